This is an optimization exercise on Yosys and OpenROAD, whose aim is small area, not a production implementation.
Function was checked by simulation only, so behaviour that the tests miss may differ from the original.
Runs are listed by start time; runs that overlapped did not see each other's results, and the first one shown may already differ from the original design.
Not every run is shown, and edits may drop behaviour that the tests do not exercise.
Power figures rest on the tool's default switching activity, not on a simulated workload.

<file path="design/flow/config.mk">
export PLATFORM = sky130hd
export DESIGN_NAME = gpr_bank
export DESIGN_NICKNAME = gpr_bank
export VERILOG_FILES = /design/flow/design.v
export SDC_FILE = /design/flow/constraint.sdc
export NUM_CORES = 4
export LEC_CHECK = 0
export CAP_MARGIN = 20
export CORE_MARGIN = 2
export CORE_UTILIZATION = 40
export SETUP_SLACK_MARGIN = 0.3
export SLEW_MARGIN = 20
</file>
<file path="design/flow/design.v">
package gpr_cfg_pkg;
   localparam int DATA_W    = 32;    
   localparam int ADDR_W    = 4;     
   localparam int NUM_SLOTS = 16;    
   localparam int NUM_LO    = 8;     
   typedef logic [DATA_W-1:0]            data_t;
   typedef logic [ADDR_W-1:0]            addr_t;
   typedef logic [$clog2(NUM_SLOTS)-1:0] slot_t;
   localparam addr_t ARCH_SP  = 4'd13;    
   localparam addr_t ARCH_LR  = 4'd14;
   localparam addr_t ARCH_AUX = 4'd15;    
   localparam slot_t SLOT_MSP = 4'd13;
   localparam slot_t SLOT_PSP = 4'd14;
   localparam slot_t SLOT_LR  = 4'd15;
   localparam data_t RESET_VAL = '1;      
endpackage
package gpr_ctl_pkg;
   typedef enum logic [1:0] {
      LS_BYTE = 2'd0,    
      LS_HALF = 2'd1,    
      LS_WORD = 2'd2,    
      LS_NONE = 2'd3     
   } ls_size_e;
   typedef enum logic {
      SP_MSP = 1'b0,     
      SP_PSP = 1'b1      
   } sp_sel_e;
endpackage
`timescale 1ns/1ps
module gpr_write_decode (
   input  logic               rclk1,
   input  logic               rar_reset_n,
   input  logic               hready_i,        
   input  logic               wr_en_i,
   input  logic               sp_sel_en_i,     
   input  logic               sp_sel_psp_i,    
   input  logic               sp_sel_auto_i,   
   input  logic               sp_auto_i,
   input  gpr_cfg_pkg::addr_t wr_addr_i,
   input  gpr_cfg_pkg::addr_t ra_addr_i,
   input  gpr_cfg_pkg::addr_t rb_addr_i,
   input  gpr_cfg_pkg::data_t wdata_i,
   output gpr_cfg_pkg::slot_t wr_slot_o,       
   output logic               wr_go_o,         
   output gpr_cfg_pkg::data_t wdata_o,         
   output gpr_cfg_pkg::slot_t ra_slot_o,       
   output gpr_cfg_pkg::slot_t rb_slot_o,       
   output logic               ra_ok_o,         
   output logic               rb_ok_o
);
   gpr_ctl_pkg::sp_sel_e sp_sel_q;      
   gpr_ctl_pkg::sp_sel_e sp_sel_nxt;
   logic                 wr_ok;         
   function automatic gpr_cfg_pkg::slot_t arch_to_slot(
      input gpr_cfg_pkg::addr_t   addr,
      input gpr_ctl_pkg::sp_sel_e sel);
      gpr_cfg_pkg::slot_t slot;
      case (addr)
         gpr_cfg_pkg::ARCH_SP:
            slot = (sel == gpr_ctl_pkg::SP_PSP) ? gpr_cfg_pkg::SLOT_PSP
                                                : gpr_cfg_pkg::SLOT_MSP;
         gpr_cfg_pkg::ARCH_LR: slot = gpr_cfg_pkg::SLOT_LR;
         default:              slot = addr;    
      endcase
      arch_to_slot = slot;
   endfunction
   assign sp_sel_nxt = (sp_sel_psp_i | (sp_sel_auto_i & sp_auto_i)) ?
                       gpr_ctl_pkg::SP_PSP : gpr_ctl_pkg::SP_MSP;
   always_ff @(posedge rclk1 or negedge rar_reset_n) begin
      if (!rar_reset_n)
         sp_sel_q <= gpr_ctl_pkg::SP_PSP;
      else if (sp_sel_en_i && hready_i)    
         sp_sel_q <= sp_sel_nxt;
   end
   assign wr_ok     = (wr_addr_i != gpr_cfg_pkg::ARCH_AUX);
   assign wr_slot_o = arch_to_slot(wr_addr_i, sp_sel_q);
   assign wr_go_o   = wr_en_i & hready_i & wr_ok;
   assign wdata_o   = wdata_i;
   assign ra_slot_o = arch_to_slot(ra_addr_i, sp_sel_q);
   assign rb_slot_o = arch_to_slot(rb_addr_i, sp_sel_q);
   assign ra_ok_o   = (ra_addr_i != gpr_cfg_pkg::ARCH_AUX);    
   assign rb_ok_o   = (rb_addr_i != gpr_cfg_pkg::ARCH_AUX);
endmodule
`timescale 1ns/1ps
module gpr_reg_slot #(
   parameter int SLOT_IDX = 0           
) (
   input  logic               rclk1,
   input  logic               rar_reset_n,
   input  gpr_cfg_pkg::slot_t wr_slot_i,
   input  logic               wr_go_i,
   input  gpr_cfg_pkg::data_t wdata_i,
   input  gpr_cfg_pkg::slot_t ra_slot_i,
   input  gpr_cfg_pkg::slot_t rb_slot_i,
   input  logic               ra_ok_i,
   input  logic               rb_ok_i,
   output gpr_cfg_pkg::data_t ra_part_o,   
   output gpr_cfg_pkg::data_t rb_part_o
);
   localparam gpr_cfg_pkg::slot_t MY_SLOT = SLOT_IDX;
   localparam logic IS_SP = (MY_SLOT == gpr_cfg_pkg::SLOT_MSP) ||
                            (MY_SLOT == gpr_cfg_pkg::SLOT_PSP);
   localparam gpr_cfg_pkg::data_t KEEP = IS_SP ? 32'hffff_fffc : 32'hffff_ffff;
   gpr_cfg_pkg::data_t q;               
   logic               wr_hit;
   logic               ra_hit;
   logic               rb_hit;
   assign wr_hit = wr_go_i & (wr_slot_i == MY_SLOT);
   always_ff @(posedge rclk1 or negedge rar_reset_n) begin
      if (!rar_reset_n)
         q <= gpr_cfg_pkg::RESET_VAL & KEEP;
      else if (wr_hit)
         q <= wdata_i & KEEP;           
   end
   assign ra_hit = ra_ok_i & (ra_slot_i == MY_SLOT);
   assign rb_hit = rb_ok_i & (rb_slot_i == MY_SLOT);
   assign ra_part_o = ra_hit ? q : '0;
   assign rb_part_o = rb_hit ? q : '0;
endmodule
`timescale 1ns/1ps
module gpr_read_merge (
   input  logic [gpr_cfg_pkg::NUM_SLOTS*gpr_cfg_pkg::DATA_W-1:0] ra_part_i,
   input  logic [gpr_cfg_pkg::NUM_SLOTS*gpr_cfg_pkg::DATA_W-1:0] rb_part_i,
   output gpr_cfg_pkg::data_t       ra_lo_o,    
   output gpr_cfg_pkg::data_t       ra_hi_o,    
   output gpr_cfg_pkg::data_t       rb_lo_o,
   output gpr_cfg_pkg::data_t       rb_hi_o
);
   always_comb begin
      gpr_cfg_pkg::data_t ra_lo;
      gpr_cfg_pkg::data_t ra_hi;
      gpr_cfg_pkg::data_t rb_lo;
      gpr_cfg_pkg::data_t rb_hi;
      ra_lo = '0;
      rb_lo = '0;
      for (int k = 0; k < gpr_cfg_pkg::NUM_LO; k++) begin
         ra_lo = ra_lo | ra_part_i[k*gpr_cfg_pkg::DATA_W +: gpr_cfg_pkg::DATA_W];
         rb_lo = rb_lo | rb_part_i[k*gpr_cfg_pkg::DATA_W +: gpr_cfg_pkg::DATA_W];
      end
      ra_hi = ra_lo;
      rb_hi = rb_lo;
      for (int k = gpr_cfg_pkg::NUM_LO; k < gpr_cfg_pkg::NUM_SLOTS; k++) begin
         ra_hi = ra_hi | ra_part_i[k*gpr_cfg_pkg::DATA_W +: gpr_cfg_pkg::DATA_W];
         rb_hi = rb_hi | rb_part_i[k*gpr_cfg_pkg::DATA_W +: gpr_cfg_pkg::DATA_W];
      end
      ra_lo_o = ra_lo;
      ra_hi_o = ra_hi;
      rb_lo_o = rb_lo;
      rb_hi_o = rb_hi;
   end
endmodule
`timescale 1ns/1ps
module gpr_store_lanes (
   input  gpr_cfg_pkg::data_t    rb_data_i,      
   input  logic [1:0]            ls_size_i,      
   input  logic                  write_last_i,   
   output gpr_cfg_pkg::data_t    hwdata_o
);
   logic [7:0] b0;
   logic [7:0] b1;
   logic [7:0] b2;
   logic [7:0] b3;
   assign b0 = rb_data_i[7:0];
   assign b1 = rb_data_i[15:8];
   assign b2 = rb_data_i[23:16];
   assign b3 = rb_data_i[31:24];
   always_comb begin
      if (write_last_i) begin
         case (ls_size_i)
            gpr_ctl_pkg::LS_BYTE: hwdata_o = {b0, b0, b0, b0};    
            gpr_ctl_pkg::LS_HALF: hwdata_o = {b1, b0, b1, b0};    
            gpr_ctl_pkg::LS_WORD: hwdata_o = {b3, b2, b1, b0};
            default:              hwdata_o = {8'h00, b0, b1, b0};
         endcase
      end
      else begin
         hwdata_o = {8'h00, b0, b1, 8'h00};
      end
   end
endmodule
`timescale 1ns/1ps
module gpr_bank (
   input  logic                             rclk1,
   input  logic                             rar_reset_n,
   input  logic                             hready_i,        
   input  logic                             wr_en_i,
   input  logic                             sp_sel_en_i,
   input  logic                             sp_sel_psp_i,
   input  logic                             sp_sel_auto_i,
   input  logic                             sp_auto_i,       
   input  logic                             write_last_i,
   input  logic [gpr_cfg_pkg::ADDR_W-1:0]   wr_addr_i,
   input  logic [gpr_cfg_pkg::ADDR_W-1:0]   ra_addr_i,
   input  logic [gpr_cfg_pkg::ADDR_W-1:0]   rb_addr_i,
   input  logic [1:0]                       ls_size_i,       
   input  logic [gpr_cfg_pkg::DATA_W-1:0]   wdata_i,
   output logic [gpr_cfg_pkg::DATA_W-1:0]   ra_data_lo_o,
   output logic [gpr_cfg_pkg::DATA_W-1:0]   ra_data_hi_o,
   output logic [gpr_cfg_pkg::DATA_W-1:0]   rb_data_lo_o,
   output logic [gpr_cfg_pkg::DATA_W-1:0]   rb_data_hi_o,
   output logic [gpr_cfg_pkg::DATA_W-1:0]   hwdata_o
);
   gpr_cfg_pkg::slot_t wr_slot;
   logic               wr_go;
   gpr_cfg_pkg::data_t wdata;
   gpr_cfg_pkg::slot_t ra_slot;
   gpr_cfg_pkg::slot_t rb_slot;
   logic               ra_ok;
   logic               rb_ok;
   logic [gpr_cfg_pkg::NUM_SLOTS*gpr_cfg_pkg::DATA_W-1:0] ra_part;
   logic [gpr_cfg_pkg::NUM_SLOTS*gpr_cfg_pkg::DATA_W-1:0] rb_part;
   gpr_write_decode u_decode (
      .rclk1         (rclk1),
      .rar_reset_n   (rar_reset_n),
      .hready_i      (hready_i),
      .wr_en_i       (wr_en_i),
      .sp_sel_en_i   (sp_sel_en_i),
      .sp_sel_psp_i  (sp_sel_psp_i),
      .sp_sel_auto_i (sp_sel_auto_i),
      .sp_auto_i     (sp_auto_i),
      .wr_addr_i     (wr_addr_i),
      .ra_addr_i     (ra_addr_i),
      .rb_addr_i     (rb_addr_i),
      .wdata_i       (wdata_i),
      .wr_slot_o     (wr_slot),
      .wr_go_o       (wr_go),
      .wdata_o       (wdata),
      .ra_slot_o     (ra_slot),
      .rb_slot_o     (rb_slot),
      .ra_ok_o       (ra_ok),
      .rb_ok_o       (rb_ok)
   );
   for (genvar k = 0; k < gpr_cfg_pkg::NUM_SLOTS; k++) begin : g_slot
      gpr_reg_slot #(
         .SLOT_IDX (k)
      ) u_slot (
         .rclk1       (rclk1),
         .rar_reset_n (rar_reset_n),
         .wr_slot_i   (wr_slot),
         .wr_go_i     (wr_go),
         .wdata_i     (wdata),
         .ra_slot_i   (ra_slot),
         .rb_slot_i   (rb_slot),
         .ra_ok_i     (ra_ok),
         .rb_ok_i     (rb_ok),
         .ra_part_o   (ra_part[k*gpr_cfg_pkg::DATA_W +: gpr_cfg_pkg::DATA_W]),
         .rb_part_o   (rb_part[k*gpr_cfg_pkg::DATA_W +: gpr_cfg_pkg::DATA_W])
      );
   end
   gpr_read_merge u_merge (
      .ra_part_i (ra_part),
      .rb_part_i (rb_part),
      .ra_lo_o (ra_data_lo_o),
      .ra_hi_o (ra_data_hi_o),
      .rb_lo_o (rb_data_lo_o),
      .rb_hi_o (rb_data_hi_o)
   );
   gpr_store_lanes u_lanes (
      .rb_data_i    (rb_data_hi_o),
      .ls_size_i    (ls_size_i),
      .write_last_i (write_last_i),
      .hwdata_o     (hwdata_o)
   );
endmodule
</file>
<file path="design/flow/run.sh">
#!/bin/bash
# synth_recipe.tcl (not shown) runs the flow's synth.tcl, then flattens the netlist and writes it again
# the make line also repeats each setting of config.mk as NAME=value (left out here)
make -C /OpenROAD-flow-scripts/flow DESIGN_CONFIG=/design/flow/config.mk WORK_HOME=/design/flow/orfs CLKGATE_MAP_FILE= SYNTH_SCRIPT=/design/flow/synth_recipe.tcl finish
</file>
<file path="design/flow/constraint.sdc">
create_clock -name core_clock -period 7.0 [get_ports {rclk1}]
set_input_delay 1.4000 -clock core_clock [delete_from_list [all_inputs] [get_ports {rclk1}]]
set_output_delay 1.4000 -clock core_clock [all_outputs]
set_load 0.01 [all_outputs]
</file>
==> flow_results.org, run 1 <==
** Setup path
- Worst Setup Start Kind :: input port
- Worst EP arrival :: about 5200 ps
- The startpoint identified for the worst register-to-register timing path is u_decode.sp_sel_q.
- Tracing the worst setup path back leads to its startpoint at rb_addr_i[2].
- The worst setup path is captured at an output pin.
- By startpoint and endpoint, the worst setup path is classified as input port to output pin.
- Top fanout value on the critical path :: 35
- At the worst endpoint, the required time is 5600 ps.
- Number of cells traversed by the worst register-to-register path :: 4

** Run
- The tool flagged a number of max-cap violations equal to 0.

** Detailed routing
- DR WL/cell :: 34.8 microns
- The first detailed-routing pass ran for 10 iterations.
- DR vias/cell :: 6.73
- Via count :: 22,177
- The routed design has 115,000 microns of wire.
- Remaining design rule violation count :: 0
- Antenna violation net count after detailed routing :: 0
- For this block, the initial DRC count from the detailed router was 2,810.

** STA
- Final critical delay including setup and external delays :: 6580 ps
- RSZ-0062 raised after global routing :: no
- Actual transition at the worst max-transition pin :: 1230 ps
- The number of max-slew violations in the final report came to 0.
- Final critical-path share of the clock period :: 93.9%
- On the final layout, the worst clock skew is approximately 33 ps.
- The number of endpoints with negative hold slack in the final report is 0.
- After layout, the worst setup slack is 424 ps.
- Measured against its own limit, the worst slew margin works out to between 15 and 20%.
- Setup total negative slack on the finished layout was measured at 0 ps.
- For this run, the top clock speed supported by timing is around 150 MHz.
- Number of setup violations in the final report :: 0

** Clocking
- The number of hold buffers added after CTS was 0.
- H-tree depth :: 2
- Number of instances resized during post-cts repair :: 0
- Clock tree from TritonCTS :: built
- The longest clock path from root to sink contains 3 buffers.
- Clock net sink count :: 509
- Inserted Clock Buffers :: 56
- Clock-pin slew was measured on the worst setup and hold paths at 60 ps.
- Clk root buf :: clkbuf_16
- Clock insertion delay at the later pin of the skew report :: 650 ps
- Buffers added to address setup during post-CTS repair amount to 0.

** Yosys
- After synthesis the netlist holds a flip-flop and latch count of 509.
- Prevailing post-synth register cell :: dfstp_2
- Library cell with the largest summed area after synthesis :: dfstp_2
- Synth async-reset ratio :: 100%
- The Yosys step of the flow raised 19 warnings.
- Number of synthesized flops with an enable pin :: 0
- The top cell type by area accounts for 48.5% of the synthesized area.
- Number of library cell types mapped by synthesis :: approximately 70
- In this run the mean area of a mapped cell was 12.6 sq um.
- After synthesis the cells add up to approximately 28,000 sq um.
- mux2_2 is the most common cell in the netlist.
- After synthesis, the most frequently instantiated cells are mux2_2 (545), dfstp_2 (509), mux2i_1 (142).
- Synthesis produced 2,189 cells.
- The share of the Yosys chip area taken by registers is 48.5%.
- Sorting the synthesized cells by area gives the leading types as dfstp_2 (49%), mux2_2 (22%), mux2i_1 (5.2%), a22oi_1 (3.8%), a22o_1 (1.9%).

** Die
- For this configuration, the core starts out at a cell density of 40.3%.
- The core region is between 60,000 and 70,000 sq um.
- The die covers 71,000 sq um.
- Die span in y :: approximately 270 microns
- The die is 267 microns wide.
- Row generation in the floorplan step produced 96 rows.
- I/O pin total :: 215

** Finish
- Share of cells above drive strength 1 :: a little under three fifths
- After the last flow step, the layout net total stands at 2,423.
- Signed area change from the synthesized netlist to the final layout :: 19.5%
- The repair_antennas step left the layout with diodes totalling 0.
- Counting the fill cells in the layout gives 6,029.

** Pwr
- Cell internal power was estimated by the tool at about 6900 uW.
- Of the total power, combinational logic draws 21.9%.
- Clock group share of total power :: about a third
- Worst-case vdd ir drop :: 0.000205 V
- Total power per unit cell area :: 296 nW/um^2
- Summed over all cells, the static leakage comes to between 0.01 and 0.015 uW.
- Sw frac :: 29.3%
- Sw Pwr :: 2850 uW
- Relative contribution of sequential cells to total power :: a little under half

** Global routing
- Pin count of the biggest net entering global routing :: around 170
- Total congestion overflow after global routing :: 0
- The first global-routing pass estimated about 160,000 microns of wire.
- Via count of the first global-routing pass :: 21,966
- Global router's overall resource usage :: 31.8%
- Antenna violations before repair :: 4

** Place
- Count of input and output buffers :: roughly 210
- At the end of routability-driven placement, the weighted congestion stood at 1.00.
- Pre-CTS worst setup slack :: 683 ps
- HPWL Detailed :: 75,900 microns

** Min path
- The path class of the tightest hold or removal check is register to register.
- The worst hold path begins at g_slot[11].u_slot.q[27].
- Hold-critical path depth :: 1

** Run status
- The run finished with no timing, DRC or antenna violations.
cell families after synthesis:
kind of cell / count (synthesis) / share of synthesized area (%)
mux: 694 / 28.0
flops: 509 / 48.5
compound gates: 484 / 14.4
simple gates: 269 / 5.29
buf+inv: 233 / 3.83
metal layers:
layer	wire length (microns)	vias to the layer above	global-route usage, %
li1	-	8848	-
met1	46600	11555	42.9
met2	48800	1431	45.9
met3	12900	331	9.54
met4	6240	12	15.9
met5	172	-	1.52
power groups by stage:
stage | clock, uW | combinational (uW) | sequential (uW)
2_1_floorplan | 0 | 1220 | 4250
3_3_place_gp | 0 | 2070 | 4420
3_5_place_dp | 0 | 2100 | 4440
4_1_cts | 3210 | 2110 | 4410
5_1_grt | 3330 | 2250 | 4500
6_report | 3180 | 2140 | 4430
area by class of cell:
type | count | area (sq um) | share of cell area [%]
sequential | 509 | 13400 | 40.6
multi-input combinational | 1447 | 13300 | 40.5
timing repair buffer | 330 | 3060 | 9.30
clock buffer | 82 | 1680 | 5.10
tap | 882 | 1100 | 3.35
clock inverter | 23 | 300 | 0.911
inverter | 24 | 90.1 | 0.273
metrics by stage:
stage | cell area [sq um] | hold WS (ps) | instances | utilization (%) | total power [uW]
after CTS | 32900 | 625 | 3297 | 48.1 | 9730
after detailed placement | 31000 | 616 | 3192 | 45.2 | 6550
final | 32900 | 625 | 3297 | 48.1 | 9740
after global routing | 32900 | 632 | 3297 | 48.1 | 10100
after floorplan | 27600 | 605 | 2189 | - | 5470
after global placement | 31000 | 610 | 3192 | 45.2 | 6490
layout by cell type, fill, tap and decap left out, drive strengths merged, types with 51 or more instances in the layout:
cell and n:
clkbuf 82, a222oi 51, nor2 60, mux2 546, dfstp 509, a22oi 141, a22o 59, mux2i 142
buf 122, clkdlybuf4s50 208
state kept, by name, indices dropped and copies added (netlist names):
register,count
g_slot.u_slot.q,508
u_decode.sp_sel_q,1
worst max-delay path: stages:
cell	delay (ps)
buf_4	470
buf_4	350
nand2_1	240
nor3_1	620
buf_4	350
a22o_1	270
nor3_2	50
buf_4	200
o221ai_1	470
clkdlybuf4s50_1	650
final timing paths:
| path | slack (ps) | to |
|---|---|---|
| setup / recovery | 420 | hwdata_o[24] |
| hold / removal | 620 | g_slot[11].u_slot.q[27] |
| setup reg to reg | 4070 | g_slot[14].u_slot.q[6] |
| hold reg to reg | 620 | g_slot[11].u_slot.q[27] |
| max in group asynchronous | 5040 | g_slot[4].u_slot.q[0] |
| min in group asynchronous | 1010 | g_slot[15].u_slot.q[22] |
==> run 2, diff against run 1 <==
==> design/flow/design.v (replaced) <==
package gpr_cfg_pkg;
   localparam int DATA_W    = 32;    
   localparam int ADDR_W    = 4;     
   localparam int NUM_SLOTS = 16;    
   localparam int NUM_LO    = 8;     
   typedef logic [DATA_W-1:0]            data_t;
   typedef logic [ADDR_W-1:0]            addr_t;
   typedef logic [$clog2(NUM_SLOTS)-1:0] slot_t;
   localparam addr_t ARCH_SP  = 4'd13;    
   localparam addr_t ARCH_LR  = 4'd14;
   localparam addr_t ARCH_AUX = 4'd15;    
   localparam slot_t SLOT_MSP = 4'd13;
   localparam slot_t SLOT_PSP = 4'd14;
   localparam slot_t SLOT_LR  = 4'd15;
   localparam data_t RESET_VAL = '1;      
endpackage
package gpr_ctl_pkg;
   typedef enum logic [1:0] {
      LS_BYTE = 2'd0,    
      LS_HALF = 2'd1,    
      LS_WORD = 2'd2,    
      LS_NONE = 2'd3     
   } ls_size_e;
   typedef enum logic {
      SP_MSP = 1'b0,     
      SP_PSP = 1'b1      
   } sp_sel_e;
endpackage
`timescale 1ns/1ps
module gpr_write_decode (
   input  logic               rclk1,
   input  logic               rar_reset_n,
   input  logic               hready_i,        
   input  logic               wr_en_i,
   input  logic               sp_sel_en_i,     
   input  logic               sp_sel_psp_i,    
   input  logic               sp_sel_auto_i,   
   input  logic               sp_auto_i,
   input  gpr_cfg_pkg::addr_t wr_addr_i,
   input  gpr_cfg_pkg::addr_t ra_addr_i,
   input  gpr_cfg_pkg::addr_t rb_addr_i,
   output logic [15:0]        wr_on_o,         
   output logic [15:0]        wr_off_o,        
   output logic [15:0]        ra_sel_o,        
   output logic [15:0]        rb_sel_o,
   output logic [1:0]         ra_rst_o,        
   output logic [1:0]         rb_rst_o,
   output logic               ra_rst_sp_o,     
   output logic               rb_rst_sp_o
);
   logic        sp_sel_q;       
   logic [15:0] vld_q;          
   logic [15:0] wr_hit;
   function automatic logic [15:0] arch_to_onehot(
      input logic [3:0] addr,
      input logic       psp);
      logic [15:0] oh;
      oh = '0;
      if (addr <= 4'd12)       oh[addr] = 1'b1;
      else if (addr == 4'd13)  oh[psp ? 14 : 13] = 1'b1;
      else if (addr == 4'd14)  oh[15] = 1'b1;
      arch_to_onehot = oh;
   endfunction
   always_ff @(posedge rclk1 or negedge rar_reset_n) begin
      if (!rar_reset_n)
         sp_sel_q <= 1'b1;
      else if (sp_sel_en_i && hready_i)
         sp_sel_q <= sp_sel_psp_i | (sp_sel_auto_i & sp_auto_i);
   end
   assign wr_hit   = (wr_en_i & hready_i) ? arch_to_onehot(wr_addr_i, sp_sel_q) : 16'h0;
   assign wr_on_o  = wr_hit;
   assign wr_off_o = ~wr_hit;
   always_ff @(posedge rclk1 or negedge rar_reset_n) begin
      if (!rar_reset_n)
         vld_q <= '0;
      else
         vld_q <= vld_q | wr_hit;
   end
   logic [15:0] ra_oh, rb_oh;
   assign ra_oh = arch_to_onehot(ra_addr_i, sp_sel_q);
   assign rb_oh = arch_to_onehot(rb_addr_i, sp_sel_q);
   assign ra_sel_o    = ra_oh & vld_q;
   assign rb_sel_o    = rb_oh & vld_q;
   assign ra_rst_o[0] = |(ra_oh[7:0]  & ~vld_q[7:0]);
   assign ra_rst_o[1] = |(ra_oh[15:8] & ~vld_q[15:8]);
   assign rb_rst_o[0] = |(rb_oh[7:0]  & ~vld_q[7:0]);
   assign rb_rst_o[1] = |(rb_oh[15:8] & ~vld_q[15:8]);
   assign ra_rst_sp_o = |(ra_oh[14:13] & ~vld_q[14:13]);
   assign rb_rst_sp_o = |(rb_oh[14:13] & ~vld_q[14:13]);
endmodule
`timescale 1ns/1ps
module gpr_reg_slot (
   input  logic                 rclk1,
   input  logic [15:0]          wr_on_i,      
   input  logic [15:0]          wr_off_i,     
   input  gpr_cfg_pkg::data_t   wdata_i,
   output logic [16*32-1:0]     q_o           
);
   logic [16*32-1:0] q;
   for (genvar k = 0; k < 16; k++) begin : g_slot
      localparam int LSB = (k == 13 || k == 14) ? 2 : 0;
      always_ff @(posedge rclk1)
         q[32*k+LSB +: 32-LSB] <= ({32-LSB{wr_on_i[k]}}  & wdata_i[31:LSB]) |
                                  ({32-LSB{wr_off_i[k]}} & q[32*k+LSB +: 32-LSB]);
      if (LSB != 0) begin : g_zero
         assign q[32*k +: LSB] = '0;
      end
   end
   assign q_o = q;
endmodule
`timescale 1ns/1ps
module gpr_read_merge (
   input  logic [16*32-1:0]   q_i,        
   input  logic [15:0]        sel_i,      
   input  logic [1:0]         rst_i,      
   input  logic               rst_sp_i,   
   output gpr_cfg_pkg::data_t lo_o,       
   output gpr_cfg_pkg::data_t hi_o        
);
   always_comb begin
      gpr_cfg_pkg::data_t lo;
      gpr_cfg_pkg::data_t up;
      lo = {32{rst_i[0]}};
      for (int k = 0; k < 8; k++)
         lo = lo | ({32{sel_i[k]}} & q_i[32*k +: 32]);
      up = {{30{rst_i[1]}}, {2{rst_i[1] & ~rst_sp_i}}};
      for (int k = 8; k < 16; k++)
         up = up | ({32{sel_i[k]}} & q_i[32*k +: 32]);
      lo_o = lo;
      hi_o = lo | up;
   end
endmodule
`timescale 1ns/1ps
module gpr_store_lanes (
   input  gpr_cfg_pkg::data_t    rb_data_i,      
   input  logic [1:0]            ls_size_i,      
   input  logic                  write_last_i,   
   output gpr_cfg_pkg::data_t    hwdata_o
);
   logic [7:0] b0;
   logic [7:0] b1;
   logic [7:0] b2;
   logic [7:0] b3;
   assign b0 = rb_data_i[7:0];
   assign b1 = rb_data_i[15:8];
   assign b2 = rb_data_i[23:16];
   assign b3 = rb_data_i[31:24];
   always_comb begin
      if (write_last_i) begin
         case (ls_size_i)
            gpr_ctl_pkg::LS_BYTE: hwdata_o = {b0, b0, b0, b0};    
            gpr_ctl_pkg::LS_HALF: hwdata_o = {b1, b0, b1, b0};    
            gpr_ctl_pkg::LS_WORD: hwdata_o = {b3, b2, b1, b0};
            default:              hwdata_o = {8'h00, b0, b1, b0};
         endcase
      end
      else begin
         hwdata_o = {8'h00, b0, b1, 8'h00};
      end
   end
endmodule
`timescale 1ns/1ps
module gpr_bank (
   input  logic                             rclk1,
   input  logic                             rar_reset_n,
   input  logic                             hready_i,        
   input  logic                             wr_en_i,
   input  logic                             sp_sel_en_i,
   input  logic                             sp_sel_psp_i,
   input  logic                             sp_sel_auto_i,
   input  logic                             sp_auto_i,       
   input  logic                             write_last_i,
   input  logic [gpr_cfg_pkg::ADDR_W-1:0]   wr_addr_i,
   input  logic [gpr_cfg_pkg::ADDR_W-1:0]   ra_addr_i,
   input  logic [gpr_cfg_pkg::ADDR_W-1:0]   rb_addr_i,
   input  logic [1:0]                       ls_size_i,       
   input  logic [gpr_cfg_pkg::DATA_W-1:0]   wdata_i,
   output logic [gpr_cfg_pkg::DATA_W-1:0]   ra_data_lo_o,
   output logic [gpr_cfg_pkg::DATA_W-1:0]   ra_data_hi_o,
   output logic [gpr_cfg_pkg::DATA_W-1:0]   rb_data_lo_o,
   output logic [gpr_cfg_pkg::DATA_W-1:0]   rb_data_hi_o,
   output logic [gpr_cfg_pkg::DATA_W-1:0]   hwdata_o
);
   logic [15:0]      wr_on, wr_off;
   logic [15:0]      ra_sel, rb_sel;
   logic [1:0]       ra_rst, rb_rst;
   logic             ra_rst_sp, rb_rst_sp;
   logic [16*32-1:0] q;
   gpr_write_decode u_decode (
      .rclk1         (rclk1),
      .rar_reset_n   (rar_reset_n),
      .hready_i      (hready_i),
      .wr_en_i       (wr_en_i),
      .sp_sel_en_i   (sp_sel_en_i),
      .sp_sel_psp_i  (sp_sel_psp_i),
      .sp_sel_auto_i (sp_sel_auto_i),
      .sp_auto_i     (sp_auto_i),
      .wr_addr_i     (wr_addr_i),
      .ra_addr_i     (ra_addr_i),
      .rb_addr_i     (rb_addr_i),
      .wr_on_o       (wr_on),
      .wr_off_o      (wr_off),
      .ra_sel_o      (ra_sel),
      .rb_sel_o      (rb_sel),
      .ra_rst_o      (ra_rst),
      .rb_rst_o      (rb_rst),
      .ra_rst_sp_o   (ra_rst_sp),
      .rb_rst_sp_o   (rb_rst_sp)
   );
   gpr_reg_slot u_regs (
      .rclk1    (rclk1),
      .wr_on_i  (wr_on),
      .wr_off_i (wr_off),
      .wdata_i  (wdata_i),
      .q_o      (q)
   );
   gpr_read_merge u_rd_a (
      .q_i      (q),
      .sel_i    (ra_sel),
      .rst_i    (ra_rst),
      .rst_sp_i (ra_rst_sp),
      .lo_o     (ra_data_lo_o),
      .hi_o     (ra_data_hi_o)
   );
   gpr_read_merge u_rd_b (
      .q_i      (q),
      .sel_i    (rb_sel),
      .rst_i    (rb_rst),
      .rst_sp_i (rb_rst_sp),
      .lo_o     (rb_data_lo_o),
      .hi_o     (rb_data_hi_o)
   );
   gpr_store_lanes u_lanes (
      .rb_data_i    (rb_data_hi_o),
      .ls_size_i    (ls_size_i),
      .write_last_i (write_last_i),
      .hwdata_o     (hwdata_o)
   );
endmodule
--- a/design/flow/config.mk
+++ b/design/flow/config.mk
@@ -7,6 +7,9 @@
 export LEC_CHECK = 0
 export CAP_MARGIN = 20
 export CORE_MARGIN = 2
-export CORE_UTILIZATION = 40
+export CORE_UTILIZATION = 65
+export CTS_BUF_LIST = sky130_fd_sc_hd__clkbuf_4
+export PLACE_DENSITY = 0.75
 export SETUP_SLACK_MARGIN = 0.3
 export SLEW_MARGIN = 20
+export SYNTH_HIERARCHICAL = 1
==> run 2 against run 1 <==
- first-iteration DRC count grew 45%
- non-clock buffer count shrank 36
- critical endpoint is now hwdata_o[31]
- via count is 9.0% higher
- combinational power fell by 5%
- critical path depth increased by 3
==> flow_results.org, run 2 <==
** Run status
- The run finished with no timing, DRC or antenna violations.

** Pwr
- Total power per unit cell area :: slightly above 300 nW/um^2
- Leakage :: 0.0120 uW
- Worst-case vdd ir drop :: 0.000215 V

** Yosys
- Mapped Area :: between 20,000 and 30,000 sq um
- dfxtp_1 takes more of the synthesized area than any other cell.
- Top cell type's share of synthesized area :: 39.6%
- Synth Instances :: 2,244
- Synthesis-stage register bit count :: 525
- The most used flip-flop cell after synthesis is dfxtp_1.
- During synthesis, Yosys emitted a total of 12 warnings.
- Sorting the synthesized cells by area gives the leading types as dfxtp_1 (40%), a22o_1 (21%), nand4b_4 (5.4%), buf_6 (5.4%), a222oi_1 (5.0%).
- Number of synthesized flops with an enable pin :: 0
- Number of library cell types mapped by synthesis :: 65
- Sequential-to-total area share from yosys stat :: between 40% and 50%
- By count the netlist is led by a22o_1 (624), dfxtp_1 (508), a21oi_1 (132).
- Averaged over all synthesized cells, the footprint is 11.4 sq um.
- Synth async-reset ratio :: 3.24%
- Count leader, synth :: a22o_1

** Clocking
- Clock-pin slew was measured on the worst setup and hold paths at 60 ps.
- Clock insertion delay at the later pin of the skew report :: 900 ps
- Clk root buf :: clkbuf_4
- The clock tree synthesis step divided the H-tree into 4 levels.
- Inserted Clock Buffers :: 140
- The longest clock path from root to sink contains 3 buffers.
- Clock net sink count :: 525
- Hold bufs inserted after CTS :: 0
- Number of setup buffers added after CTS :: 0
- TritonCTS built the clock tree.

** Detailed routing
- First drt pass iteration count :: 13
- In the routed layout, each cell is associated on average with a via count of 8.00.
- Dividing the detail-routed wire length by the instance count gives ~34 microns.
- The detail route stage leaves a number of antenna-violating nets equal to 0.
- Via count :: between 20,000 and 25,000
- Remaining design rule violation count :: 0
- Drt total wl :: 101,000 microns
- Drt initial violations :: 4,069

** Setup path
- STA classifies the critical path endpoint as an output pin.
- R2R Path Start :: u_decode.sp_sel_q
- Setup slack on the worst reg-to-reg path comes out at between 4000 and 5000 ps.
- Ordered cell list for the critical path :: clkdlybuf4s50_1 -> or3_1 -> nand2_1 -> o22ai_1 -> and3_2 -> a22o_2 -> a221oi_1 -> nand3_1 -> nand4b_1 -> nand3b_1 -> o21ai_0 -> and2_1 -> clkdlybuf4s50_1
- Tracing the worst setup path back leads to its startpoint at rb_addr_i[3].
- Data arrives at the worst endpoint at 5190 ps.
- Worst path most repeated cell :: clkdlybuf4s50_1
- Worst-path cell with the longest stage delay :: nand4b_1
- STA classifies the critical path startpoint as an input port.
- Number of cells traversed by the worst register-to-register path :: 6
- CP peak stage delay :: between 400 and 500 ps
- WS Path Type :: input port to output pin
- Of all nets on the critical path, the largest fanout is 15.
- CP Data Required Time :: 5600 ps

** Finish
- Relative to the synthesized area, the layout overhead comes to 13.7%.
- Leading cell type in the layout, fill and taps excluded :: a22o_1
- Fill cell count :: 2,764
- The sequential cells in the finished layout cover a total of around 11,000 sq um.
- The register with the most flip-flops in the layout has roughly 510 of them.
- Cells fill 75.1% of the core in the end.
- Top reg by flops :: u_regs.q
- Of the cells placed in the final design, the portion with a size suffix greater than 1 is 21.9%.
- In the final design database the tool counted 2,473 nets.
- The top cell types in the final layout, fill and taps aside, are a22o_1 (624), dfxtp_1 (508), clkdlybuf4s50_1 (212).
- Top Registers :: u_regs.q x508, u_decode.vld_q x16, u_decode.sp_sel_q x1
- The multi-input combinational cells in the finished layout cover a total of 13,000 sq um.

** Global routing
- Pin count of the biggest net entering global routing :: 35
- The first global-routing pass estimated 149,000 microns of wire.
- The number of global-route vias before repair came to 23,724.
- Antenna violations before repair :: 3
- Summed over all layers, the global routing overflow is 0.
- Global router's overall resource usage :: 48.0%

** STA
- Count of pins over their slew limit :: 0
- Total negative slack for setup checks :: 0 ps
- Clock skew after layout :: ~42 ps
- The number of endpoints with negative hold slack in the final report was 0.
- Final critical-path share of the clock period :: 94.2%
- For the pin with the worst max-slew slack, the measured transition is 1210 ps.
- Worst Hold Margin :: 501 ps
- Headroom to the max-slew limit came out at 19.1%.
- Number of setup violations in the final report :: 0
- Setup repair after global routing left no endpoint under its margin.
- The worst path needs between 6000 and 7000 ps of the cycle, external delays included.
- For this run, the top clock speed supported by timing is 152 MHz.

** Die
- Initial core utilization :: 66.1%
- Die span in y :: 203 microns
- From left edge to right edge, the die measures 203 microns.
- Area of the core region :: 38,800 sq um
- The initialized floorplan defines 72 standard-cell rows.
- During I/O placement, the number of pins put on the boundary was 215.
- Total die area :: 41,100 sq um

** Min path
- The worst hold path begins at u_regs.q[481].
- HP Class :: register to register
- Counting instances, the worst hold path has a depth of 1.

** Place
- Once detailed placement completed, the half-perimeter wirelength came to 58,400 microns.
- Count of input and output buffers :: 214
- Gpl congestion :: just over 0.9

** Run
- The tool flagged a number of max-cap violations equal to 0.
## run 2: power breakdown
part           total, uW  switching, uW  internal (uW)
Sequential          4220            580           3640
Clock               2800           1330           1470
Combinational       2030            932           1100
## run 2: critical path: cells and delay by family
family | cells | cell delay, ps
and+or+nand+nor | 7 | 2020
buffers and inverters | 2 | 950
AOI/OAI and AO/OA | 4 | 800
## run 2: what timing repair did
action,4_1_cts,5_1_grt
hold endpoints to repair,0,0
setup endpoints to repair,12,8
gates resized for setup,4,5
## run 2: metrics by stage
| stage | power, uW | cell area, sq um | std cells | setup WS, ps |
|---|---|---|---|---|
| finish | 9050 | 29200 | 3021 | 409 |
| global route | 9370 | 29200 | 3021 | 322 |
| CTS | 8950 | 29200 | 3018 | 319 |
| global placement | 6140 | 27400 | 2779 | 246 |
| detailed placement | 6210 | 27400 | 2779 | 200 |
| floorplan | 5370 | 25700 | 2247 | 1880 |
## run 2: path summary, 6_finish.rpt
check | to
worst min register to register | u_regs.q[481]
min in group asynchronous | u_decode.vld_q[8]
worst max register to register | u_regs.q[434]
worst min-delay path | u_regs.q[481]
max in group asynchronous | u_decode.vld_q[0]
worst max-delay path | hwdata_o[31]
## run 2: per-module statistics from Yosys, one instance, submodules excluded, a selection
module	cells inside	flip-flops and latches	area [sq um]	copies in the design
gpr_read_merge	377	0	3600	2
gpr_reg_slot	1179	508	16100	1
gpr_store_lanes	65	0	561	1
gpr_write_decode	246	17	1820	1
## run 2: cells by family (layout without fill, tap and decap cells)
kind of cell	after synthesis	in the layout	synth area share (%)
other cells	1	7	0.0146
fa+ha+maj	15	15	0.731
compound gates	1082	1082	36.8
flops	525	525	41.3
xor+xnor	2	2	0.0683
simple gates	274	274	11.1
buf+inv	320	573	8.83
mux	25	25	1.17
## run 2: cell type report
type	instances	share of cell area, %
Multi-Input combinational cell	1402	44.4
Sequential cell	525	36.3
Antenna cell	3	0.0257
Inverter	40	0.515
Clock buffer	195	5.02
Timing Repair Buffer	294	10.4
Clock inverter	44	1.06
Tap cell	518	2.22
## run 2: per-layer routing
metal	track usage, %	share of wire, %	vias to the layer above
li1	-	-	9599
met3	19.3	16	576
met1	58.6	35	11592
met2	70.2	42	2397
met4	30.3	6.6	0
met5	0.476	0	-
==> run 3, diff against run 2 <==
--- a/design/flow/design.v
+++ b/design/flow/design.v
@@ -55,10 +55,11 @@
       input logic [3:0] addr,
       input logic       psp);
       logic [15:0] oh;
-      oh = '0;
-      if (addr <= 4'd12)       oh[addr] = 1'b1;
-      else if (addr == 4'd13)  oh[psp ? 14 : 13] = 1'b1;
-      else if (addr == 4'd14)  oh[15] = 1'b1;
+      for (int k = 0; k < 13; k++)
+         oh[k] = (addr == 4'(k));
+      oh[13] = (addr == 4'd13) & ~psp;
+      oh[14] = (addr == 4'd13) &  psp;
+      oh[15] = (addr == 4'd14);
       arch_to_onehot = oh;
    endfunction
    always_ff @(posedge rclk1 or negedge rar_reset_n) begin
@@ -109,6 +110,26 @@
    assign q_o = q;
 endmodule
 `timescale 1ns/1ps
+module gpr_aoi222 (
+   input  logic [2:0] a,
+   input  logic [2:0] b,
+   output logic       y
+);
+   assign y = ~|(a & b);
+endmodule
+module gpr_nand3 (
+   input  logic [2:0] a,
+   output logic       y
+);
+   assign y = ~&a;
+endmodule
+module gpr_or_nand3 (
+   input  logic [2:0] a,
+   input  logic       c,
+   output logic       y
+);
+   assign y = c | ~&a;
+endmodule
 module gpr_read_merge (
    input  logic [16*32-1:0]   q_i,        
    input  logic [15:0]        sel_i,      
@@ -117,20 +138,51 @@
    output gpr_cfg_pkg::data_t lo_o,       
    output gpr_cfg_pkg::data_t hi_o        
 );
-   always_comb begin
-      gpr_cfg_pkg::data_t lo;
-      gpr_cfg_pkg::data_t up;
-      lo = {32{rst_i[0]}};
-      for (int k = 0; k < 8; k++)
-         lo = lo | ({32{sel_i[k]}} & q_i[32*k +: 32]);
-      up = {{30{rst_i[1]}}, {2{rst_i[1] & ~rst_sp_i}}};
-      for (int k = 8; k < 16; k++)
-         up = up | ({32{sel_i[k]}} & q_i[32*k +: 32]);
-      lo_o = lo;
-      hi_o = lo | up;
-   end
-endmodule
-`timescale 1ns/1ps
+   for (genvar i = 0; i < 32; i++) begin : g_bit
+      logic       rst_up;
+      logic [8:0] ls, us;      
+      logic [8:0] ld, ud;      
+      logic [2:0] lp, up;      
+      if (i < 2) begin : g_sp0
+         assign rst_up = rst_i[1] & ~rst_sp_i;
+      end else begin : g_spn
+         assign rst_up = rst_i[1];
+      end
+      for (genvar k = 0; k < 8; k++) begin : g_k
+         assign ls[k] = sel_i[k];
+         assign ld[k] = q_i[32*k + i];
+         assign us[k] = sel_i[8+k];
+         assign ud[k] = q_i[32*(8+k) + i];
+      end
+      assign ls[8] = rst_i[0];
+      assign ld[8] = rst_i[0];
+      assign us[8] = rst_up;
+      assign ud[8] = rst_up;
+      for (genvar j = 0; j < 3; j++) begin : g_j
+         gpr_aoi222 u_l (.a(ls[3*j +: 3]), .b(ld[3*j +: 3]), .y(lp[j]));
+         gpr_aoi222 u_u (.a(us[3*j +: 3]), .b(ud[3*j +: 3]), .y(up[j]));
+      end
+      gpr_nand3    u_lo (.a(lp), .y(lo_o[i]));
+      gpr_or_nand3 u_hi (.a(up), .c(lo_o[i]), .y(hi_o[i]));
+   end
+endmodule
+`timescale 1ns/1ps
+module gpr_ao22 (
+   input  logic [1:0] s,
+   input  logic [1:0] d,
+   output logic       y
+);
+   assign y = |(s & d);
+endmodule
+module gpr_ao222 (
+   input  logic [2:0] s,
+   input  logic [2:0] d,
+   output logic       y
+);
+   logic n;
+   gpr_aoi222 u_aoi (.a(s), .b(d), .y(n));
+   assign y = ~n;
+endmodule
 module gpr_store_lanes (
    input  gpr_cfg_pkg::data_t    rb_data_i,      
    input  logic [1:0]            ls_size_i,      
@@ -145,18 +197,22 @@
    assign b1 = rb_data_i[15:8];
    assign b2 = rb_data_i[23:16];
    assign b3 = rb_data_i[31:24];
-   always_comb begin
-      if (write_last_i) begin
-         case (ls_size_i)
-            gpr_ctl_pkg::LS_BYTE: hwdata_o = {b0, b0, b0, b0};    
-            gpr_ctl_pkg::LS_HALF: hwdata_o = {b1, b0, b1, b0};    
-            gpr_ctl_pkg::LS_WORD: hwdata_o = {b3, b2, b1, b0};
-            default:              hwdata_o = {8'h00, b0, b1, b0};
-         endcase
-      end
-      else begin
-         hwdata_o = {8'h00, b0, b1, 8'h00};
-      end
+   logic wl, byt, half, word;
+   assign wl   = write_last_i;
+   assign byt  = wl & (ls_size_i == gpr_ctl_pkg::LS_BYTE);
+   assign half = wl & (ls_size_i == gpr_ctl_pkg::LS_HALF);
+   assign word = wl & (ls_size_i == gpr_ctl_pkg::LS_WORD);
+   logic [1:0] s1;       
+   logic [1:0] s2;       
+   logic [2:0] s3;       
+   assign s1 = {~byt, byt};
+   assign s2 = {word, ~word};
+   assign s3 = {word, half, byt};
+   for (genvar i = 0; i < 8; i++) begin : g_bit
+      assign hwdata_o[i] = wl & b0[i];
+      gpr_ao22  u_l1 (.s(s1), .d({b1[i], b0[i]}),        .y(hwdata_o[8+i]));
+      gpr_ao22  u_l2 (.s(s2), .d({b2[i], b0[i]}),        .y(hwdata_o[16+i]));
+      gpr_ao222 u_l3 (.s(s3), .d({b3[i], b1[i], b0[i]}), .y(hwdata_o[24+i]));
    end
 endmodule
 `timescale 1ns/1ps
==> design/flow/flow/run.sh (new file) <==
#!/bin/bash
# Layout flow: the standard ORFS flow, with two changes to how the
# layout is made:
#  - after floorplan, every cell is set to the smallest drive strength
#    of its family (repair_design and repair_timing size up again where
#    slew, capacitance or timing need it);
#  - ports are buffered with sky130_fd_sc_hd__buf_1.
# Each make step writes its own logs under orfs/logs; the full output of
# make is kept in flow.log here.
set -euo pipefail
here=$(pwd)
export POST_FLOORPLAN_TCL=$here/flow/downsize.tcl
export BUFFER_PORTS_ARGS="-buffer_cell sky130_fd_sc_hd__buf_1"
bash standard.sh > flow.log 2>&1
==> design/flow/flow/downsize.tcl (new file) <==
# Set every instance to the smallest-area cell of its family (same
# function, different drive strength), skipping don't-use cells.
set dont_use {}
if { [info exists ::env(DONT_USE_CELLS)] } { set dont_use $::env(DONT_USE_CELLS) }
set db [ord::get_db]
array set best {}
foreach lib [$db getLibs] {
  foreach m [$lib getMasters] {
    set n [$m getName]
    if { [lsearch -exact $dont_use $n] >= 0 } { continue }
    if { ![regexp {^(sky130_fd_sc_hd__[a-z0-9]+)_([0-9]+)$} $n -> fam sz] } { continue }
    set a [expr { [$m getWidth] * [$m getHeight] }]
    if { ![info exists best($fam)] } {
      set best($fam) [list $n $a $sz]
    } else {
      lassign $best($fam) bn ba bs
      if { $a < $ba || ($a == $ba && $sz < $bs) } { set best($fam) [list $n $a $sz] }
    }
  }
}
set cnt 0
foreach inst [[ord::get_db_block] getInsts] {
  set n [[$inst getMaster] getName]
  if { ![regexp {^(sky130_fd_sc_hd__[a-z0-9]+)_([0-9]+)$} $n -> fam sz] } { continue }
  if { ![info exists best($fam)] } { continue }
  set b [lindex $best($fam) 0]
  if { $b ne $n } {
    replace_cell [$inst getName] $b
    incr cnt
  }
}
puts "downsize: replaced $cnt instances"
==> design/flow/standard.sh (new file) <==
#!/bin/bash
# synth_recipe.tcl (not shown) runs the flow's synth.tcl, then flattens the netlist and writes it again
# the make line also repeats each setting of config.mk as NAME=value (left out here)
make -C /OpenROAD-flow-scripts/flow DESIGN_CONFIG=/design/flow/config.mk WORK_HOME=/design/flow/orfs CLKGATE_MAP_FILE= SYNTH_SCRIPT=/design/flow/synth_recipe.tcl "${@:-finish}"
removed: design/flow/run.sh
==> run 3 against run 2 <==
- global-route usage rose by 6.0 points
- critical path depth fell by 3
- non-clock buffer count rose by 4
- critical path type unchanged
- highest routed layer is now met5
==> flow_results.org, run 3 <==
** Detailed routing
- Remaining design rule violation count :: 0
- The detailed router finished its first iteration with approximately 6,300 violations.
- The final layout contains routed wiring with a total length of 101,000 microns.
- Dividing the detail-routed via count by the number of cells gives between 8 and 9.
- Dividing the detail-routed wire length by the instance count gives 37.2 microns.
- Via count :: 23,890
- The pre-antenna-repair detailed-routing pass consisted of 28 iterations.
- In this run the remaining antenna-violating nets after routing total 0.

** Clocking
- The clock reaches the later pin of the worst-skew pair after 860 ps.
- Clock net sink count :: roughly 530
- Hold bufs inserted after CTS :: 0
- H-tree depth :: 4
- Clock tree synthesis inserted a total of approximately 140 buffers.
- Number of instances resized during post-cts repair :: 0
- The number of setup buffers added after CTS is 0.
- The clock passes through at most 3 buffers.
- In this run the clock root is driven by a clkbuf_4.
- Clock-pin slew reported for the worst setup and hold paths after clock tree synthesis :: 60 ps
- TritonCTS built the clock tree.

** STA
- Count of pins over their slew limit :: 0
- After layout, the worst path uses 93.1% of the clock period.
- Number of setup violations in the final report :: 0
- RSZ-0062 raised after global routing :: no
- At the pin with the least slew margin, the transition time is ~1300 ps.
- Static timing analysis puts the maximum clock frequency at 153 MHz.
- The number of endpoints with negative hold slack in the final report was 0.
- In this run the tightest slew margin relative to its limit is approximately 11%.
- Clock skew after layout :: 45.7 ps
- Hold timing on the final database bottoms out at a slack of a little under 500 ps.
- Summed over all failing endpoints, the final setup total negative slack is 0 ps.
- Final critical delay including setup and external delays :: 6520 ps

** Finish
- End-of-flow core utilization :: around 72%
- The register with the most flip-flops in the layout has 508 of them.
- Signed area change from the synthesized netlist to the final layout :: 9.89%
- Share of cells above drive strength 1 :: a little over an eighth
- Leading cell types in the layout, fill and taps excluded :: a22o_1 (524), dfxtp_1 (508), a222oi_1 (392)
- Leaving out fill and tap cells, the most frequent cell in the layout is a22o_1.
- Ranked by flip-flop count, first place goes to u_regs.q.
- At the end of the flow, the number of nets in the layout was 2,233.
- The largest registers in the layout are u_regs.q x508, u_decode.vld_q x16, u_decode.sp_sel_q x1.

** Die
- Row Count :: 68
- The total area inside the core boundary comes to around 34,000 sq um.
- Total die area :: 36,200 sq um
- I/O pin total :: 215
- The floorplan step set the die height to 190 microns.
- Initial core utilization :: between 60 and 70%
- Horizontal die dimension :: 190 microns

** Setup path
- CP peak stage delay :: ~800 ps
- Top fanout value on the critical path :: 18
- CP Data Required Time :: 5600 ps
- WS Path Type :: input port to output pin
- The critical path goes through buf_1 -> nor2_1 -> and3_1 -> buf_4 -> a222oi_1 -> nand3_1 -> nand4b_1 -> a222oi_1 -> inv_1 -> buf_1.
- Worst EP arrival :: 5120 ps
- The worst setup path is captured at an output pin.
- Worst Setup Start Kind :: input port
- CP delay by family, top :: simple AND/OR/NAND/NOR gates
- Reg2reg setup slack :: about 4300 ps
- On the critical path, the stage with the largest delay is an instance of a222oi_1.
- Buffer and inverter count on the worst path :: 4

** Global routing
- For this run, the total global-route usage over all layers was measured as 54.0%.
- Global-route wire length before repair :: 145,000 microns
- Via count of the first global-routing pass :: ~23,000
- Global routing finished with a remaining overflow of 0.
- Pin count of the biggest net entering global routing :: slightly above 60
- The number of antenna violations at the first check in global routing was 9.

** Run status
- Status :: timing/DRC/antenna clean

** Yosys
- Top cell type's share of synthesized area :: 45.1%
- Number of library cell types mapped by synthesis :: 43
- Top post-synthesis cells by count :: a22o_1 (518), dfxtp_1 (508), a222oi_1 (392)
- For this run, asynchronously set or reset flops after synthesis account for around 3.2%.
- Prevailing post-synth register cell :: dfxtp_1
- Yosys attributes the largest share of cell area to dfxtp_1 (45%), a22o_1 (20%), a222oi_1 (17%), buf_6 (4.9%), nand4b_1 (2.6%).
- Library cell with the largest summed area after synthesis :: dfxtp_1
- Number of synthesized flops with an enable pin :: 0
- After synthesis the cells add up to 22,500 sq um.
- Average footprint of a synthesized cell :: 11.8 sq um
- Sequential-to-total area share from yosys stat :: between 40% and 50%
- The synthesized design contains 525 register bits.
- Synthesis handed over a netlist of 1,911 instances.
- Yosys instantiated no cell more often than a22o_1.
- Number of warnings reported in the yosys synthesis log :: 10

** Place
- Count of input and output buffers :: between 200 and 250
- HPWL Detailed :: roughly 57,000 microns
- The congestion estimate from routability-driven global placement came to 0.960.

** Min path
- The tightest min-delay check is of the register to register type.

** Pwr
- Worst-case vdd ir drop :: 0.000204 V
- Leakage :: ~0.010 uW
- Total power per unit cell area :: around 330 nW/um^2

** Run
- Across the run, the number of max-cap violations was 0.
==> run 3: cell count changes after synthesis, moves of 60 or more <==
| cell | change |
|---|---|
| a221oi_1 | -68 |
| a21oi_1 | -130 |
| a22o_1 | -106 |
| a221oi_2 | -60 |
| clkbuf_1 | -63 |
| a222oi_1 | +263 |
| nand4b_1 | +63 |
==> run 3: kinds of logic (layout without fill, tap and decap cells) <==
| kind of cell | count (synthesis) | in the layout | synth area share [%] |
|---|---|---|---|
| AOI/OAI and AO/OA | 928 | 928 | 38.2 |
| other | 1 | 8 | 0.0166 |
| DFF | 525 | 525 | 47.0 |
| buffers and inverters | 197 | 550 | 7.11 |
| and+or+nand+nor | 252 | 252 | 7.23 |
| muxes | 8 | 8 | 0.466 |
==> run 3: layer usage <==
| layer | routed length (microns) | GRT usage, % |
|---|---|---|
| met1 | 33400 | 67.1 |
| met2 | 39100 | 73.0 |
| met3 | 20200 | 25.7 |
| met4 | 8520 | 38.2 |
| met5 | 46 | 0 |
==> run 3: worst paths after layout <==
kind / start / end / depth (start not counted)
min reg2reg: u_decode.vld_q[14] / u_decode.vld_q[14] / 1
max reg2reg: u_decode.sp_sel_q / u_regs.q[447] / 5
max: rb_addr_i[2] / hwdata_o[30] / 10
min: u_decode.vld_q[14] / u_decode.vld_q[14] / 1
max in group asynchronous: rar_reset_n / u_decode.vld_q[10] / 1
min in group asynchronous: rar_reset_n / u_decode.vld_q[8] / 1
==> run 3: where the power goes <==
group          internal, uW  switching, uW  total (uW)
sequential             3580            506        4080
clock                  1260           1280        2540
combinational           648            799        1450
total                  5490           2590        8070
==> run 3: final cells by class <==
class,count,area (sq um)
flip-flops and latches,525,10600
well taps,455,569
fillers,2650,9600
repair buffers,298,1450
multi-input cells,1192,10500
clock inverters,40,186
clock buffers,186,1400
inverters,26,97.6
diodes,4,10.0
==> run 3: per-module statistics from Yosys, one instance, submodules excluded, a selection <==
module | cells | flip-flops and latches
gpr_reg_slot | 1179 | 508
gpr_aoi222 | 1 | 0
gpr_or_nand3 | 1 | 0
gpr_nand3 | 1 | 0
gpr_ao22 | 1 | 0
gpr_ao222 | 1 | 0
gpr_write_decode | 172 | 17
gpr_read_merge | 1 | 0
gpr_store_lanes | 14 | 0
==> run 3: stage by stage <==
step | instances | total power, uW | cell area, sq um | setup WS, ps
after global routing | 2725 | 8310 | 24800 | 554
after global placement | 2496 | 5410 | 23200 | 704
after detailed placement | 2496 | 5460 | 23200 | 744
final | 2726 | 8070 | 24800 | 481
after floorplan | 1914 | 4930 | 22600 | 397
after CTS | 2722 | 7950 | 24800 | 721
==> run 4, diff against run 3 <==
--- a/design/flow/config.mk
+++ b/design/flow/config.mk
@@ -8,7 +8,9 @@
 export CAP_MARGIN = 20
 export CORE_MARGIN = 2
 export CORE_UTILIZATION = 65
-export CTS_BUF_LIST = sky130_fd_sc_hd__clkbuf_4
+export CTS_BUF_LIST = sky130_fd_sc_hd__clkbuf_8
+export CTS_CLUSTER_DIAMETER = 60
+export CTS_CLUSTER_SIZE = 16
 export PLACE_DENSITY = 0.75
 export SETUP_SLACK_MARGIN = 0.3
 export SLEW_MARGIN = 20
==> run 4 against run 3 <==
- non-clock buffer count increased by 1
- via count down 3.0%
- die area unchanged
- register-to-register slack is essentially flat
- sequential cell count is the same
- clock skew is 18 ps lower
- first-iteration DRC count grew 5.8%
- clock power shrank 36%
- critical path depth unchanged
- largest power group unchanged
==> flow_results.org, run 4 <==
** Clocking
- Counting along the longest clock path gives a buffer depth of 3.
- Hold repair after CTS inserted 0 buffers.
- Clock insertion delay at the later pin of the skew report :: roughly 660 ps
- Clock net sink count :: 525
- After clock tree synthesis, the setup repair step added 0 buffers.
- Once the clock tree was built, the resizer swapped 0 gates to a different size.
- H-tree depth :: 2
- Clock-pin slew was measured on the worst setup and hold paths at 100 ps.
- TritonCTS created 40 clock buffers.
- TritonCTS built the clock tree.
- The cell sitting at the root of the clock tree is a clkbuf_8.

** Detailed routing
- Drt total wl :: 99,600 microns
- Before antenna repair, the detailed router went through 14 iterations.
- The first routing iteration left between 6,000 and 7,000 violations.
- After detailed routing, the average wire length per cell comes to 39.0 microns.
- Using the TritonRoute via totals, the vias-per-cell ratio works out to 9.08.
- Via count :: 23,178
- Once detail routing completed, the nets flagged for antenna violations numbered 0.
- For this run, design rule violations remaining after detail routing come to 0.

** Place
- Count of input and output buffers :: 214
- After legalization and detailed placement, the total HPWL measured roughly 57,000 microns.
- Post-place instance area :: 23,200 sq um
- At the end of routability-driven placement, the weighted congestion stood at around 0.96.
- Timing analysis after detailed placement gives a worst setup slack of 744 ps.

** Pwr
- Sw frac :: 32.7%
- Sw Pwr :: roughly 2300 uW
- Post-layout total power :: about 7100 uW
- Internal power :: 4810 uW
- Summed over all cells, the static leakage comes to around 0.0094 uW.
- Clock group share of total power :: roughly 23%
- In this run, the combinational gates consume 20.3% of the power.
- Worst-case vdd ir drop :: approximately 0.00026 V
- Per report_power, the sequential group accounts for 57.1% of the total.
- Total power per unit cell area :: 299 nW/um^2

** STA
- Total negative slack for setup checks :: 0 ps
- Slew HR :: 12.1%
- Final worst setup slack :: 447 ps
- Number of setup violations in the final report :: 0
- Of the available clock period, the critical path in the final layout requires 93.6%.
- Clock skew after layout :: 27.4 ps
- Actual transition at the worst max-transition pin :: 1320 ps
- Final critical delay including setup and external delays :: 6550 ps
- Setup repair after global routing left no endpoint under its margin.
- Final-report hold violation count :: 0
- Peak clock frequency supported by timing :: 153 MHz
- Count of pins over their slew limit :: 0

** Die
- The core region is 34,400 sq um.
- The floorplan has 68 rows.
- I/O pin total :: 215
- Measured along the y axis, the die boundary spans 190 microns.
- In this run the horizontal extent of the chip is approximately 190 microns.
- Initial core utilization :: 65.6%
- The die covers between 30,000 and 40,000 sq um.

** Finish
- Cells with a size suffix above 1 make up between 7 and 8% of the layout.
- The final layout contains roughly 2,100 nets.
- Flip-flop count of the largest register, all copies and words added :: 508
- Leading cell types in the layout, fill and taps excluded :: a22o_1 (524), dfxtp_1 (508), a222oi_1 (392)
- In the final layout, flip-flops and latches occupy 10,600 sq um.
- The finished cells cover 23,900 sq um.
- The library cell used most frequently in the layout, excluding fill and tap cells, is a22o_1.
- Top Registers :: u_regs.q x508, u_decode.vld_q x16, u_decode.sp_sel_q x1
- Counting flops per register, the top entry is u_regs.q.
- Fill cell count :: around 2,700
- Compared with the post-synthesis result, the final layout area differs by 5.94%.
- Summing all multi-input logic gate instances after layout gives approximately 10,000 sq um.

** Setup path
- STA classifies the critical path startpoint as an input port.
- Setup crit end :: hwdata_o[30]
- Worst setup path startpoint :: rb_addr_i[0]
- For the worst setup path, the data arrival time is 5150 ps.
- Capture instance of the worst register-to-register path :: u_regs.q[446]
- The worst register-to-register path begins at u_decode.sp_sel_q.
- The largest single stage delay on the critical path is between 700 and 800 ps.
- Buffer and inverter count on the worst path :: 4
- Reg2reg setup slack :: 4330 ps
- Type of destination of the critical path :: output pin
- Top fanout value on the critical path :: 20
- The critical path is of the input port to output pin type.
- Levels on crit path :: 10
- The kind of cell with the highest combined delay along the critical path is simple AND/OR/NAND/NOR gates.
- On the critical path, the stage with the largest delay is an instance of a222oi_1.
- Ordered cell list for the critical path :: buf_1 -> and2b_1 -> and3_2 -> buf_4 -> a222oi_1 -> nand3_1 -> nand4b_1 -> a222oi_1 -> inv_1 -> buf_1
- The worst register-to-register path has a depth of 5.
- STA puts the critical path data required time at approximately 5600 ps.

** Yosys
- The largest total area in the synthesized netlist belongs to dfxtp_1.
- Synth async-reset ratio :: 3.24%
- Yosys printed 10 warnings.
- In this run the mean area of a mapped cell was 11.8 sq um.
- The most used flip-flop cell after synthesis is dfxtp_1.
- The share of synthesized area in the top cell type comes to 45.1%.
- Sequential-to-total area share from yosys stat :: 47.0%
- Ranked by instance count, the synthesized netlist is headed by a22o_1 (518), dfxtp_1 (508), a222oi_1 (392).
- Mapped Area :: 22,500 sq um
- Number of library cell types mapped by synthesis :: 43
- Counting flops and latches in the post-synthesis netlist gives 525.
- Count leader, synth :: a22o_1
- Number of synthesized flops with an enable pin :: 0
- Synthesis handed over a netlist of 1,911 instances.
- By area the synthesized netlist is led by dfxtp_1 (45%), a22o_1 (20%), a222oi_1 (17%), buf_6 (4.9%), nand4b_1 (2.6%).

** Min path
- In this run the most critical hold path is launched from u_decode.vld_q[14].
- HP Class :: register to register

** Run
- Maximum Capacitance Violations :: 0

** Run status
- The run finished with no timing, DRC or antenna violations.

** Global routing
- For this run the aggregate overflow at the end of global routing stands at 0.
- Global-route wire length before repair :: 142,000 microns
- Via count of the first global-routing pass :: 21,789
- Across every metal layer, demand over resource in global routing totals about 53%.
- Entering global routing, the biggest net connects 61 pins.
- The number of antenna violations at the first check in global routing was 5.
[run 4: how the worst min path moves through the flow]
| stage | end | slack, ps | cells after the start |
|---|---|---|---|
| 3_3_place_gp | u_decode.vld_q[14] | 460 | 1 |
| 2_1_floorplan | u_decode.vld_q[14] | 430 | 1 |
| 4_1_cts | u_decode.vld_q[14] | 490 | 1 |
| 6_report | u_decode.vld_q[14] | 500 | 1 |
| 3_5_place_dp | u_decode.vld_q[14] | 460 | 1 |
| 5_1_grt | u_decode.vld_q[14] | 520 | 1 |
[run 4: worst register-to-register path, cell delays in order, from the launching register on]
cell,delay [ps]
dfstp_1,450
nor3_2,200
buf_4,570
inv_1,610
buf_4,470
a22o_1,260
[run 4: power by group through the flow]
stage	clock network [uW]	logic [uW]	registers, uW
floorplan	0	969	3960
finish	1620	1450	4080
detailed placement	0	1370	4090
global route	1700	1500	4120
CTS	1590	1370	4030
global placement	0	1330	4080
[run 4: Yosys stat by module (local to each module, per instance), excerpt]
module / cells / flip-flops and latches
gpr_or_nand3: 1 / 0
gpr_nand3: 1 / 0
gpr_write_decode: 172 / 17
gpr_reg_slot: 1179 / 508
gpr_ao22: 1 / 0
gpr_read_merge: 1 / 0
gpr_store_lanes: 14 / 0
gpr_aoi222: 1 / 0
gpr_ao222: 1 / 0
[run 4: per-stage QoR]
| stage | hold slack [ps] | instances | utilization [%] |
|---|---|---|---|
| after global placement | 456 | 2496 | 67.4 |
| after floorplan | 435 | 1914 | - |
| after detailed placement | 462 | 2496 | 67.4 |
| after CTS | 489 | 2551 | 69.4 |
| final | 504 | 2553 | 69.5 |
| after global routing | 517 | 2552 | 69.5 |
[run 4: kinds of logic (layout without fill, tap and decap cells)]
kind of cell	Yosys count	count (layout)	share of synthesized area, %
buf+inv	197	380	7.11
compound gates	928	928	38.2
other cells	1	5	0.0166
mux	8	8	0.466
simple gates	252	252	7.23
flops	525	525	47.0
[run 4: area by class of cell]
cell class / instances / share of cell area (%)
Inverter: 26 / 0.409
Clock buffer: 41 / 2.36
Multi-Input combinational cell: 1192 / 43.8
Timing Repair Buffer: 299 / 6.17
Sequential cell: 525 / 44.4
Tap cell: 455 / 2.38
Clock inverter: 14 / 0.451
Antenna cell: 1 / 0.0105
[run 4: routing by layer]
metal  track usage, %  up-vias  share of wire [%]
met4             34.6       10                8.3
met5            0.549        -              0.063
li1                 -     8850                  -
met2             72.8     2772                 39
met1             67.0    10811                 33
met3             23.2      735                 20
==> run 5, diff against run 4 <==
--- a/design/flow/design.v
+++ b/design/flow/design.v
@@ -27,6 +27,43 @@
    } sp_sel_e;
 endpackage
 `timescale 1ns/1ps
+module gpr_and3 (
+   input  logic [2:0] a,
+   output logic       y
+);
+   assign y = &a;
+endmodule
+module gpr_nand2 (
+   input  logic [1:0] a,
+   output logic       y
+);
+   assign y = ~&a;
+endmodule
+module gpr_dec2 (
+   input  logic [1:0] a,
+   output logic [3:0] y
+);
+   assign y[0] = ~a[1] & ~a[0];
+   assign y[1] = ~a[1] &  a[0];
+   assign y[2] =  a[1] & ~a[0];
+   assign y[3] =  a[1] &  a[0];
+endmodule
+module gpr_slot_dec (
+   input  logic [3:0]  addr,
+   input  logic        psp,
+   input  logic [15:0] q,
+   output logic [15:0] y
+);
+   logic [3:0] lo, hi;
+   gpr_dec2 u_lo (.a(addr[1:0]), .y(lo));
+   gpr_dec2 u_hi (.a(addr[3:2]), .y(hi));
+   for (genvar k = 0; k < 13; k++) begin : g_r
+      gpr_and3 u_a (.a({lo[k%4], hi[k/4], q[k]}), .y(y[k]));
+   end
+   assign y[13] = lo[1] & hi[3] & ~psp & q[13];
+   assign y[14] = lo[1] & hi[3] &  psp & q[14];
+   gpr_and3 u_lr (.a({lo[2], hi[3], q[15]}), .y(y[15]));
+endmodule
 module gpr_write_decode (
    input  logic               rclk1,
    input  logic               rar_reset_n,
@@ -50,44 +87,44 @@
 );
    logic        sp_sel_q;       
    logic [15:0] vld_q;          
-   logic [15:0] wr_hit;
-   function automatic logic [15:0] arch_to_onehot(
-      input logic [3:0] addr,
-      input logic       psp);
-      logic [15:0] oh;
-      for (int k = 0; k < 13; k++)
-         oh[k] = (addr == 4'(k));
-      oh[13] = (addr == 4'd13) & ~psp;
-      oh[14] = (addr == 4'd13) &  psp;
-      oh[15] = (addr == 4'd14);
-      arch_to_onehot = oh;
-   endfunction
    always_ff @(posedge rclk1 or negedge rar_reset_n) begin
       if (!rar_reset_n)
          sp_sel_q <= 1'b1;
       else if (sp_sel_en_i && hready_i)
          sp_sel_q <= sp_sel_psp_i | (sp_sel_auto_i & sp_auto_i);
    end
-   assign wr_hit   = (wr_en_i & hready_i) ? arch_to_onehot(wr_addr_i, sp_sel_q) : 16'h0;
-   assign wr_on_o  = wr_hit;
-   assign wr_off_o = ~wr_hit;
+   gpr_slot_dec u_wdec (
+      .addr (wr_addr_i),
+      .psp  (sp_sel_q),
+      .q    ({16{wr_en_i & hready_i}}),
+      .y    (wr_on_o)
+   );
+   assign wr_off_o = ~wr_on_o;
    always_ff @(posedge rclk1 or negedge rar_reset_n) begin
       if (!rar_reset_n)
          vld_q <= '0;
       else
-         vld_q <= vld_q | wr_hit;
+         vld_q <= vld_q | wr_on_o;
    end
-   logic [15:0] ra_oh, rb_oh;
-   assign ra_oh = arch_to_onehot(ra_addr_i, sp_sel_q);
-   assign rb_oh = arch_to_onehot(rb_addr_i, sp_sel_q);
-   assign ra_sel_o    = ra_oh & vld_q;
-   assign rb_sel_o    = rb_oh & vld_q;
-   assign ra_rst_o[0] = |(ra_oh[7:0]  & ~vld_q[7:0]);
-   assign ra_rst_o[1] = |(ra_oh[15:8] & ~vld_q[15:8]);
-   assign rb_rst_o[0] = |(rb_oh[7:0]  & ~vld_q[7:0]);
-   assign rb_rst_o[1] = |(rb_oh[15:8] & ~vld_q[15:8]);
-   assign ra_rst_sp_o = |(ra_oh[14:13] & ~vld_q[14:13]);
-   assign rb_rst_sp_o = |(rb_oh[14:13] & ~vld_q[14:13]);
+   logic ra_at_rst, rb_at_rst;
+   gpr_slot_dec u_radec (
+      .addr (ra_addr_i),
+      .psp  (sp_sel_q),
+      .q    (vld_q),
+      .y    (ra_sel_o)
+   );
+   gpr_slot_dec u_rbdec (
+      .addr (rb_addr_i),
+      .psp  (sp_sel_q),
+      .q    (vld_q),
+      .y    (rb_sel_o)
+   );
+   assign ra_at_rst = ~(|ra_sel_o) & ~(&ra_addr_i);
+   assign rb_at_rst = ~(|rb_sel_o) & ~(&rb_addr_i);
+   assign ra_rst_o    = {ra_at_rst & ra_addr_i[3], ra_at_rst & ~ra_addr_i[3]};
+   assign rb_rst_o    = {rb_at_rst & rb_addr_i[3], rb_at_rst & ~rb_addr_i[3]};
+   assign ra_rst_sp_o = ra_at_rst & (ra_addr_i == 4'd13);
+   assign rb_rst_sp_o = rb_at_rst & (rb_addr_i == 4'd13);
 endmodule
 `timescale 1ns/1ps
 module gpr_reg_slot (
--- a/design/flow/config.mk
+++ b/design/flow/config.mk
@@ -7,11 +7,11 @@
 export LEC_CHECK = 0
 export CAP_MARGIN = 20
 export CORE_MARGIN = 2
-export CORE_UTILIZATION = 65
+export CORE_UTILIZATION = 55
 export CTS_BUF_LIST = sky130_fd_sc_hd__clkbuf_8
 export CTS_CLUSTER_DIAMETER = 60
 export CTS_CLUSTER_SIZE = 16
-export PLACE_DENSITY = 0.75
+export PLACE_DENSITY = 0.62
 export SETUP_SLACK_MARGIN = 0.3
 export SLEW_MARGIN = 20
 export SYNTH_HIERARCHICAL = 1
==> run 5 against run 4 <==
- maximum frequency up 6.0%
- critical path depth up 2
- routed wire length up 2.7%
- via count down 3.2%
- sequential cell count unchanged
- still clean on timing, DRC and antenna
- non-clock buffer count down 13
- clock skew down 11 ps
- critical path type unchanged
- count of clock-buffer cells in the layout up 7
- worst setup slack better by 370 ps
- sequential power about the same
- final area down 0.53%
==> flow_results.org, run 5 <==
** Die
- I/O pin total :: 215
- The floorplan has 73 rows.
- The floorplan step set the die height to 206 microns.
- Total die area :: 42,400 sq um
- Area of the core region :: 40,000 sq um
- Initial core utilization :: 56.0%
- From left edge to right edge, the die measures approximately 210 microns.

** Min path
- HP Class :: register to register

** Detailed routing
- Dividing the detail-routed wire length by the instance count gives 39.4 microns.
- For this block, the routed nets add up to about 100,000 microns of wire.
- The count of nets left with antenna violations once routing finished came out at 0.
- Dividing the detail-routed via count by the number of cells gives 8.63.
- Drt initial violations :: around 5,700
- For this run, design rule violations remaining after detail routing come to 0.
- First drt pass iteration count :: 13
- Via count :: approximately 22,000

** STA
- Setup violations remaining at the end of the flow were counted as 0.
- The number of max-slew violations in the final report was 0.
- Final-report hold violation count :: 0
- Headroom to the max-slew limit came out at 22.5%.
- After layout, the worst path uses 88.3% of the clock period.
- For the pin with the worst max-slew slack, the measured transition is 1160 ps.
- Clock skew on the completed layout was measured at 16.9 ps.
- Total negative slack for setup checks :: 0 ps
- Setup repair after global routing left no endpoint under its margin.
- Peak clock frequency supported by timing :: 162 MHz
- Final worst setup slack :: 820 ps
- Worst Hold Margin :: 507 ps
- Counting I/O delays and the setup requirement, the final critical path takes 6180 ps.

** Setup path
- Buffer and inverter count on the worst path :: 4
- Ordered cell list for the critical path :: buf_1 -> and2b_1 -> and3_1 -> buf_4 -> nor4_1 -> nand4_1 -> nor2_4 -> buf_4 -> a222oi_1 -> nand3_1 -> nand4b_1 -> buf_1
- Worst EP arrival :: 4780 ps
- WS Path Type :: input port to output pin
- On the critical path, the stage with the largest delay is an instance of nor2_4.
- Top fanout value on the critical path :: 33
- Worst Setup Start Kind :: input port
- In this design, the stage delay of the slowest critical-path cell is just over 700 ps.
- CP delay by family, top :: simple AND/OR/NAND/NOR gates
- For the worst setup path, the data required time is 5600 ps.
- The worst setup path is captured at an output pin.

** Yosys
- Mapped Area :: ~22,000 sq um
- Sorting the synthesized cells by area gives the leading types as dfxtp_1 (45%), a22o_1 (20%), a222oi_1 (18%), buf_6 (4.9%), nand4b_1 (2.6%).
- The synthesized design spends more area on one cell type than any other, namely dfxtp_1.
- Prevailing post-synth register cell :: dfxtp_1
- Sequential-to-total area share from yosys stat :: between 40% and 50%
- Average footprint of a synthesized cell :: approximately 12 sq um
- Counting every instance in the synthesized netlist gives 1,886.
- In the synthesized netlist, the cells that appear most often are a22o_1 (518), dfxtp_1 (508), a222oi_1 (392).
- Yosys printed 10 warnings.
- Count leader, synth :: a22o_1
- The synthesized design devotes to its leading area cell type 45.4% of total area.
- The netlist uses 34 different library cells.
- Number of synthesized flops with an enable pin :: 0
- Synthesis-stage register bit count :: 525
- For this run, asynchronously set or reset flops after synthesis account for 3.24%.

** Finish
- Fill cell count :: 3,413
- End-of-flow core utilization :: around 59%
- Fin area :: 23,800 sq um
- In the layout the commonest cells are a22o_1 (524), dfxtp_1 (508), a222oi_1 (392).
- Antenna diode instance count :: 0
- Sequential cell area :: 10,600 sq um
- Ranked by flip-flop count, first place goes to u_regs.q.
- Top Registers :: u_regs.q x508, u_decode.vld_q x16, u_decode.sp_sel_q x1
- Share of cells above drive strength 1 :: 8.34%
- Leading cell type in the layout, fill and taps excluded :: a22o_1
- Multi-input combinational cell area :: 10,300 sq um
- Number of nets in the final layout :: between 2,000 and 2,500
- Flip-flop count of the largest register, all copies and words added :: 508
- Signed area change from the synthesized netlist to the final layout :: 6.01%

** Run status
- Status :: timing/DRC/antenna clean

** Clocking
- Post-CTS repair changed the size of 0 cells.
- The clock drives 525 sinks.
- Clk root buf :: clkbuf_8
- Hold bufs inserted after CTS :: 0
- The clock passes through at most 3 buffers.
- H-tree depth :: 2
- In this run, CTS created clock tree buffers numbering 41.
- For the worst-skew pair, the clock arrives at the later sink with an insertion delay of 680 ps.
- Number of setup buffers added after CTS :: 0
- Clock-pin slew reported for the worst setup and hold paths after clock tree synthesis :: about 100 ps
- Clock tree from TritonCTS :: built

** Global routing
- The first global-routing pass estimated 143,000 microns of wire.
- The number of global-route vias before repair was 20,862.
- Pin count of the biggest net entering global routing :: 49
- Antenna violations before repair :: 4
- Total congestion overflow after global routing :: 0
- Global router's overall resource usage :: 46.5%

** Pwr
- VDD sags by at most around 0.00019 V.
- For this design the ratio of total power to cell area is 304 nW/um^2.
- Of the total power, the clock network draws about a quarter.
- Gate power share :: 20.4%
- Internal power :: 4860 uW
- Registers are responsible for a little under three fifths of the overall power.
- The analysis attributes to net switching a power of 2350 uW.
- Sw frac :: 32.6%
- The analysis attributes to cell leakage a power of a little over 0.009 uW.

** Place
- The placed instances occupy a cell area of 23,000 sq um.
- HPWL Detailed :: 54,900 microns
- At the end of routability-driven placement, the weighted congestion stood at 0.925.
- Count of input and output buffers :: 214
- Pre-CTS worst setup slack :: 952 ps

** Run
- The tool flagged a number of max-cap violations equal to 0.
[run 5: layer usage]
metal	GRT usage, %	vias up	wire, microns
met5	0	-	30
met4	28.6	4	6800
met2	67.2	2345	42000
met1	59.0	10810	36000
li1	-	8767	-
met3	16.9	500	17500
[run 5: layout make-up]
class | instances | area share, %
flip-flops and latches | 525 | 44.6
multi-input cells | 1177 | 43.4
repair buffers | 286 | 5.76
clock buffers | 48 | 2.78
well taps | 525 | 2.76
inverters | 24 | 0.379
clock inverters | 15 | 0.353
[run 5: cell families (layout without fill, tap and decap cells)]
kind of cell | Yosys count | after routing | synth area share, %
flops | 525 | 525 | 47.3
other cells | 1 | 4 | 0.0167
compound gates | 919 | 919 | 38.1
simple gates | 254 | 254 | 7.70
buf+inv | 187 | 373 | 6.90
[run 5: power groups by stage]
stage                     sequential [uW]  combinational, uW  clock (uW)
final                                4050               1470        1690
after global routing                 4100               1540        1790
after CTS                            4010               1420        1690
after detailed placement             4060               1410           0
after global placement               4060               1380           0
after floorplan                      3950               1010           0
[run 5: worst paths after layout]
check	from	end	slack, ps	depth (start not counted)
worst min register to register	u_regs.q[22]	u_regs.q[22]	510	1
worst max-delay path	ra_addr_i[3]	ra_data_hi_o[12]	820	12
worst min-delay path	u_regs.q[22]	u_regs.q[22]	510	1
min in group asynchronous	rar_reset_n	u_decode.vld_q[15]	850	1
max in group asynchronous	rar_reset_n	u_decode.vld_q[7]	5550	1
worst max register to register	u_decode.sp_sel_q	u_regs.q[423]	4860	5
[run 5: per-stage QoR]
stage	instances	power, uW
2_1_floorplan	1889	4960
3_3_place_gp	2537	5440
3_5_place_dp	2537	5480
4_1_cts	2600	7120
5_1_grt	2600	7440
6_report	2600	7220
[run 5: worst reg2reg max path: stages (launching register included)]
cell	delay [ps]
dfstp_1	650
and4b_2	260
buf_4	270
inv_1	140
buf_4	510
a22o_1	230
[run 5: Yosys stat by module (local to each module, per instance), a selection]
module	area [sq um]	times used	flops+latches	cells
gpr_and3	6.26	42	0	1
gpr_read_merge	13.8	2	0	1
gpr_nand3	5.00	64	0	1
gpr_dec2	26.3	6	0	4
gpr_slot_dec	20.0	3	0	2
gpr_ao22	8.76	16	0	1
gpr_or_nand3	8.76	64	0	1
gpr_aoi222	10.0	392	0	1
gpr_store_lanes	104	1	0	14
==> run 6, diff against run 5 <==
==> design/flow/flow/run.sh (replaced) <==
#!/bin/bash
# Layout flow: the standard ORFS flow, with these changes to how the
# layout is made:
#  - after floorplan, every cell is set to the smallest drive strength
#    of its family (repair_design and repair_timing size up again where
#    slew, capacitance or timing need it);
#  - ports are buffered with sky130_fd_sc_hd__buf_1;
#  - clock tree: clkbuf_8 throughout, sinks clustered 14 to a buffer,
#    no dummy loads;
#  - after global routing, gates off the critical paths are sized down
#    (ORFS RECOVER_POWER).
# Each make step writes its own logs under orfs/logs; the full output of
# make is kept in flow.log here.
set -euo pipefail
here=$(pwd)
B=sky130_fd_sc_hd__clkbuf_8
export POST_FLOORPLAN_TCL=$here/flow/downsize.tcl
export BUFFER_PORTS_ARGS="-buffer_cell sky130_fd_sc_hd__buf_1"
export CTS_ARGS="-sink_clustering_enable -repair_clock_nets -buf_list $B -sink_clustering_size 14 -sink_clustering_max_diameter 60 -dont_use_dummy_load"
export RECOVER_POWER=100
bash standard.sh > flow.log 2>&1
==> design/flow/config.mk (replaced) <==
export PLATFORM = sky130hd
export DESIGN_NAME = gpr_bank
export DESIGN_NICKNAME = gpr_bank
export VERILOG_FILES = /design/flow/design.v
export SDC_FILE = /design/flow/constraint.sdc
export NUM_CORES = 4
export LEC_CHECK = 0
export CAP_MARGIN = 20
export CORE_MARGIN = 2
export CORE_UTILIZATION = 60
export PLACE_DENSITY = 0.68
export SETUP_SLACK_MARGIN = 0.3
export SLEW_MARGIN = 20
export SYNTH_HIERARCHICAL = 1
==> run 6 against run 5 <==
- first-iteration DRC count is 7.4% higher
- sequential power hardly changed
- utilization up 4.5 points
- routed wire length shrank 1.9%
- hold slack got worse by 1.5 ps
- final area decreased by 1.3%
- global-route usage grew 2.9 points
- highest routed layer is now met4
- now fails the layout checks on capacitance limit, slew limit
==> flow_results.org, run 6 <==
** Run status
- The run finished, with violations left.
- Layout check fault list :: capacitance limit, slew limit

** Die
- The die is 197 microns tall.
- Horizontal die dimension :: 197 microns
- Initial core utilization :: 61.1%
- Area of the core region :: 36,700 sq um
- During I/O placement, the number of pins put on the boundary was 215.
- The initialized floorplan defines 70 standard-cell rows.
- The floorplan step defined a die boundary enclosing 38,900 sq um.

** Yosys
- A synthesized cell averages 11.9 sq um.
- In the synthesized netlist the dominant register cell turns out to be dfxtp_1.
- The mapped netlist covers 22,400 sq um.
- Number of library cell types mapped by synthesis :: 34
- The largest total area in the synthesized netlist belongs to dfxtp_1.
- Synth Instances :: 1,886
- Adder-Cell Fraction of Synth Area :: 0%
- Number of warnings reported in the yosys synthesis log :: 10
- Of the total synthesized cell area, the portion taken by AND, OR, NAND and NOR gates is around 7.7%.
- Ranking of synthesized cells by area :: dfxtp_1 (45%), a22o_1 (20%), a222oi_1 (18%), buf_6 (4.9%), nand4b_1 (2.6%)
- Top cell type's share of synthesized area :: a little under half
- Synthesis-stage register bit count :: 525
- After Yosys synthesis, XOR and XNOR cells account for 0% of the synthesized area.
- The synthesized design contains 0 enable-type register cells.
- In the synthesized netlist, the cells that appear most often are a22o_1 (518), dfxtp_1 (508), a222oi_1 (392).
- After synthesis, the share of flip-flops with an asynchronous set or reset is 3.24%.
- The synthesized netlist devotes 38.1% of its cell area to compound gates.
- Sequential-to-total area share from yosys stat :: 47.3%
- Measured against the total synthesized area, the mux share comes to 0%.
- By area, the combinational part of the netlist is dominated by compound AO/OA/AOI/OAI gates.
- Count leader, synth :: a22o_1

** STA
- RSZ-0062 raised after global routing :: no
- Count of pins over their slew limit :: 631
- Total negative slack for setup checks :: 0 ps
- The worst path needs 6730 ps of the cycle, external delays included.
- Timing would allow up to 148 MHz.
- Clock skew after layout :: 31.3 ps
- The worst path uses just under 100% of the clock period.
- The number of endpoints with negative hold slack in the final report is 0.
- At the pin with the least slew margin, the transition time is 3230 ps.
- In this run the tightest slew margin relative to its limit is -116%.
- Worst Hold Margin :: 505 ps
- Setup violations remaining at the end of the flow were counted as 0.

** Global routing
- The first global-routing pass estimated 141,000 microns of wire.
- Total congestion overflow after global routing :: 0
- Pin count of the biggest net entering global routing :: 36
- Global routing used 49.4% of the available tracks.
- The number of global-route vias before repair is 21,004.
- The number of antenna violations at the first check in global routing is 2.

** Pwr
- Worst-case vdd ir drop :: 0.000216 V
- Total power per unit cell area :: 302 nW/um^2
- Leakage :: slightly above 0.009 uW

** Clocking
- Hold bufs inserted after CTS :: 0
- Longest Clk Path Bufs :: 3
- The number of clock buffers added by TritonCTS is 44.
- At the later pin of the worst-skew pair, clock insertion delay measures 680 ps.
- Post-CTS repair changed the size of 0 cells.
- The tree built by TritonCTS fans out to 525 sinks.
- Clock-pin slew reported for the worst setup and hold paths after clock tree synthesis :: 90 ps
- H-tree depth :: 2
- In this run the post-CTS setup repair buffer count came out at 0.
- Clock tree synthesis selected as its root buffer the cell clkbuf_8.
- Clock tree from TritonCTS :: built

** Finish
- The library cells used most frequently in the layout, excluding fill and tap cells, are a22o_1 (524), dfxtp_1 (508), a222oi_1 (392).
- Top Registers :: u_regs.q x508, u_decode.vld_q x16, u_decode.sp_sel_q x1
- Signed area change from the synthesized netlist to the final layout :: 4.59%
- Flip-flop count of the largest register, all copies and words added :: 508
- Top reg by flops :: u_regs.q
- Leading cell type in the layout, fill and taps excluded :: a22o_1
- Fill cell count :: 3,028
- After the last flow step, the layout net total stands at 2,116.
- Sequential cell area :: between 10,000 and 15,000 sq um
- Of the cells placed in the final design, the portion with a size suffix greater than 1 is 5.88%.
- Multi-input combinational cell area :: 10,300 sq um

** Place
- Buffers placed on the I/O ports in this run total 214.
- Gpl congestion :: a little under 1
- The wire-length estimate of the detail-placed layout is 53,500 microns.

** Setup path
- Worst Setup Start Kind :: input port
- CP delay by family, top :: simple AND/OR/NAND/NOR gates
- In this run the critical register-to-register path is captured at u_regs.q[447].
- Reg2reg setup slack :: 1590 ps
- The setup path with the least slack is of type input port to output pin.
- CP Data Required Time :: approximately 5600 ps
- Data arrives at the worst endpoint at around 5300 ps.
- In this run the critical register-to-register path is launched from u_decode.sp_sel_q.
- On the critical path, the stage with the largest delay is an instance of clkbuf_1.
- CP peak stage delay :: 780 ps
- Counting cells, the worst reg-to-reg path comes to 5.
- Top fanout value on the critical path :: 19
- Buffer and inverter count on the worst path :: 4
- Traced cell by cell, the critical path runs through buf_1 -> and2b_1 -> and3_1 -> nor4_1 -> nand4_1 -> nor2_4 -> a222oi_1 -> nand3_1 -> nand4b_1 -> clkbuf_1 -> a222oi_1 -> inv_1 -> clkbuf_1.
- The worst setup path is captured at an output pin.

** Detailed routing
- Drt initial violations :: 6,072
- Summed over all layers, the routed wires come to 100,000 microns.
- The routed layout has 22,428 vias.
- The detail route stage leaves a number of antenna-violating nets equal to 0.
- First drt pass iteration count :: 17
- DR WL/cell :: ~40 microns
- In the routed layout, each cell is associated on average with a via count of 8.86.
- In the routed design, unresolved DRC markers number 0.

** Min path
- Counting instances, the worst hold path has a depth of 1.
- In this run the worst hold path is classified as register to register.
- Worst Hold End :: u_regs.q[492]
- Worst hold start :: u_regs.q[492]

** Run
- The tool flagged a number of max-cap violations equal to 20.
-- run 6: cell counts after synthesis --
No cell type changed its count.
-- run 6: how the worst max path moves through the flow --
stage                       from              end  slack, ps  depth (start not counted)
detailed placement  rb_addr_i[1]     hwdata_o[23]        840                         12
global route        rb_addr_i[1]     hwdata_o[25]        260                         13
floorplan           ra_addr_i[1]  ra_data_hi_o[0]        390                          8
CTS                 rb_addr_i[3]     hwdata_o[23]        830                         12
finish              rb_addr_i[1]     hwdata_o[25]        270                         13
global placement    rb_addr_i[3]     hwdata_o[23]        830                         12
-- run 6: cells by family (layout without fill, tap and decap cells) --
kind of cell / Yosys count / after routing
flip-flops: 525 / 525
AND/OR/NAND/NOR: 254 / 254
AO/OA/AOI/OAI: 919 / 919
other: 1 / 8
buffers and inverters: 187 / 357
-- run 6: power by group --
part | internal (uW) | total (uW) | switching, uW
Clock | 563 | 1560 | 1000
Sequential | 3570 | 4050 | 478
Combinational | 655 | 1470 | 815
Total | 4790 | 7080 | 2290
-- run 6: metrics by stage --
step | instances | util, % | cell area, sq um | setup slack (ps) | power (uW)
floorplan | 1889 | - | 22400 | 390 | 4960
global placement | 2483 | 62.5 | 22900 | 833 | 5430
detailed placement | 2483 | 62.5 | 22900 | 838 | 5470
CTS | 2527 | 64.2 | 23500 | 834 | 6980
global route | 2528 | 63.8 | 23400 | 258 | 7300
finish | 2531 | 63.9 | 23400 | 266 | 7080
-- run 6: final cells by class --
class | count | share of cell area [%]
inverters | 24 | 0.384
repair buffers | 289 | 5.44
clock buffers | 44 | 2.58
multi-input cells | 1177 | 43.8
flip-flops and latches | 525 | 45.2
well taps | 468 | 2.50
diodes | 4 | 0.0427
-- run 6: Yosys stat by module, one instance, submodules excluded, a selection --
| module | cells | times used | cell area (sq um) |
|---|---|---|---|
| gpr_store_lanes | 14 | 1 | 104 |
| gpr_slot_dec | 2 | 3 | 20.0 |
| gpr_reg_slot | 1179 | 1 | 16100 |
| gpr_write_decode | 75 | 1 | 742 |
| gpr_and3 | 1 | 42 | 6.26 |
| gpr_ao22 | 1 | 16 | 8.76 |
| gpr_read_merge | 1 | 2 | 13.8 |
| gpr_nand3 | 1 | 64 | 5.00 |
| gpr_aoi222 | 1 | 392 | 10.0 |
| gpr_dec2 | 4 | 6 | 26.3 |
| gpr_or_nand3 | 1 | 64 | 8.76 |
-- run 6: routing by layer --
layer	routed length [microns]	part of all wire, %	global-route usage, %	up-vias
li1	-	-	-	8761
met1	35000	35	63.2	10709
met2	40700	41	70.1	2432
met3	17500	17	18.5	526
met4	7210	7.2	31.1	0
met5	0	0	0	-
==> run 7, diff against run 6 <==
==> design/flow/flow/run.sh (replaced) <==
#!/bin/bash
# Layout flow: the standard ORFS flow, with these changes to how the
# layout is made:
#  - after floorplan, every cell is set to the smallest drive strength
#    of its family (repair_design and repair_timing size up again where
#    slew, capacitance or timing need it);
#  - ports are buffered with sky130_fd_sc_hd__buf_1;
#  - from floorplan on, buffers larger than buf_2 are not used;
#  - clock tree: clkbuf_8 throughout, sinks clustered 14 to a buffer,
#    no dummy loads;
# Each make step writes its own logs under orfs/logs; the full output of
# make is kept in flow.log here.
set -euo pipefail
here=$(pwd)
B=sky130_fd_sc_hd__clkbuf_8
export POST_FLOORPLAN_TCL=$here/flow/downsize.tcl
export BUFFER_PORTS_ARGS="-buffer_cell sky130_fd_sc_hd__buf_1"
export CTS_ARGS="-sink_clustering_enable -repair_clock_nets -buf_list $B -sink_clustering_size 14 -sink_clustering_max_diameter 60 -dont_use_dummy_load"
for s in FLOORPLAN GLOBAL_PLACE RESIZE DETAIL_PLACE CTS GLOBAL_ROUTE; do
  export PRE_${s}_TCL=$here/flow/dontuse.tcl
done
bash standard.sh > flow.log 2>&1
==> design/flow/flow/dontuse.tcl (new file) <==
# Keep the resizer from buffering with the large buffers: it picks buf_1
# and buf_2 instead (sourced before each post-synthesis stage).
set_dont_use {sky130_fd_sc_hd__buf_4 sky130_fd_sc_hd__buf_6 sky130_fd_sc_hd__buf_8 sky130_fd_sc_hd__buf_12 sky130_fd_sc_hd__buf_16 sky130_fd_sc_hd__bufbuf_8 sky130_fd_sc_hd__bufbuf_16 sky130_fd_sc_hd__bufinv_8 sky130_fd_sc_hd__bufinv_16}
--- a/design/flow/config.mk
+++ b/design/flow/config.mk
@@ -7,8 +7,8 @@
 export LEC_CHECK = 0
 export CAP_MARGIN = 20
 export CORE_MARGIN = 2
-export CORE_UTILIZATION = 60
-export PLACE_DENSITY = 0.68
+export CORE_UTILIZATION = 55
+export PLACE_DENSITY = 0.62
 export SETUP_SLACK_MARGIN = 0.3
 export SLEW_MARGIN = 20
 export SYNTH_HIERARCHICAL = 1
==> run 7 against run 6 <==
- sequential power hardly changed
- synthesized cell count stayed put
- the run now finishes clean
- clock power hardly changed
- highest routed layer is now met5
- routed wire length is 0.45% lower
- count of clock-buffer cells in the layout is 1 higher
- maximum frequency is 3.6% higher
- utilization is 5.1 points lower
==> flow_results.org, run 7 <==
** STA
- Actual transition at the worst max-transition pin :: 1260 ps
- Total negative slack for setup checks :: 0 ps
- Count of pins over their slew limit :: 0
- Peak clock frequency supported by timing :: about 150 MHz
- Slew HR :: 16.1%
- Dividing the final minimum period by the clock period gives 92.8%.
- Clock skew after layout :: 18.5 ps
- Final hold analysis gives a worst-case slack of between 500 and 600 ps.
- Number of setup violations in the final report :: 0
- Final-report hold violation count :: 0
- Across all setup checks in the final design, the least slack found is 503 ps.
- Setup repair after global routing left no endpoint under its margin.
- Final critical delay including setup and external delays :: between 6000 and 7000 ps

** Detailed routing
- For this block, the routed nets add up to 99,900 microns of wire.
- First drt pass iteration count :: 11
- Dividing the detail-routed wire length by the instance count gives 38.3 microns.
- The first routing iteration left 5,178 violations.
- The count of nets left with antenna violations once routing finished came out at 0.
- Remaining design rule violation count :: 0
- Via count :: approximately 22,000
- In the routed layout, each cell is associated on average with a via count of around 8.5.

** Place
- Count of input and output buffers :: 214
- Pre-CTS worst setup slack :: 546 ps
- Post-placement cell count :: 2,556
- HPWL Detailed :: 62,100 microns
- Gpl congestion :: around 0.91

** Finish
- End-of-flow core utilization :: 58.7%
- The largest registers in the layout are u_regs.q x508, u_decode.vld_q x16, u_decode.sp_sel_q x1.
- Flip-flop count of the largest register, all copies and words added :: between 500 and 600
- Top reg by flops :: u_regs.q
- Signed area change from the synthesized netlist to the final layout :: 4.85%
- Leading cell type in the layout, fill and taps excluded :: a22o_1
- Cells with a size suffix above 1 make up 6.63% of the layout.
- Final std cells w/o fill :: 2,607
- The library cells used most frequently in the layout, excluding fill and tap cells, are a22o_1 (524), dfxtp_1 (508), a222oi_1 (392).
- Number of nets in the final layout :: 2,138

** Yosys
- After synthesis, flip-flops and latches occupy 47.3% of the total area.
- Synthesis inferred roughly 530 register bits.
- Top post-synthesis cells by count :: a22o_1 (518), dfxtp_1 (508), a222oi_1 (392)
- After synthesis, the largest area contributor takes up 45.4% of total cell area.
- After synthesis, the mean cell area works out to 11.9 sq um.
- Among all flip-flop cells after synthesis, the most frequent one is dfxtp_1.
- Synthesis instantiated 34 different standard cells from the library.
- Counting flops with an async set or reset pin after synthesis yields a share of 3.24%.
- Synth Instances :: roughly 1,900
- By area the synthesized netlist is led by dfxtp_1 (45%), a22o_1 (20%), a222oi_1 (18%), buf_6 (4.9%), nand4b_1 (2.6%).
- Library cell with the largest summed area after synthesis :: dfxtp_1
- The synthesized netlist occupies a cell area of approximately 22,000 sq um.
- Number of synthesized flops with an enable pin :: 0
- Number of warnings reported in the yosys synthesis log :: 10
- In the post-synthesis netlist, the cell with the most instances is a22o_1.

** Global routing
- Via count of the first global-routing pass :: 20,832
- Pin count of the biggest net entering global routing :: 35
- Global router's overall resource usage :: 45.6%
- The number of antenna violations at the first check in global routing is 1.
- Global-route wire length before repair :: roughly 140,000 microns
- Total congestion overflow after global routing :: 0

** Run
- Maximum Capacitance Violations :: 0

** Min path
- The startpoint identified for the worst hold timing path is u_regs.q[254].
- The min-delay analysis places its worst path in the category register to register.

** Setup path
- Tracing the worst setup path back leads to its startpoint at rb_addr_i[3].
- The setup path with the least slack is of type input port to output pin.
- Top fanout value on the critical path :: 11
- Type of destination of the critical path :: output pin
- At the worst endpoint, the required time is 5600 ps.
- Traced cell by cell, the critical path runs through buf_1 -> nor2b_1 -> and3_2 -> nor4_1 -> nand4_1 -> nor2_4 -> buf_1 -> a222oi_1 -> nand3_1 -> nand4b_1 -> a222oi_1 -> inv_1 -> buf_1.
- Among the stages of the critical path, the cell type that occurs most often is buf_1.
- The largest individual stage delay along the critical path comes from the cell nand4b_1.
- R2R Path Start :: u_decode.sp_sel_q
- Data arrives at the worst endpoint at a little over 5000 ps.
- In this design, the stage delay of the slowest critical-path cell is 550 ps.
- The worst setup path is launched from an input port.

** Die
- I/O pin total :: about 220
- Die span in y :: 206 microns
- Area of the core region :: 40,000 sq um
- Initial core utilization :: 56.0%
- The initialized floorplan defines 73 standard-cell rows.
- The die covers 42,400 sq um.
- The die is between 200 and 250 microns wide.

** Pwr
- Worst-case vdd ir drop :: ~0.00019 V
- In this run the power density over the cells is between 300 and 400 nW/um^2.
- Leakage :: 0.00910 uW

** Clocking
- In this run the number of H-tree levels came out at 2.
- Clock-pin slew reported for the worst setup and hold paths after clock tree synthesis :: 60 ps
- Buffers inserted to repair hold after CTS numbered 0.
- Clock net sink count :: 525
- Clock tree from TritonCTS :: built
- Longest Clk Path Bufs :: 3
- Inserted Clock Buffers :: 45
- For the worst-skew pair, the clock arrives at the later sink with an insertion delay of 660 ps.
- Clk root buf :: clkbuf_8

** Run status
- Status :: timing/DRC/antenna clean
[run 7: cell types whose count changed in the layout (fill, tap and decap cells not counted), moves of 13 or more]
| cell | before | now |
|---|---|---|
| buf_1 | 208 | 265 |
| clkbuf_1 | 33 | 0 |
| buf_2 | 0 | 40 |
| buf_4 | 46 | 0 |
| and3_1 | 20 | 7 |
| and3_2 | 22 | 35 |
[run 7: repair_timing]
action / in CTS / in global routing
gates resized for setup: 0 / 0
endpoints found under the setup margin: 0 / 5
setup buffers: 0 / 3
endpoints found under the hold margin: 0 / 0
[run 7: area by class of cell]
type                       count  area (sq um)
tap                          525           657
clock buffer                  45           619
sequential                   525         10600
timing repair buffer         309          1220
fill                        3427         16500
inverter                      24          90.1
antenna                        1          2.50
multi-input combinational   1178         10300
[run 7: per-module statistics from Yosys (local to each module, per instance), excerpt]
module | cells | flops+latches | times used | cell area, sq um
gpr_ao22 | 1 | 0 | 16 | 8.76
gpr_read_merge | 1 | 0 | 2 | 13.8
gpr_dec2 | 4 | 0 | 6 | 26.3
gpr_and3 | 1 | 0 | 42 | 6.26
gpr_or_nand3 | 1 | 0 | 64 | 8.76
gpr_store_lanes | 14 | 0 | 1 | 104
gpr_reg_slot | 1179 | 508 | 1 | 16100
gpr_nand3 | 1 | 0 | 64 | 5.00
gpr_ao222 | 1 | 0 | 8 | 3.75
gpr_slot_dec | 2 | 0 | 3 | 20.0
gpr_aoi222 | 1 | 0 | 392 | 10.0
gpr_write_decode | 75 | 17 | 1 | 742
[run 7: cells by family after synthesis]
logic type             Yosys count  share of synthesized area (%)
AOI/OAI and AO/OA              919                           38.1
buffers and inverters          187                           6.90
other                            1                         0.0167
and+or+nand+nor                254                           7.70
DFF                            525                           47.3
[run 7: power by group]
part           switching (uW)  total, uW  leakage, uW  internal (uW)
Sequential                486       4060      0.00442           3570
Clock                    1000       1580     0.000324            575
Combinational             822       1470      0.00436            652
[run 7: path summary, 6_finish.rpt]
path / cells past startpoint / to / slack [ps]
setup / recovery: 13 / hwdata_o[28] / 500
hold / removal: 1 / u_regs.q[254] / 510
setup reg to reg: 4 / u_regs.q[446] / 3370
hold reg to reg: 1 / u_regs.q[254] / 510
max in group asynchronous: 2 / u_decode.vld_q[14] / 5400
min in group asynchronous: 1 / u_decode.vld_q[0] / 530
[run 7: critical path: cells and delay by family]
| kind | cells | cell delay (ps) |
|---|---|---|
| simple gates | 7 | 2030 |
| compound gates | 2 | 870 |
| buf+inv | 4 | 780 |
[run 7: per-stage QoR]
stage	power, uW	instance area, sq um
floorplan	4960	22400
global route	7350	23500
CTS	7020	23500
global placement	5460	22800
detailed placement	5490	22800
finish	7110	23500
[run 7: per-layer routing]
layer | track usage, % | routed length, microns
met1 | 61.4 | 37700
met2 | 65.1 | 40800
met3 | 15.2 | 15800
met4 | 23.5 | 5560
met5 | 0 | 19
==> run 8, diff against run 7 <==
--- a/design/flow/design.v
+++ b/design/flow/design.v
@@ -154,6 +154,14 @@
 );
    assign y = ~|(a & b);
 endmodule
+module gpr_aoi221 (
+   input  logic [1:0] a,
+   input  logic [1:0] b,
+   input  logic       c,
+   output logic       y
+);
+   assign y = ~(|(a & b) | c);
+endmodule
 module gpr_nand3 (
    input  logic [2:0] a,
    output logic       y
@@ -177,8 +185,8 @@
 );
    for (genvar i = 0; i < 32; i++) begin : g_bit
       logic       rst_up;
-      logic [8:0] ls, us;      
-      logic [8:0] ld, ud;      
+      logic [7:0] ls, us;      
+      logic [7:0] ld, ud;      
       logic [2:0] lp, up;      
       if (i < 2) begin : g_sp0
          assign rst_up = rst_i[1] & ~rst_sp_i;
@@ -191,14 +199,12 @@
          assign us[k] = sel_i[8+k];
          assign ud[k] = q_i[32*(8+k) + i];
       end
-      assign ls[8] = rst_i[0];
-      assign ld[8] = rst_i[0];
-      assign us[8] = rst_up;
-      assign ud[8] = rst_up;
-      for (genvar j = 0; j < 3; j++) begin : g_j
+      for (genvar j = 0; j < 2; j++) begin : g_j
          gpr_aoi222 u_l (.a(ls[3*j +: 3]), .b(ld[3*j +: 3]), .y(lp[j]));
          gpr_aoi222 u_u (.a(us[3*j +: 3]), .b(ud[3*j +: 3]), .y(up[j]));
       end
+      gpr_aoi221 u_l2 (.a(ls[7:6]), .b(ld[7:6]), .c(rst_i[0]), .y(lp[2]));
+      gpr_aoi221 u_u2 (.a(us[7:6]), .b(ud[7:6]), .c(rst_up),   .y(up[2]));
       gpr_nand3    u_lo (.a(lp), .y(lo_o[i]));
       gpr_or_nand3 u_hi (.a(up), .c(lo_o[i]), .y(hi_o[i]));
    end
==> run 8 against run 7 <==
- sequential share of layout area grew 0.27 points
- still clean
- utilization shrank 2.7 points
- highest routed layer unchanged
- synthesized area grew 2.9%
- critical path type unchanged
- hold slack lost 1.7 ps
- count of clock-buffer cells in the layout grew 1
- sequential power is essentially flat
- global-route usage shrank 2.2 points
==> flow_results.org, run 8 <==
** Detailed routing
- First drt pass iteration count :: 12
- After detailed routing, the average wire length per cell comes to 38.3 microns.
- After detailed routing, the total wire length is 100,000 microns.
- Across all layers, the routed design uses approximately 22,000 vias.
- After detailed routing, the number of remaining DRC violations is 0.
- Using the TritonRoute via totals, the vias-per-cell ratio works out to ~8.4.
- Drt initial violations :: 5,093
- In this run the remaining antenna-violating nets after routing total 0.

** Setup path
- STA puts the critical path data arrival time at around 5300 ps.
- Walking the worst path, the cells encountered are buf_1 -> and2b_1 -> and3_2 -> buf_1 -> a221oi_1 -> nand3_1 -> nand4b_1 -> a222oi_1 -> inv_1 -> buf_1.
- The worst setup path is captured at an output pin.
- On the critical path the largest part of the delay comes from simple AND/OR/NAND/NOR gates.
- Top fanout value on the critical path :: 18
- Worst Setup Start Kind :: input port
- The worst setup path is of the input port to output pin kind.
- At the worst endpoint, the required time is 5600 ps.
- The largest single stage delay on the critical path is 700 ps.
- Worst path most repeated cell :: buf_1
- Buffer and inverter count on the worst path :: 4
- Worst-path cell with the longest stage delay :: a222oi_1

** STA
- Adding up every negative setup slack in the final design gives 0 ps.
- Final-report hold violation count :: 0
- Peak clock frequency supported by timing :: 149 MHz
- Setup slack on the critical path of the routed design comes to 310 ps.
- The worst path needs 6690 ps of the cycle, external delays included.
- Final critical-path share of the clock period :: between 90 and 100%
- Setup repair after global routing left no endpoint under its margin.
- For the pin with the worst max-slew slack, the measured transition is 1240 ps.
- Slew HR :: 17.1%
- Number of setup violations in the final report :: 0
- Clock skew after layout :: 68.7 ps
- Count of pins over their slew limit :: 0

** Clocking
- The clock passes through at most 3 buffers.
- In this run, CTS created clock tree buffers numbering 46.
- The cell sitting at the root of the clock tree is a clkbuf_8.
- H-tree depth :: 2
- CTS saw around 530 sinks.
- For the worst-skew pair, the clock arrives at the later sink with an insertion delay of slightly below 700 ps.
- The number of hold buffers added after CTS was 0.
- After clock tree synthesis, the clock-pin slew on the worst setup and hold paths is ~90 ps.
- TritonCTS built the clock tree.

** Die
- Pin placement for this block handled between 200 and 250 I/O pins.
- The core region is roughly 42,000 sq um.
- For this configuration, the core starts out at a cell density of 55.3%.
- Total die area :: 43,600 sq um
- The floorplan has between 70 and 80 rows.
- The floorplan step set the die height to approximately 210 microns.
- In this run the horizontal extent of the chip is 209 microns.

** Yosys
- Number of synthesized flops with an enable pin :: 0
- In this run, distinct cell masters in the synthesized netlist total 35.
- Yosys printed 10 warnings.
- Ranking of synthesized cells by area :: dfxtp_1 (44%), a22o_1 (20%), a222oi_1 (11%), a221oi_2 (8.3%), buf_6 (4.8%)
- Share of synthesized area spent on multiplexers :: 0%
- Summed over all instances, the cell type with the most area after synthesis is dfxtp_1.
- Synth async-reset ratio :: 3.24%
- Mapped Area :: 23,100 sq um
- Count leader, synth :: a22o_1
- Averaged over all synthesized cells, the footprint is 12.2 sq um.
- Among all flip-flop cells after synthesis, the most frequent one is dfxtp_1.
- Synth Instances :: 1,886
- Synthesized-area fraction occupied by ao, oa, aoi and oai cells :: 39.8%
- Of the post-synthesis cell area, the dominant cell type holds 44.1%.
- The synthesized netlist devotes 7.49% of its cell area to simple gates.
- Largest family of logic cells by synthesized area :: compound AO/OA/AOI/OAI gates
- Sequential-to-total area share from yosys stat :: between 40 and 50%
- Synthesis-stage register bit count :: 525
- The synthesized netlist devotes 0% of its cell area to XOR and XNOR gates.
- Adder-Cell Fraction of Synth Area :: 0%
- After synthesis, the most frequently instantiated cells are a22o_1 (518), dfxtp_1 (508), a222oi_1 (264).

** Global routing
- Antenna violations before repair :: 6
- Entering global routing, the biggest net connects 35 pins.
- The first global-routing pass estimated 142,000 microns of wire.
- Global routing finished with a remaining overflow of 0.
- Global routing used 43.4% of the available tracks.
- Via count of the first global-routing pass :: 20,111

** Run status
- The flow ran to the end and the layout has no timing, DRC or antenna violations.

** Finish
- The library cell used most frequently in the layout, excluding fill and tap cells, is a22o_1.
- More flip-flops sit in one register than any other, and that register is u_regs.q.
- Signed area change from the synthesized netlist to the final layout :: 1.32%
- Share of cells above drive strength 1 :: under 10%
- Fill cell count :: between 3,000 and 4,000
- The repair_antennas step left the layout with diodes totalling 0.
- After routing the design area is 23,400 sq um.
- Leading cell types in the layout, fill and taps excluded :: a22o_1 (524), dfxtp_1 (508), a222oi_1 (264)
- In the final layout, the registers with the most flip-flops are u_regs.q x508, u_decode.vld_q x16, u_decode.sp_sel_q x1.
- Final std cells w/o fill :: 2,615
- The register with the most flip-flops in the layout has 508 of them.
- Number of nets in the final layout :: 2,133

** Pwr
- The analysis attributes to cell leakage a power of 0.00897 uW.
- For this design the ratio of total power to cell area is 311 nW/um^2.
- The worst-case IR drop observed on VDD is 0.000184 V.
- Post-layout total power :: 7260 uW

** Place
- The number of placed instances, taps included, is between 2,000 and 3,000.
- In this run the tool buffered the top-level ports with 214 buffer cells.
- The placed instances occupy a cell area of 22,600 sq um.
- Pre-CTS worst setup slack :: 401 ps
- HPWL Detailed :: 64,500 microns
- Routability-driven placement finished with a final weighted congestion of approximately 0.97.

** Min path
- HP Class :: register to register

** Run
- Max-cap violations in this run came to 0.
==> run 8: path summary, 6_finish.rpt <==
| path | slack (ps) | start | cells after the start | end |
|---|---|---|---|---|
| worst min-delay path | 500 | u_regs.q[500] | 1 | u_regs.q[500] |
| min in group asynchronous | 670 | rar_reset_n | 1 | u_decode.vld_q[2] |
| max in group asynchronous | 5260 | rar_reset_n | 2 | u_decode.vld_q[7] |
| worst max register to register | 3800 | u_decode.sp_sel_q | 4 | u_regs.q[430] |
| worst min register to register | 500 | u_regs.q[500] | 1 | u_regs.q[500] |
| worst max-delay path | 310 | rb_addr_i[3] | 10 | hwdata_o[28] |
==> run 8: per-layer routing <==
layer  track usage [%]  part of all wire [%]  vias up
met5              1.45                  0.10        -
li1                  -                     -     8662
met1              57.3                    36    10816
met3              13.7                    15      447
met2              61.6                    41     2137
met4              26.9                   7.6       12
==> run 8: final cells by class <==
class / instances / area [sq um] / share of cell area [%]
Clock buffer: 46 / 633 / 2.71
Inverter: 24 / 90.1 / 0.386
Multi-Input combinational cell: 1179 / 10200 / 43.5
Sequential cell: 525 / 10600 / 45.4
Tap cell: 539 / 674 / 2.89
Timing Repair Buffer: 302 / 1200 / 5.13
==> run 8: per-module statistics from Yosys, one instance, submodules excluded, a selection <==
module            flops+latches  cells inside
gpr_ao22                      0             1
gpr_ao222                     0             1
gpr_aoi222                    0             1
gpr_nand3                     0             1
gpr_or_nand3                  0             1
gpr_reg_slot                508          1179
gpr_store_lanes               0            14
gpr_write_decode             17            75
==> run 8: logic make-up after synthesis <==
group / count (synthesis)
AO/OA/AOI/OAI: 919
flip-flops: 525
AND/OR/NAND/NOR: 254
buffers and inverters: 187
other: 1
==> run 8: stage by stage <==
| step | util, % | hold slack (ps) |
|---|---|---|
| 3_3_place_gp | 54.3 | 475 |
| 5_1_grt | 56.1 | 520 |
| 3_5_place_dp | 54.3 | 478 |
| 6_report | 56.1 | 503 |
| 4_1_cts | 55.9 | 504 |
| 2_1_floorplan | - | 444 |
==> run 8: power breakdown <==
part           total [uW]  leakage (uW)  internal [uW]  switching [uW]
Clock                1610      0.000331            587            1030
Sequential           4060       0.00442           3570             483
Combinational        1590       0.00422            666             923
==> run 8: worst register-to-register path, stage by stage, from the launching register on <==
cell	delay (ps)
dfstp_1	440
and4b_2	1040
inv_1	800
buf_1	540
a22o_1	300
==> run 8: repair_timing <==
item                                   CTS  global route
resized for setup                        0             0
setup endpoints to repair                0             7
setup buffers                            0            14
endpoints found under the hold margin    0             0
==> run 9, diff against run 8 <==
--- a/design/flow/design.v
+++ b/design/flow/design.v
@@ -162,6 +162,21 @@
 );
    assign y = ~(|(a & b) | c);
 endmodule
+module gpr_aoi22 (
+   input  logic [1:0] a,
+   input  logic [1:0] b,
+   output logic       y
+);
+   assign y = ~|(a & b);
+endmodule
+module gpr_aoi21 (
+   input  logic a,
+   input  logic b,
+   input  logic c,
+   output logic y
+);
+   assign y = ~((a & b) | c);
+endmodule
 module gpr_nand3 (
    input  logic [2:0] a,
    output logic       y
@@ -201,10 +216,16 @@
       end
       for (genvar j = 0; j < 2; j++) begin : g_j
          gpr_aoi222 u_l (.a(ls[3*j +: 3]), .b(ld[3*j +: 3]), .y(lp[j]));
-         gpr_aoi222 u_u (.a(us[3*j +: 3]), .b(ud[3*j +: 3]), .y(up[j]));
       end
+      gpr_aoi222 u_u0 (.a(us[2:0]), .b(ud[2:0]), .y(up[0]));
       gpr_aoi221 u_l2 (.a(ls[7:6]), .b(ld[7:6]), .c(rst_i[0]), .y(lp[2]));
-      gpr_aoi221 u_u2 (.a(us[7:6]), .b(ud[7:6]), .c(rst_up),   .y(up[2]));
+      if (i < 2) begin : g_nosp
+         gpr_aoi22  u_u1 (.a(us[4:3]), .b(ud[4:3]), .y(up[1]));
+         gpr_aoi21  u_u2 (.a(us[7]), .b(ud[7]), .c(rst_up), .y(up[2]));
+      end else begin : g_sp
+         gpr_aoi222 u_u1 (.a(us[5:3]), .b(ud[5:3]), .y(up[1]));
+         gpr_aoi221 u_u2 (.a(us[7:6]), .b(ud[7:6]), .c(rst_up), .y(up[2]));
+      end
       gpr_nand3    u_lo (.a(lp), .y(lo_o[i]));
       gpr_or_nand3 u_hi (.a(up), .c(lo_o[i]), .y(hi_o[i]));
    end
==> design/flow/flow/run.sh (replaced) <==
#!/bin/bash
# Layout flow: the standard ORFS flow, with these changes to how the
# layout is made:
#  - after floorplan, every cell is set to the smallest drive strength
#    of its family (repair_design and repair_timing size up again where
#    slew, capacitance or timing need it);
#  - ports are buffered with sky130_fd_sc_hd__buf_1;
#  - from floorplan on, buffers larger than buf_2 are not used;
#  - clock tree: clkbuf_4 throughout, sinks clustered 8 to a buffer,
#    no dummy loads;
# Each make step writes its own logs under orfs/logs; the full output of
# make is kept in flow.log here.
set -euo pipefail
here=$(pwd)
B=sky130_fd_sc_hd__clkbuf_4
export POST_FLOORPLAN_TCL=$here/flow/downsize.tcl
export BUFFER_PORTS_ARGS="-buffer_cell sky130_fd_sc_hd__buf_1"
export CTS_ARGS="-sink_clustering_enable -repair_clock_nets -buf_list $B -sink_clustering_size 8 -sink_clustering_max_diameter 60 -dont_use_dummy_load"
for s in FLOORPLAN GLOBAL_PLACE RESIZE DETAIL_PLACE CTS GLOBAL_ROUTE; do
  export PRE_${s}_TCL=$here/flow/dontuse.tcl
done
bash standard.sh > flow.log 2>&1
==> run 9 against run 8 <==
- register-to-register slack gained 450 ps
- hold slack lost 3.6 ps
- worst setup slack better by 110 ps
- still clean on timing, DRC and antenna
- sequential cell count did not move
- non-clock buffer count decreased by 7
- synthesized cell count fell by 0.27%
- via count rose by 1.6%
- highest routed layer is now met4
- count of clock-buffer cells in the layout grew 29
- critical path type unchanged
- global-route usage is 1.8 points higher
==> flow_results.org, run 9 <==
** Run status
- The run finished with no timing, DRC or antenna violations.

** Clocking
- For this design, the CTS-stage hold fixing added 0 buffers.
- Clock net sink count :: 525
- The number of clock buffers added by TritonCTS is 75.
- The H-tree was split into 3 levels.
- For the worst-skew pair, the clock arrives at the later sink with an insertion delay of roughly 840 ps.
- Number of setup buffers added after CTS :: 0
- Clock-pin slew was measured on the worst setup and hold paths at 80 ps.
- Clk root buf :: clkbuf_4
- Number of instances resized during post-cts repair :: 0
- TritonCTS built the clock tree.
- Longest Clk Path Bufs :: 3

** Run
- Maximum Capacitance Violations :: 0

** Global routing
- Entering global routing, the biggest net connects 35 pins.
- Across every metal layer, demand over resource in global routing totals 45.3%.
- The number of antenna violations at the first check in global routing was 3.
- The number of global-route vias before repair was 20,675.
- Total congestion overflow after global routing :: 0
- Global-route wire length before repair :: 146,000 microns

** Setup path
- STA classifies the critical path endpoint as an output pin.
- CP peak stage delay :: 760 ps
- The worst setup path is of the input port to output pin kind.
- Of all nets on the critical path, the largest fanout is 21.
- At the worst endpoint, the required time is 5600 ps.
- CP delay by family, top :: simple AND/OR/NAND/NOR gates
- Worst Setup Start Kind :: input port
- Worst-path cell with the longest stage delay :: nor2_4
- Worst EP arrival :: 5180 ps
- Together, buffers and inverters on the worst path number 2.
- In this design, the critical path's most frequently occurring cell is buf_1.
- Ordered cell list for the critical path :: buf_1 -> and2b_1 -> and3_2 -> nor4_1 -> nand4_1 -> nor2_4 -> nor2b_1 -> a21oi_1 -> nand4b_1 -> a22o_1 -> buf_1

** Place
- Count of input and output buffers :: around 210
- Post-placement cell count :: 2,545
- In this run the cell area measured after placement is between 20,000 and 25,000 sq um.
- The wire-length estimate of the detail-placed layout is 63,700 microns.
- Gpl congestion :: 0.932

** Detailed routing
- Summed over all nets, wire length on met3 after detailed routing comes to around 17,000 microns.
- Wire segments on met2 add up to 41,000 microns in the final route.
- In this run the top signal layer used is met4.
- After detailed routing, the average wire length per cell comes to roughly 40 microns.
- Via count :: approximately 22,000
- Drt initial violations :: 5,144
- Antenna violation net count after detailed routing :: 0
- For this run, design rule violations remaining after detail routing come to 0.
- DR vias/cell :: 8.53
- Drt total wl :: just over 100,000 microns
- The first detailed-routing pass took 11 iterations.
- The detailed router put a total of 37,600 microns of wire on met1.

** Pwr
- Combinational logic burns 21.2% of the power.
- Leakage :: 0.00892 uW
- Sw Pwr :: 2410 uW
- In this run switching power makes up 33.8% of total power.
- Post-layout total power :: slightly above 7000 uW
- The share of total power dissipated in the clock network is 21.7%.
- Relative contribution of sequential cells to total power :: between 50% and 60%
- The worst-case IR drop observed on VDD is ~0.00017 V.
- For this design the ratio of total power to cell area is 307 nW/um^2.
- The internal portion of the total power is 4720 uW.

** Die
- I/O pin total :: 215
- Total die area :: ~43,000 sq um
- The region available for standard cell placement spans around 41,000 sq um.
- In this run the horizontal extent of the chip is about 210 microns.
- The initial utilization of the core area, before any placement, comes to approximately 56%.
- Die span in y :: ~210 microns
- In this run the core area contains 74 standard-cell rows.

** Finish
- The register with the most flip-flops in the layout has about 500 of them.
- Top reg by flops :: u_regs.q
- Leading cell type in the layout, fill and taps excluded :: a22o_1
- In the layout the commonest cells are a22o_1 (524), dfxtp_1 (508), a222oi_1 (260).
- Final std cells w/o fill :: 2,630
- With fillers left out, the area of the finished cells amounts to 23,200 sq um.
- The largest registers in the layout are u_regs.q x508, u_decode.vld_q x16, u_decode.sp_sel_q x1.
- Share of cells above drive strength 1 :: 7.65%
- The net count of the finished layout is 2,149.
- Signed area change from the synthesized netlist to the final layout :: 0.827%

** STA
- Number of setup violations in the final report :: 0
- Adding up every negative setup slack in the final design gives 0 ps.
- Counting I/O delays and the setup requirement, the final critical path takes 6580 ps.
- The number of endpoints with negative hold slack in the final report is 0.
- For this run, the top clock speed supported by timing is 152 MHz.
- Actual transition at the worst max-transition pin :: 1280 ps
- Worst Hold Margin :: about 500 ps
- Clock skew after layout :: 44.9 ps
- Setup repair after global routing left no endpoint under its margin.
- The worst pin sits at a relative slew slack of 14.3%.
- The number of max-slew violations in the final report was 0.
- Final critical-path share of the clock period :: 94.0%

** Yosys
- Mapped Area :: about 23,000 sq um
- A synthesized cell averages 12.2 sq um.
- After technology mapping, the gate count stands at roughly 1,900.
- Number of warnings reported in the yosys synthesis log :: 10

** Min path
- The min-delay analysis places its worst path in the category register to register.
run 9: worst register-to-register path, cell delays in order, from the launching register on:
cell and delay [ps]:
dfstp_1 650, and4b_2 450, inv_1 770, buf_2 620
a22o_1 230
run 9: per-stage QoR:
| stage | worst slack, ps | util [%] |
|---|---|---|
| 3_5_place_dp | 452 | 55.1 |
| 3_3_place_gp | 545 | 55.1 |
| 6_report | 422 | 56.5 |
| 5_1_grt | 383 | 56.5 |
| 4_1_cts | 441 | 56.5 |
| 2_1_floorplan | 355 | - |
run 9: path summary, 6_finish.rpt:
path | from | end | slack [ps] | cells after the start
min in group asynchronous | rar_reset_n | u_decode.vld_q[13] | 700 | 1
hold / removal | u_decode.vld_q[1] | u_decode.vld_q[1] | 500 | 1
hold reg to reg | u_decode.vld_q[1] | u_decode.vld_q[1] | 500 | 1
max in group asynchronous | rar_reset_n | u_decode.vld_q[4] | 5670 | 1
setup reg to reg | u_decode.sp_sel_q | u_regs.q[443] | 4250 | 4
setup / recovery | rb_addr_i[1] | hwdata_o[16] | 420 | 11
run 9: layout make-up:
type | count | area [sq um]
Timing Repair Buffer | 295 | 1160
Tap cell | 532 | 666
Fill cell | 3646 | 17800
Clock buffer | 75 | 563
Inverter | 24 | 90.1
Sequential cell | 525 | 10600
Antenna cell | 6 | 15.0
Multi-Input combinational cell | 1173 | 10100
run 9: per-layer routing:
metal | global-route usage [%] | up-vias
li1 | - | 8721
met1 | 59.0 | 10874
met2 | 63.5 | 2330
met3 | 17.8 | 511
met4 | 25.7 | 0
met5 | 0 | -
run 9: power groups by stage:
| stage | clock (uW) | sequential (uW) | combinational, uW |
|---|---|---|---|
| floorplan | 0 | 4000 | 1080 |
| global placement | 0 | 4090 | 1420 |
| detailed placement | 0 | 4090 | 1450 |
| CTS | 1550 | 4030 | 1450 |
| global route | 1660 | 4120 | 1580 |
| finish | 1550 | 4070 | 1510 |

==> static timing again, ports no longer ideal <==
How much do the figures lean on ideal ports? The routed layouts below were timed once more, with nothing changed but the port constraints. Step 1, drivers: a clkbuf_16 drives rclk1 and a buf_2 each remaining input, both assumed. Step 2 times the ports against the registers' clock, not the clock port: input delays grow and output delays shrink by t, the midpoint of the rising clock arrivals with the driver on. Three values: ideal, step 1, step 2; two values: the first two.
run | shift t [ns] | setup slack, ns | latest minus earliest clock arrival (ns) | worst register clock-pin slew, ns | worst data-port slew with drivers (ns)
run 1 | 0.694 | 0.424 / 0.398 / 0.398 | 0.040 / 0.041 | 0.07 / 0.07 | 0.11
run 2 | 0.934 | 0.409 / 0.387 / 0.387 | 0.083 / 0.083 | 0.07 / 0.07 | 0.07
run 3 | 0.887 | 0.481 / 0.459 / 0.459 | 0.058 / 0.059 | 0.08 / 0.08 | 0.12
run 4 | 0.686 | 0.447 / 0.422 / 0.422 | 0.068 / 0.068 | 0.11 / 0.11 | 0.11
run 5 | 0.722 | 0.820 / 0.796 / 0.796 | 0.033 / 0.033 | 0.11 / 0.11 | 0.08
run 6 | 0.711 | 0.266 / 0.243 / 0.001 | 0.049 / 0.048 | 0.10 / 0.10 | 0.10
run 7 | 0.714 | 0.503 / 0.428 / 0.428 | 0.040 / 0.040 | 0.10 / 0.10 | 0.07
run 8 | 0.704 | 0.310 / 0.287 / 0.287 | 0.084 / 0.085 | 0.10 / 0.10 | 0.08
run 9 | 0.863 | 0.422 / 0.399 / 0.399 | 0.053 / 0.053 | 0.11 / 0.11 | 0.07
The setup slack of run 6, which loses most, moves by -0.023 ns with the drivers and by -0.265 ns with both steps.
